This design comes from an exercise in tuning for small area, a short achievable clock period and few clock cycles per item on the open sky130 flow, not from production work. At most, simulation tests tie the RTL to the original design; equivalence was not proved. The runs stand in the order in which they began. Some may have run side by side, so a run need not build on the results above it, and the first need not be the original design. The series may have gaps, and a smaller design here may also do less where the tests do not look. No functional check of the RTL was part of runs 3 to 8.

File: flow/design.v
package filter_pkg;
  localparam int PIX_W = 12;
  localparam int WIN_W = 9 * PIX_W;
  localparam int SLOT_C  = 96;
  localparam int SLOT_L  = 84;
  localparam int SLOT_R  = 72;
  localparam int SLOT_U  = 60;
  localparam int SLOT_D  = 48;
  localparam int SLOT_UL = 36;
  localparam int SLOT_UR = 24;
  localparam int SLOT_DL = 12;
  localparam int SLOT_DR = 0;
  typedef enum logic [1:0] {IDLE, PRIME, STREAM, FLUSH} state_t;
endpackage
module line_buffer #(
  parameter int DEPTH = 160,
  parameter int WIDTH = 12,
  parameter int AW    = 8
) (
  input  logic             clk,
  input  logic             we,
  input  logic [AW-1:0]    addr,
  input  logic [WIDTH-1:0] wdata,
  output logic [WIDTH-1:0] rdata
);
  logic [WIDTH-1:0] mem [DEPTH];
  assign rdata = mem[addr];
  always_ff @(posedge clk)
    if (we) mem[addr] <= wdata;
endmodule
module filter_window_scheduler #(
  parameter int IMG_W = 160,
  parameter int IMG_H = 120
) (
  input  logic             clk,
  input  logic             reset,
  input  logic             sof,
  input  logic [filter_pkg::PIX_W-1:0] pix_in,
  input  logic             pix_valid,
  output logic             pix_ready,
  output logic [filter_pkg::WIN_W-1:0] win_data,
  output logic             win_valid,
  input  logic             win_ready,
  output logic             win_last,
  output logic             busy
);
  localparam int PIX_W   = filter_pkg::PIX_W;
  localparam int WIN_W   = filter_pkg::WIN_W;
  localparam int SLOT_C  = filter_pkg::SLOT_C;
  localparam int SLOT_L  = filter_pkg::SLOT_L;
  localparam int SLOT_R  = filter_pkg::SLOT_R;
  localparam int SLOT_U  = filter_pkg::SLOT_U;
  localparam int SLOT_D  = filter_pkg::SLOT_D;
  localparam int SLOT_UL = filter_pkg::SLOT_UL;
  localparam int SLOT_UR = filter_pkg::SLOT_UR;
  localparam int SLOT_DL = filter_pkg::SLOT_DL;
  localparam int SLOT_DR = filter_pkg::SLOT_DR;
  localparam int XW = $clog2(IMG_W);
  localparam int YW = $clog2(IMG_H + 2);
  localparam logic [XW-1:0] X_LAST = XW'(IMG_W - 1);
  localparam logic [YW-1:0] Y_LAST = YW'(IMG_H - 1);
  filter_pkg::state_t state, state_nxt;
  logic [XW-1:0] ix, cx, lb_addr;
  logic [YW-1:0] iy, cy;
  logic [WIN_W-1:0] win_q, win_nxt;
  logic [PIX_W-1:0] lb0_rd, lb1_rd, pix_col;
  logic out_free, acc, restart, emit, advance;
  assign busy     = (state != filter_pkg::IDLE);
  assign out_free = !win_valid || win_ready;
  assign pix_ready = reset && (state != filter_pkg::FLUSH) && out_free;
  assign acc      = pix_valid && pix_ready;
  assign restart  = acc && sof;
  assign emit     = (state == filter_pkg::STREAM && acc && !sof) ||
                    (state == filter_pkg::FLUSH && out_free && !(win_valid && win_last));
  assign advance  = restart || emit || (state == filter_pkg::PRIME && acc);
  assign lb_addr  = restart ? '0 : ix;
  assign pix_col  = (state == filter_pkg::FLUSH) ? '0 : pix_in;
  line_buffer #(.DEPTH(IMG_W), .WIDTH(PIX_W), .AW(XW)) u_lb0 (
    .clk(clk), .we(advance), .addr(lb_addr), .wdata(pix_col), .rdata(lb0_rd));
  line_buffer #(.DEPTH(IMG_W), .WIDTH(PIX_W), .AW(XW)) u_lb1 (
    .clk(clk), .we(advance), .addr(lb_addr), .wdata(lb0_rd), .rdata(lb1_rd));
  always_comb begin
    win_nxt = win_q;
    for (int r = 0; r < 3; r++) begin
      win_nxt[(r * 3 + 0) * PIX_W +: PIX_W] = win_q[(r * 3 + 1) * PIX_W +: PIX_W];
      win_nxt[(r * 3 + 1) * PIX_W +: PIX_W] = win_q[(r * 3 + 2) * PIX_W +: PIX_W];
    end
    win_nxt[(0 * 3 + 2) * PIX_W +: PIX_W] = lb1_rd;
    win_nxt[(1 * 3 + 2) * PIX_W +: PIX_W] = lb0_rd;
    win_nxt[(2 * 3 + 2) * PIX_W +: PIX_W] = pix_col;
  end
  function automatic logic [WIN_W-1:0] pack_window(
    input logic [PIX_W-1:0] c, l, r, u, d, ul, ur, dl, dr);
    logic [WIN_W-1:0] w;
    w = '0;
    w[SLOT_C  +: PIX_W] = c;
    w[SLOT_L  +: PIX_W] = l;
    w[SLOT_R  +: PIX_W] = r;
    w[SLOT_U  +: PIX_W] = u;
    w[SLOT_D  +: PIX_W] = d;
    w[SLOT_UL +: PIX_W] = ul;
    w[SLOT_UR +: PIX_W] = ur;
    w[SLOT_DL +: PIX_W] = dl;
    w[SLOT_DR +: PIX_W] = dr;
    pack_window = w;
  endfunction
  function automatic logic [PIX_W-1:0] nb(input logic [WIN_W-1:0] w, input logic [1:0] r,
                                          input logic [1:0] c, input logic [XW-1:0] x,
                                          input logic [YW-1:0] y);
    logic out_x, out_y;
    logic [1:0] rr, cc;
    out_x = (c == 2'd0 && x == '0) || (c == 2'd2 && x == X_LAST);
    out_y = (r == 2'd0 && y == '0) || (r == 2'd2 && y == Y_LAST);
    nb = (out_x || out_y) ? '0 : w[(r * 3 + c) * PIX_W +: PIX_W];
  endfunction
  always_comb begin
    state_nxt = state;
    case (state)
      filter_pkg::IDLE:    if (restart) state_nxt = filter_pkg::PRIME;
      filter_pkg::PRIME:   if (!restart && acc && ix == '0 && iy == YW'(1)) state_nxt = filter_pkg::STREAM;
      filter_pkg::STREAM:  if (restart) state_nxt = filter_pkg::PRIME;
               else if (acc && ix == X_LAST && iy == Y_LAST) state_nxt = filter_pkg::FLUSH;
      filter_pkg::FLUSH:   if (win_valid && win_ready && win_last) state_nxt = filter_pkg::IDLE;
      default: state_nxt = filter_pkg::IDLE;
    endcase
  end
  always_ff @(posedge clk or negedge reset) begin
    if (!reset) begin
      state     <= filter_pkg::IDLE;
      ix        <= '0;
      iy        <= '0;
      cx        <= '0;
      cy        <= '0;
      win_q     <= '0;
      win_data  <= '0;
      win_valid <= 1'b0;
      win_last  <= 1'b0;
    end else begin
      state <= state_nxt;
      if (advance) begin
        win_q <= win_nxt;
        if (restart) begin
          ix <= XW'(1);
          iy <= '0;
        end else if (ix == X_LAST) begin
          ix <= '0;
          iy <= iy + 1'b1;
        end else begin
          ix <= ix + 1'b1;
        end
      end
      if (restart) begin
        cx        <= '0;
        cy        <= '0;
        win_valid <= 1'b0;
        win_last  <= 1'b0;
      end else if (emit) begin
        win_data  <= pack_window(nb(win_nxt, 2'd1, 2'd1, cx, cy), nb(win_nxt, 2'd1, 2'd0, cx, cy),
                                 nb(win_nxt, 2'd1, 2'd2, cx, cy), nb(win_nxt, 2'd0, 2'd1, cx, cy),
                                 nb(win_nxt, 2'd2, 2'd1, cx, cy), nb(win_nxt, 2'd0, 2'd0, cx, cy),
                                 nb(win_nxt, 2'd0, 2'd2, cx, cy), nb(win_nxt, 2'd2, 2'd0, cx, cy),
                                 nb(win_nxt, 2'd2, 2'd2, cx, cy));
        win_valid <= 1'b1;
        win_last  <= (cx == X_LAST) && (cy == Y_LAST);
        if (cx == X_LAST) begin
          cx <= '0;
          cy <= cy + 1'b1;
        end else begin
          cx <= cx + 1'b1;
        end
      end else if (win_ready) begin
        win_valid <= 1'b0;
        win_last  <= 1'b0;
      end
    end
  end
endmodule
File: flow/run.sh
#!/bin/bash
# synth_recipe.tcl (not shown) runs the flow's synth.tcl, then flattens the netlist and writes it again
# the make line also repeats each setting of config.mk as NAME=value (left out here)
make -C /OpenROAD-flow-scripts/flow DESIGN_CONFIG=/design/flow/config.mk WORK_HOME=/design/flow/orfs CLKGATE_MAP_FILE= SYNTH_SCRIPT=/design/flow/synth_recipe.tcl finish
File: flow/config.mk
export PLATFORM = sky130hd
export DESIGN_NAME = filter_window_scheduler
export DESIGN_NICKNAME = filter_window_scheduler
export VERILOG_FILES = /design/flow/design.v
export SDC_FILE = /design/flow/constraint.sdc
export NUM_CORES = 4
export LEC_CHECK = 0
export CAP_MARGIN = 20
export CORE_MARGIN = 2
export CORE_UTILIZATION = 40
export SLEW_MARGIN = 20
File: flow/constraint.sdc
create_clock -name core_clock -period 7.0 [get_ports {clk}]
set_input_delay 1.4000 -clock core_clock [delete_from_list [all_inputs] [get_ports {clk}]]
set_output_delay 1.4000 -clock core_clock [all_outputs]
set_load 0.01 [all_outputs]
==> results.toml, run 1 <==
[outcome]
outcome = "finished clean"

[cts]
clockBufferDepth = 4
cts_tree = "built"
cts_hold_buffers = 0
cts_root_buf = "clkbuf_16"
clock-sinks = 4054
insertion_delay_ps = 1030
cts_resized = 0
postCtsSetupBuffers = 0
cts_inserted_buffers = 413
clkTransAtPathRegs_ps = 60
htreeDepth = 5

[sta]
relSlewSlack = 0.0959
max_freq_mhz = 160
fin_crit_ps = 6260
setup-tns-final_ps = 0
finalSetupViolations = 0
hold_violations = 0
slew_viol_final = 0
fin_skew_ps = 114
period_share = 0.894
rsz0062_at_grt = "false"
tightestPinTransition_ps = 1360

[synthesis]
synth_nets = 9573
synth-edff-count = 3840
synth.top_cell.area_share = 0.726
ys_types = 92
postSynthCellCount = 9548
synth_common_cells = "edfxtp_1 (3,840), nand2_1 (562), nor2_1 (488)"
synth_xor_area_frac = 0.000662
muxShareOfSynthArea = 0.0704
synth-compound-area-share = 0.104
synth_comb_area_leader = "compound AO/OA/AOI/OAI gates"
synth_most_common_cell = "edfxtp_1"
synth-async-reset-ratio = 0.0528
yosys.area_share.simple = 0.0405
syn_area_sq_um = 159000
ys_ff_latch = 4054
synth_fa_ha_area_frac = 0.000630
synth_area_leaders = "edfxtp_1 (73%), dfrtp_1 (3.4%), mux2i_1 (2.6%), mux4_2 (2.3%), mux2_2 (2.2%)"
ys.flop_type = "edfxtp_1"
syn_area_per_cell_sq_um = 16.6
yosysTopAreaCell = "edfxtp_1"
synth_seq_area_share = 0.760
yosysWarnings = 2

[critical_path]
worstSetupStartpoint = "sof"
critPathLaunchType = "primary input"
critical_path_class = "primary input to flop"
path_buf_inv = 5
endpoint_kind = "flop"
ff2ff_setup_slack_ps = 740
crit_end = "u_lb1.mem[48][2]"
crit_cells = 12
path_delay_family = "buffers and inverters"
required_ps = 7610
max_stage_delay_ps = 850
crit_chain = "clkdlybuf4s50_1, and3_4, a31oi_4, buf_12, nand2_1, a21oi_1, o31ai_1, buf_4, a41oi_1, buf_4, a21oi_4, buf_12"
critPathArrivalTime_ps = 6870
cp_slowest_cell = "clkdlybuf4s50_1"
r2r_start = "ix[3]"
r2r_end = "u_lb1.mem[48][2]"
reg2reg_depth = 11
crit_fanout = 112

[route]
drc_errors = 0
totalWireLength_um = 619000
drt_iter0_markers = 18600
vias = 103000
wl_per_cell_um = 39.3
vias_per_cell = 6.56
dr.pass1.iters = 12
ant_nets = 0

[floorplan]
dieWidth_um = 634
ioPinCount = 129
dieHeight_um = 634
dieArea_sq_um = 402000
core-area_sq_um = 396000
rows = 231
initial_core_util = 0.401

[global_routing]
grt_pass1_vias = 95900
grt-ovfl-total = 0
grt_usage = 0.300
antenna_found_initial = 53
grt_pass1_wl_um = 829000
grt_start_max_net_pins = 159

[place]
placed_cell_area_sq_um = 172000
dp_hpwl_um = 374000
io_buffers = 128
gp_congestion = 1.01
placed_cells = 15000

[cells_and_area]
seqCellArea_sq_um = 121000
final_util = 0.468
area_growth_pct = 16.6
multi_input_area_sq_um = 35700
final_area_sq_um = 185000
drive_above_1_share = 0.198
fill_cells = 33100
fin_nets = 10200
layout.cells.non_filler = 15700

[job]
cap_violations = 0

[worst_hold_path]
hold_class = "primary input to asynchronous set/reset pin"
[cells by family after synthesis]
logic type,count (synthesis)
adders and majority gates,8
buffers and inverters,776
and+or+nand+nor,1457
AOI/OAI and AO/OA,2363
xor gates and xnor gates,12
DFF,4054
muxes,878
[worst min-delay path by stage]
stage                    end  slack, ps  cells after the start
6_report        win_data[89]        230                      1
5_1_grt        win_data[101]        220                      1
4_1_cts        win_data[100]        180                      1
3_5_place_dp       win_q[55]        460                      2
3_3_place_gp       win_q[86]        450                      2
2_1_floorplan      win_q[12]        440                      2
[cell usage in the layout, fill, tap and decap left out, types with 88 or more instances in the layout]
master and instances:
dfrtp_1 210, clkbuf_1 95, buf_12 132, clkinv_1 88, o22ai_1 243, nand3_1 88, nor2_1 322, a221oi_1 155
o21ai_0 367, nand2_1 559, a211oi_1 99, a21oi_1 384, a22oi_1 222, nor2_2 149, buf_4 572, a31oi_1 120
mux4_2 160, clkdlybuf4s50_1 127, clkbuf_16 419, edfxtp_1 3840, o221ai_1 106, mux2i_1 409, mux2_2 307, inv_1 95
[stage by stage]
stage | hold WS [ps] | setup WS, ps
finish | 228 | 739
global route | 224 | 944
CTS | 181 | 1150
detailed placement | 455 | 179
global placement | 448 | -228
floorplan | 438 | 366
[flip-flops by register name (all words and copies together) (netlist names)]
name and cells:
u_lb0.mem 1920, win_q 72, state 2, win_last 1
iy 7, cy 7, u_lb1.mem 1920, ix 8
win_valid 1, cx 8, win_data 108
[final cells by class]
type,instances,area share
repair buffers,839,0.0451
well taps,5242,0.0354
flip-flops and latches,4054,0.652
clock buffers,523,0.0592
multi-input cells,4718,0.193
inverters,111,0.00266
clock inverters,236,0.0126
diodes,25,0.000338
[metal layers]
| metal | GRT usage | part of all wire |
|---|---|---|
| met5 | 0 | 0.00037 |
| met4 | 0.186 | 0.075 |
| met3 | 0.105 | 0.15 |
| met2 | 0.433 | 0.42 |
| met1 | 0.387 | 0.35 |
Testbench counts, summed over its fixed seeds: cycles 309,792, items 307,200.
Power of run 1 is not shown: the default activity estimate is doubtful for this run.
==> inputs of run 2 (changes only) <==
==> flow/design.v (replaced) <==
package filter_pkg;
  localparam int PIX_W = 12;
  localparam int WIN_W = 9 * PIX_W;
endpackage
module line_buffer #(
  parameter int DEPTH = 160,
  parameter int WIDTH = 12,
  parameter int TAPS  = 4
) (
  input  logic                        clk,
  input  logic [TAPS-1:0]             wr,
  input  logic [WIDTH-1:0]            wdata,
  output logic [TAPS*WIDTH-1:0]       rd0,
  output logic [TAPS*WIDTH-1:0]       rd1
);
  localparam int S = DEPTH / TAPS;
  logic [DEPTH*WIDTH-1:0] r0, r1;
  always_ff @(posedge clk) begin
    r0 <= {r0[(DEPTH-1)*WIDTH-1:0], r0[DEPTH*WIDTH-1 -: WIDTH]};
    r1 <= {r1[(DEPTH-1)*WIDTH-1:0], r1[DEPTH*WIDTH-1 -: WIDTH]};
    for (int k = 0; k < TAPS; k++) begin
      if (wr[k]) begin
        r0[k*S*WIDTH +: WIDTH] <= wdata;
        r1[k*S*WIDTH +: WIDTH] <= r0[((k*S + DEPTH - 1) % DEPTH)*WIDTH +: WIDTH];
      end
    end
  end
  always_comb begin
    for (int k = 0; k < TAPS; k++) begin
      rd0[k*WIDTH +: WIDTH] = r0[((k*S + DEPTH - 1) % DEPTH)*WIDTH +: WIDTH];
      rd1[k*WIDTH +: WIDTH] = r1[((k*S + DEPTH - 1) % DEPTH)*WIDTH +: WIDTH];
    end
  end
endmodule
module filter_window_scheduler #(
  parameter int IMG_W = 160,
  parameter int IMG_H = 120,
  parameter int TAPS  = 8
) (
  input  logic             clk,
  input  logic             reset,
  input  logic             sof,
  input  logic [filter_pkg::PIX_W-1:0] pix_in,
  input  logic             pix_valid,
  output logic             pix_ready,
  output logic [filter_pkg::WIN_W-1:0] win_data,
  output logic             win_valid,
  input  logic             win_ready,
  output logic             win_last,
  output logic             busy
);
  localparam int PIX_W = filter_pkg::PIX_W;
  localparam int S     = IMG_W / TAPS;
  localparam int XW    = $clog2(IMG_W);
  localparam int YW    = $clog2(IMG_H);
  localparam int SW    = (S > 1) ? $clog2(S) : 1;
  localparam logic [XW-1:0] X_LAST = XW'(IMG_W - 1);
  localparam logic [YW-1:0] Y_LAST = YW'(IMG_H - 1);
  logic [XW-1:0] ix;
  logic [YW-1:0] iy;
  logic          taking;
  logic [XW-1:0] cx;
  logic [YW-1:0] cy;
  logic          em_act, em_own;
  logic [SW-1:0]   sub;
  logic [TAPS-1:0] tk;
  logic [PIX_W-1:0] w00, w01, w02, w10, w11, w12, w20, w21, w22;
  logic mask_l, mask_r;
  logic need_align, aligned, out_free, visit, pix_visit, first, arm, abandon, emit;
  logic up_m, dn_m;
  logic [TAPS-1:0] wr;
  logic [TAPS*PIX_W-1:0] rd0, rd1;
  logic [PIX_W-1:0] col_t, col_m, col_b;
  assign need_align = taking || em_act;
  assign aligned    = (sub == '0) || !need_align;
  assign out_free   = !win_valid || win_ready;
  assign pix_ready  = reset && aligned && out_free;
  assign visit      = aligned && out_free && ((pix_valid && (sof || taking)) || (em_act && !taking));
  assign pix_visit  = visit && pix_valid && (sof || taking);
  assign first      = pix_visit && sof;
  assign arm        = pix_visit && !sof && ix == '0 && iy == YW'(1);
  assign abandon    = first && taking && em_own;
  assign emit       = visit && em_act && !abandon;
  assign busy       = taking || em_act || (win_valid && win_last);
  assign up_m = pix_visit && !sof && iy == YW'(1);
  assign dn_m = !(pix_visit && !sof && iy != '0);
  always_comb begin
    col_t = '0;
    col_m = '0;
    for (int k = 0; k < TAPS; k++) begin
      col_t = col_t | (tk[k] ? rd1[k*PIX_W +: PIX_W] : '0);
      col_m = col_m | (tk[k] ? rd0[k*PIX_W +: PIX_W] : '0);
    end
    col_t = up_m ? '0 : col_t;
    col_b = dn_m ? '0 : pix_in;
  end
  assign wr = visit ? tk : '0;
  line_buffer #(.DEPTH(IMG_W), .WIDTH(PIX_W), .TAPS(TAPS)) u_lb (
    .clk(clk), .wr(wr), .wdata(pix_in), .rd0(rd0), .rd1(rd1));
  always_ff @(posedge clk) begin
    if (visit) begin
      w00 <= w01;  w01 <= w02;  w02 <= col_t;
      w10 <= w11;  w11 <= w12;  w12 <= col_m;
      w20 <= w21;  w21 <= w22;  w22 <= col_b;
    end
  end
  always_ff @(posedge clk or negedge reset) begin
    if (!reset) begin
      ix        <= '0;
      iy        <= '0;
      taking    <= 1'b0;
      cx        <= '0;
      cy        <= '0;
      em_act    <= 1'b0;
      em_own    <= 1'b0;
      sub       <= '0;
      tk        <= TAPS'(1);
      win_valid <= 1'b0;
      win_last  <= 1'b0;
      mask_l    <= 1'b0;
      mask_r    <= 1'b0;
    end else begin
      if (!need_align) begin
        sub <= '0;
      end else if (!visit) begin
        if (sub == SW'(S - 1)) begin
          sub <= '0;
          tk  <= {tk[TAPS-2:0], tk[TAPS-1]};
        end else begin
          sub <= sub + 1'b1;
        end
      end
      if (pix_visit) begin
        if (sof) begin
          ix     <= XW'(1);
          iy     <= '0;
          taking <= 1'b1;
        end else if (ix == X_LAST) begin
          ix <= '0;
          iy <= iy + 1'b1;
          if (iy == Y_LAST) taking <= 1'b0;
        end else begin
          ix <= ix + 1'b1;
        end
      end
      if (emit) begin
        win_valid <= 1'b1;
        win_last  <= (cx == X_LAST) && (cy == Y_LAST);
        mask_l    <= (cx == '0);
        mask_r    <= (cx == X_LAST);
        if (cx == X_LAST) begin
          cx <= '0;
          cy <= (cy == Y_LAST) ? '0 : cy + 1'b1;
          if (cy == Y_LAST) em_act <= 1'b0;
        end else begin
          cx <= cx + 1'b1;
        end
      end else if (win_ready) begin
        win_valid <= 1'b0;
        win_last  <= 1'b0;
      end
      if (abandon) begin
        em_act <= 1'b0;
        cx     <= '0;
        cy     <= '0;
      end
      if (arm) begin
        em_act <= 1'b1;
        cx     <= '0;
        cy     <= '0;
      end
      if (first)    em_own <= 1'b0;
      else if (arm) em_own <= 1'b1;
    end
  end
  always_comb begin
    logic [PIX_W-1:0] ml, mr;
    ml = {PIX_W{!mask_l}};
    mr = {PIX_W{!mask_r}};
    win_data[107:96] = w11;
    win_data[95:84]  = w10 & ml;
    win_data[83:72]  = w12 & mr;
    win_data[71:60]  = w01;
    win_data[59:48]  = w21;
    win_data[47:36]  = w00 & ml;
    win_data[35:24]  = w02 & mr;
    win_data[23:12]  = w20 & ml;
    win_data[11:0]   = w22 & mr;
  end
endmodule
==> run 2 against run 1 <==
Effect of this change: still clean on timing, DRC and antenna; global-route usage shrank 19 points; critical path depth shrank 7; routed wire length shrank 80%; final area shrank 44%; critical endpoint is now pix_ready; largest cell class unchanged; highest routed layer unchanged.
==> results.toml, run 2 <==
[synthesis]
synth-edff-count = 108
synth_nets = 4707
yosysTopAreaCell = "dfxtp_1"
ys_ff_latch = 3998
ys_types = 60
syn_area_sq_um = 87300
syn_area_per_cell_sq_um = 18.7
postSynthCellCount = 4680
synth_area_leaders = "dfxtp_1 (88%), edfxtp_1 (3.7%), mux2_4 (1.7%), dfrtp_1 (1.4%), mux2_2 (1.3%)"
ys.flop_type = "dfxtp_1"
synth.top_cell.area_share = 0.880
synth_seq_area_share = 0.932
synth_common_cells = "dfxtp_1 (3,840), edfxtp_1 (108), mux2_2 (101)"
yosysWarnings = 2
synth-async-reset-ratio = 0.0125
synth_most_common_cell = "dfxtp_1"

[cts]
cts_hold_buffers = 0
insertion_delay_ps = 940
cts_root_buf = "clkbuf_16"
cts_inserted_buffers = 364
cts_resized = 0
clock-sinks = 3998
clkTransAtPathRegs_ps = 70
cts_tree = "built"
htreeDepth = 5
clockBufferDepth = 4
postCtsSetupBuffers = 0

[floorplan]
ioPinCount = 129
rows = 171
initial_core_util = 0.402
core-area_sq_um = 217000
dieWidth_um = 471
dieHeight_um = 471
dieArea_sq_um = 222000

[sta]
finalSetupViolations = 0
fin_crit_ps = 4420
slew_viol_final = 0
tightestPinTransition_ps = 1200
hold_violations = 0
setup-tns-final_ps = 0
max_freq_mhz = 226
relSlewSlack = 0.200
rsz0062_at_grt = "false"
period_share = 0.631
fin_skew_ps = 79.6

[place]
dp_hpwl_um = 67000
gp_congestion = 0.709
io_buffers = 128
placed_cells = 7624

[cells_and_area]
multi_input_area_sq_um = 5470
layout.cells.non_filler = 8281
fin_nets = 5163
seqCellArea_sq_um = 81400
final_common_cell = "dfxtp_1"
area_growth_pct = 19.2
final_cell_mix = "dfxtp_1 (3,840), clkbuf_16 (377), clkdlybuf4s50_1 (127)"
fill_cells = 17800
reg.largest.list = "u_lb.r0 x1920, u_lb.r1 x1920"
drive_above_1_share = 0.153

[worst_hold_path]
min_to = "u_lb.r0[659]"
holdPathStages = 0
hp-start = "u_lb.r0[647]"
hold_class = "flop to flop"

[global_routing]
grt_usage = 0.112
grt-ovfl-total = 0
grt_pass1_wl_um = 189000
grt_start_max_net_pins = 52
antenna_found_initial = 11
grt_pass1_vias = 32700

[critical_path]
r2r_end = "u_lb.r0[1205]"
required_ps = 5600
r2r_start = "sub[0]"
endpoint_kind = "primary output"
critPathLaunchType = "primary input"
crit_fanout = 5
critical_path_class = "primary input to primary output"
ff2ff_setup_slack_ps = 3290
critPathArrivalTime_ps = 3020
reg2reg_depth = 8

[route]
ant_nets = 0
dr.pass1.iters = 5
vias = 32800
totalWireLength_um = 124000
wl_per_cell_um = 15.0
drt_iter0_markers = 1670
vias_per_cell = 3.95
drc_errors = 0

[outcome]
outcome = "finished clean"

[job]
cap_violations = 0
## run 2: cell count changes after synthesis, moves of 206 or more
cell / change
dfxtp_1: +3840
edfxtp_1: -3732
nand2_1: -536
nor2_1: -461
mux2i_1: -406
a21oi_1: -371
o21ai_0: -356
buf_2: -283
o22ai_1: -243
mux2_2: -206
## run 2: how the worst max path moves through the flow
stage                     cells after the start             to  startpoint
after global routing                          5      pix_ready   win_ready
final                                         5      pix_ready   win_ready
after detailed placement                      6  u_lb.r0[1204]         sof
after CTS                                     6      pix_ready      sub[0]
after global placement                        6  u_lb.r1[1204]         sof
after floorplan                               3      pix_ready   win_ready
## run 2: per-stage QoR
step / hold WS, ps / worst slack [ps] / area (sq um) / utilization
2_1_floorplan: 310 / 3630 / 87300 / -
3_3_place_gp: 310 / 2170 / 91900 / 0.423
3_5_place_dp: 312 / 2080 / 91900 / 0.423
4_1_cts: 271 / 2590 / 104000 / 0.479
5_1_grt: 273 / 2550 / 104000 / 0.479
6_report: 271 / 2580 / 104000 / 0.479
## run 2: final cells by class
cell class	count	area share
repair buffers	145	0.0135
flip-flops and latches	3998	0.782
clock buffers	526	0.104
well taps	2854	0.0343
inverters	11	0.000397
diodes	10	0.000240
clock inverters	121	0.0130
multi-input cells	616	0.0525
## run 2: worst max-delay path, stage by stage
cell and delay [ps]:
clkdlybuf4s50_1 450, nor2b_1 430, a21oi_4 60, and2_2 210, clkdlybuf4s50_1 470
## run 2: per-layer routing
layer | global-route usage | wire length (um) | up-vias
met5 | 0 | 23 | -
met4 | 0.0479 | 3610 | 4
met3 | 0.0291 | 6100 | 284
met2 | 0.161 | 52200 | 704
met1 | 0.158 | 62300 | 15700
li1 | - | - | 16000
## run 2: logic make-up (layout without fill, tap and decap cells)
logic type | count (synthesis) | count (layout) | share of synthesized area
AOI/OAI and AO/OA | 157 | 157 | 0.0131
xor gates and xnor gates | 13 | 13 | 0.00130
adders and majority gates | 10 | 10 | 0.00143
buffers and inverters | 66 | 803 | 0.00563
DFF | 3998 | 3998 | 0.932
muxes | 205 | 205 | 0.0307
other | 0 | 10 | 0
and+or+nand+nor | 231 | 231 | 0.0159
Testbench counts for the RTL of run 2, summed over its fixed seeds: cycles 308,496, items 307,200.
Power of run 2 is not shown: the default activity estimate is doubtful for this run.
==> inputs of run 3 (changes only) <==
==> flow/design.v (replaced) <==
package filter_pkg;
  localparam int PIX_W = 12;
  localparam int WIN_W = 9 * PIX_W;
endpackage
module line_buffer #(
  parameter int DEPTH = 160,
  parameter int WIDTH = 12,
  parameter int TAPS  = 4
) (
  input  logic                        clk,
  input  logic [TAPS-1:0]             wr,
  input  logic [WIDTH-1:0]            wdata,
  output logic [TAPS*WIDTH-1:0]       rd0,
  output logic [TAPS*WIDTH-1:0]       rd1
);
  localparam int S = DEPTH / TAPS;
  logic [DEPTH*WIDTH-1:0] r0, r1;
  always_ff @(posedge clk) begin
    r0 <= {r0[(DEPTH-1)*WIDTH-1:0], r0[DEPTH*WIDTH-1 -: WIDTH]};
    r1 <= {r1[(DEPTH-1)*WIDTH-1:0], r1[DEPTH*WIDTH-1 -: WIDTH]};
    for (int k = 0; k < TAPS; k++) begin
      if (wr[k]) begin
        r0[k*S*WIDTH +: WIDTH] <= wdata;
        r1[k*S*WIDTH +: WIDTH] <= r0[((k*S + DEPTH - 1) % DEPTH)*WIDTH +: WIDTH];
      end
    end
  end
  always_comb begin
    for (int k = 0; k < TAPS; k++) begin
      rd0[k*WIDTH +: WIDTH] = r0[((k*S + DEPTH - 1) % DEPTH)*WIDTH +: WIDTH];
      rd1[k*WIDTH +: WIDTH] = r1[((k*S + DEPTH - 1) % DEPTH)*WIDTH +: WIDTH];
    end
  end
endmodule
module filter_window_scheduler #(
  parameter int IMG_W = 160,
  parameter int IMG_H = 120,
  parameter int TAPS  = 8
) (
  input  logic             clk,
  input  logic             reset,
  input  logic             sof,
  input  logic [filter_pkg::PIX_W-1:0] pix_in,
  input  logic             pix_valid,
  output logic             pix_ready,
  output logic [filter_pkg::WIN_W-1:0] win_data,
  output logic             win_valid,
  input  logic             win_ready,
  output logic             win_last,
  output logic             busy
);
  localparam int PIX_W = filter_pkg::PIX_W;
  localparam int S     = IMG_W / TAPS;
  localparam int XW    = $clog2(IMG_W);
  localparam int YW    = $clog2(IMG_H);
  localparam int SW    = (S > 1) ? $clog2(S) : 1;
  localparam int TW    = (TAPS > 1) ? $clog2(TAPS) : 1;
  localparam logic [XW-1:0] X_LAST = XW'(IMG_W - 1);
  localparam logic [YW-1:0] Y_LAST = YW'(IMG_H - 1);
  logic [XW-1:0] ix;
  logic [YW-1:0] iy;
  logic          taking;
  logic             sk_v, sk_sof;
  logic [PIX_W-1:0] sk_pix;
  logic [XW-1:0] cx;
  logic [YW-1:0] cy;
  logic          em_act, em_own;
  logic [SW-1:0] sub;
  logic          sub0;    
  logic [TW-1:0] tk;
  logic [PIX_W-1:0] w00, w01, w02, w10, w11, w12, w20, w21, w22;
  logic mr_t, mr_m, mr_b;
  logic need_align, out_free, src_pix, src_sof, visit, pix_visit, first, arm, abandon, emit;
  logic acc, to_skid, up_m, dn_m, last_win, ml;
  logic taking_n, em_act_n, win_valid_n, win_last_n, sk_v_n, sk_sof_n;
  logic [TAPS-1:0] wr;
  logic [TAPS*PIX_W-1:0] rd0, rd1;
  logic [PIX_W-1:0] pix, col_t, col_m, col_b;
  assign pix_ready  = reset && !sk_v;
  assign acc        = pix_valid && !sk_v;
  assign need_align = taking || em_act;
  assign out_free   = !win_valid || win_ready;
  assign src_sof    = sk_v ? sk_sof : sof;
  assign pix        = sk_v ? sk_pix : pix_in;
  assign src_pix    = (sk_v || pix_valid) && (src_sof || taking);
  assign visit      = sub0 && out_free && (src_pix || (em_act && !taking));
  assign pix_visit  = visit && src_pix;
  assign to_skid    = acc && (sof || taking) && !visit;
  assign first      = pix_visit && src_sof;
  assign arm        = pix_visit && !src_sof && ix == '0 && iy == YW'(1);
  assign abandon    = first && taking && em_own;
  assign emit       = visit && em_act && !abandon;
  assign last_win   = cx == X_LAST && cy == Y_LAST;
  assign up_m = pix_visit && !src_sof && iy == YW'(1);
  assign dn_m = !(pix_visit && !src_sof && iy != '0);
  always_comb begin
    col_t = '0;
    col_m = '0;
    for (int k = 0; k < TAPS; k++) begin
      col_t = col_t | ((tk == TW'(k)) ? rd1[k*PIX_W +: PIX_W] : '0);
      col_m = col_m | ((tk == TW'(k)) ? rd0[k*PIX_W +: PIX_W] : '0);
    end
    col_t = up_m ? '0 : col_t;
    col_b = dn_m ? '0 : pix;
    for (int k = 0; k < TAPS; k++)
      wr[k] = visit && tk == TW'(k);
  end
  line_buffer #(.DEPTH(IMG_W), .WIDTH(PIX_W), .TAPS(TAPS)) u_lb (
    .clk(clk), .wr(wr), .wdata(pix), .rd0(rd0), .rd1(rd1));
  always_comb begin
    taking_n = taking;
    if (pix_visit) begin
      if (src_sof) taking_n = 1'b1;
      else if (ix == X_LAST && iy == Y_LAST) taking_n = 1'b0;
    end
    em_act_n = em_act;
    if (emit && last_win) em_act_n = 1'b0;
    if (abandon)          em_act_n = 1'b0;
    if (arm)              em_act_n = 1'b1;
    win_valid_n = emit ? 1'b1 : (win_ready ? 1'b0 : win_valid);
    win_last_n  = emit ? last_win : (win_ready ? 1'b0 : win_last);
    sk_v_n   = sk_v ? !visit : to_skid;
    sk_sof_n = sk_v ? sk_sof : sof;
  end
  assign ml = emit && cx == '0;
  always_ff @(posedge clk) begin
    if (visit) begin
      w00 <= ml ? '0 : w01;  w01 <= w02;  w02 <= col_t;
      w10 <= ml ? '0 : w11;  w11 <= w12;  w12 <= col_m;
      w20 <= ml ? '0 : w21;  w21 <= w22;  w22 <= col_b;
    end
    if (!sk_v) begin
      sk_pix <= pix_in;
      sk_sof <= sof;
    end
    if (emit) begin
      mr_t <= cx == X_LAST || cy == '0;
      mr_m <= cx == X_LAST;
      mr_b <= cx == X_LAST || cy == Y_LAST;
    end
    win_last <= win_last_n;
    if (!need_align) begin
      sub <= '0;
    end else if (!visit) begin
      if (sub == SW'(S - 1)) begin
        sub <= '0;
        tk  <= (tk == TW'(TAPS - 1)) ? '0 : tk + 1'b1;
      end else begin
        sub <= sub + 1'b1;
      end
    end
    if (pix_visit) begin
      if (src_sof) begin
        ix <= XW'(1);
        iy <= '0;
      end else if (ix == X_LAST) begin
        ix <= '0;
        iy <= iy + 1'b1;
      end else begin
        ix <= ix + 1'b1;
      end
    end
    if (arm || abandon) begin
      cx <= '0;
      cy <= '0;
    end else if (emit) begin
      if (cx == X_LAST) begin
        cx <= '0;
        cy <= (cy == Y_LAST) ? '0 : cy + 1'b1;
      end else begin
        cx <= cx + 1'b1;
      end
    end
    if (first)    em_own <= 1'b0;
    else if (arm) em_own <= 1'b1;
  end
  always_ff @(posedge clk or negedge reset) begin
    if (!reset) begin
      taking    <= 1'b0;
      em_act    <= 1'b0;
      win_valid <= 1'b0;
      sk_v      <= 1'b0;
      sub0      <= 1'b1;
      busy      <= 1'b0;
    end else begin
      taking    <= taking_n;
      em_act    <= em_act_n;
      win_valid <= win_valid_n;
      sk_v      <= sk_v_n;
      sub0      <= !need_align || visit || sub == SW'(S - 1);
      busy      <= taking_n || em_act_n || (win_valid_n && win_last_n) || (sk_v_n && sk_sof_n);
    end
  end
  assign win_data[107:96] = w11;
  assign win_data[95:84]  = w10;
  assign win_data[83:72]  = w12 & {PIX_W{!mr_m}};
  assign win_data[71:60]  = w01;
  assign win_data[59:48]  = w21;
  assign win_data[47:36]  = w00;
  assign win_data[35:24]  = w02 & {PIX_W{!mr_t}};
  assign win_data[23:12]  = w20;
  assign win_data[11:0]   = w22 & {PIX_W{!mr_b}};
endmodule
--- a/flow/config.mk
+++ b/flow/config.mk
@@ -8,4 +8,8 @@
 export CAP_MARGIN = 20
 export CORE_MARGIN = 2
 export CORE_UTILIZATION = 40
+export CTS_BUF_LIST = sky130_fd_sc_hd__clkbuf_8
+export CTS_CLUSTER_DIAMETER = 45
+export CTS_CLUSTER_SIZE = 18
+export SETUP_SLACK_MARGIN = 4.0
 export SLEW_MARGIN = 20
==> run 3 against run 2 <==
Effect of this change: worst setup slack better by 920 ps; final area fell by 5.9%; clock skew fell by 11 ps; highest routed layer unchanged; worst hold slack lost 63 ps; critical path type is now flop to primary output; critical path depth is 1 lower; synthesized area down 0.30%.
==> results.toml, run 3 <==
[outcome]
outcome = "finished clean"

[route]
dr.pass1.iters = 6
ant_nets = 0
drc_errors = 0
wl_per_cell_um = 15.1
drt_iter0_markers = 1971
totalWireLength_um = 124000
vias = 32800
vias_per_cell = 3.98

[critical_path]
crit_fanout = 3
critPathLaunchType = "flop"
critPathArrivalTime_ps = 2100
required_ps = 5600
endpoint_kind = "primary output"
path_buf_inv = 3
cp_common_cell = "buf_6"
max_stage_delay_ps = 510
cp_slowest_cell = "edfxtp_1"
path_delay_family = "flip-flops"
crit_chain = "buf_6, buf_6, nor2b_1, buf_2"
critical_path_class = "flop to primary output"

[floorplan]
dieArea_sq_um = 221000
rows = 171
initial_core_util = 0.402
core-area_sq_um = 217000
dieHeight_um = 471
ioPinCount = 129
dieWidth_um = 471

[synthesis]
ys_types = 65
synth-edff-count = 129
synth_comb_area_leader = "multiplexers"
ys_ff_latch = 4010
postSynthCellCount = 4792
synth_xor_area_frac = 0.00161
synth_area_leaders = "dfxtp_1 (89%), edfxtp_1 (4.4%), mux2_2 (1.5%), a222oi_1 (0.56%), nor2b_1 (0.55%)"
synth.top_cell.area_share = 0.891
muxShareOfSynthArea = 0.0187
synth_fa_ha_area_frac = 0.00230
yosysTopAreaCell = "dfxtp_1"
ys.flop_type = "dfxtp_1"
synth_most_common_cell = "dfxtp_1"
synth_seq_area_share = 0.937
synth-async-reset-ratio = 0.00150
yosys.area_share.simple = 0.0179
synth-compound-area-share = 0.0172
synth_nets = 4825
syn_area_sq_um = 87100
yosysWarnings = 2
syn_area_per_cell_sq_um = 18.2
synth_common_cells = "dfxtp_1 (3,875), edfxtp_1 (129), mux2_2 (116)"

[global_routing]
grt_usage = 0.111
grt-ovfl-total = 0
grt_pass1_wl_um = 188000
antenna_found_initial = 13
grt_start_max_net_pins = 51
grt_pass1_vias = 32600

[place]
io_buffers = 128
dp_slack_ps = 2090
gp_congestion = 0.735
dp_hpwl_um = 71200

[cells_and_area]
reg.largest.list = "u_lb.r0 x1920, u_lb.r1 x1920"
area_growth_pct = 12.5
fin_nets = 5255
final_cell_mix = "dfxtp_1 (3,874), clkbuf_8 (330), edfxtp_1 (129)"
final_common_cell = "dfxtp_1"
drive_above_1_share = 0.144

[sta]
rsz0062_at_grt = "true"
slew_viol_final = 0
max_freq_mhz = 286
period_share = 0.500
tightestPinTransition_ps = 1020
finalSetupViolations = 0
fin_skew_ps = 69.0
relSlewSlack = 0.318
fin_crit_ps = 3500
hold_violations = 0
setup_slack_ps = 3500
setup-tns-final_ps = 0

[cts]
clock-sinks = 4010
cts_root_buf = "clkbuf_8"
cts_tree = "built"
insertion_delay_ps = 1020
clkTransAtPathRegs_ps = 100
htreeDepth = 5
cts_hold_buffers = 0
clockBufferDepth = 4
cts_inserted_buffers = 311

[job]
cap_violations = 0

[worst_hold_path]
hold_class = "primary input to asynchronous set/reset pin"
## run 3: changes by cell type after synthesis, sizes merged, moves of 35 or more
cell,delta
mux2,-81
a22oi,-74
nor2,+58
a222oi,+49
a21oi,+46
dfrtp,-44
dfxtp,+35
## run 3: worst paths after layout
path                          startpoint       endpoint  slack [ps]  cells past startpoint
max                                 mr_m   win_data[76]        3500                      4
min                                reset      win_valid         210                      1
max reg2reg                        tk[2]   u_lb.r1[249]        4110                      4
min reg2reg                u_lb.r1[1062]  u_lb.r1[1074]         270                      0
max in group asynchronous          reset           sub0        6560                      1
min in group core_clock    u_lb.r1[1062]  u_lb.r1[1074]         270                      0
## run 3: layer usage
layer / part of all wire / track usage / vias up
met5: 0.000089 / 0 / -
met4: 0.023 / 0.0390 / 2
met3: 0.044 / 0.0268 / 240
met2: 0.45 / 0.175 / 576
met1: 0.48 / 0.149 / 15800
li1: - / - / 16200
## run 3: area by class of cell
type | instances | area, sq um
fill | 18500 | 119000
tap | 2854 | 3570
timing repair buffer | 183 | 1440
clock buffer | 330 | 4540
clock inverter | 136 | 1310
multi-input combinational | 686 | 5310
sequential | 4010 | 81600
inverter | 30 | 115
antenna | 6 | 15.0
## run 3: cell families (layout without fill, tap and decap cells)
family                     Yosys count  in the layout
AOI/OAI and AO/OA                  210            210
DFF                               4010           4010
and+or+nand+nor                    294            298
adders and majority gates           16             16
buffers and inverters              100            679
muxes                              146            146
other                                0              6
xor gates and xnor gates            16             16
## run 3: what timing repair did
action / CTS / global route
setup endpoints to repair: 302 / 180
setup buffers: 27 / 4
resized for setup: 495 / 52
pin swaps: 3 / 4
cloned: 3 / 1
## run 3: per-stage QoR
| stage | utilization | area, sq um | hold slack (ps) | std cells |
|---|---|---|---|---|
| 6_report | 0.452 | 97900 | 208 | 8235 |
| 5_1_grt | 0.452 | 97900 | 113 | 8230 |
| 4_1_cts | 0.451 | 97700 | 71.2 | 8224 |
| 3_5_place_dp | 0.424 | 91800 | 312 | 7728 |
| 3_3_place_gp | 0.424 | 91800 | 310 | 7727 |
| 2_1_floorplan | - | 87100 | 310 | 4792 |
## run 3: worst register-to-register path, stage by stage (launching register included)
cell and delay, ps:
edfxtp_1 590, inv_2 120, buf_4 750, nand4_4 740, mux2_2 550
Power of run 3 is not shown: the default activity estimate is doubtful for this run.
==> inputs of run 4 (changes only) <==
--- a/flow/config.mk
+++ b/flow/config.mk
@@ -8,8 +8,8 @@
 export CAP_MARGIN = 20
 export CORE_MARGIN = 2
 export CORE_UTILIZATION = 40
-export CTS_BUF_LIST = sky130_fd_sc_hd__clkbuf_8
-export CTS_CLUSTER_DIAMETER = 45
-export CTS_CLUSTER_SIZE = 18
+export CTS_BUF_LIST = sky130_fd_sc_hd__clkbuf_16
+export CTS_CLUSTER_DIAMETER = 60
+export CTS_CLUSTER_SIZE = 32
 export SETUP_SLACK_MARGIN = 4.0
 export SLEW_MARGIN = 20
==> run 4 against run 3 <==
Effect of this change: maximum frequency is 5.4% higher; count of clock-buffer cells in the layout shrank 163; final cell count fell by 2.3%.
==> results.toml, run 4 <==
[route]
vias_per_cell = 3.99
wl_per_cell_um = 15.1
drc_errors = 0
dr.pass1.iters = 7
ant_nets = 0
vias = 32100
totalWireLength_um = 122000
drt_iter0_markers = 2124

[synthesis]
postSynthCellCount = 4792
synth_common_cells = "dfxtp_1 (3,875), edfxtp_1 (129), mux2_2 (116)"
synth_area_leaders = "dfxtp_1 (89%), edfxtp_1 (4.4%), mux2_2 (1.5%), a222oi_1 (0.56%), nor2b_1 (0.55%)"
synth_seq_area_share = 0.937
ys.flop_type = "dfxtp_1"
yosysTopAreaCell = "dfxtp_1"
synth.top_cell.area_share = 0.891
synth-async-reset-ratio = 0.00150
synth_most_common_cell = "dfxtp_1"
yosys.area_share.simple = 0.0179
synth_nets = 4825
synth-compound-area-share = 0.0172
syn_area_per_cell_sq_um = 18.2
ys_ff_latch = 4010
synth_fa_ha_area_frac = 0.00230
syn_area_sq_um = 87100
synth_xor_area_frac = 0.00161
muxShareOfSynthArea = 0.0187
synth_comb_area_leader = "multiplexers"
ys_types = 65
synth-edff-count = 129
yosysWarnings = 2

[cells_and_area]
area_growth_pct = 12.4
final_cell_mix = "dfxtp_1 (3,875), clkbuf_16 (167), edfxtp_1 (129)"
reg.largest.list = "u_lb.r0 x1920, u_lb.r1 x1920"
seqCellArea_sq_um = 81600
fill_cells = 18400
drive_above_1_share = 0.101
final_util = 0.452
layout.cells.non_filler = 8046
final_common_cell = "dfxtp_1"
fin_nets = 5116
multi_input_area_sq_um = 5320

[global_routing]
grt_start_max_net_pins = 51
gr-usage-met2 = 0.173
grt_util_met1 = 0.150
grt-ovfl-total = 0
use_met3 = 0.0213
grt_usage = 0.109
antenna_found_initial = 12
grt_pass1_wl_um = 184000
grt_pass1_vias = 30900
busiest_layer = "met2"

[sta]
rsz0062_at_grt = "true"
tightestPinTransition_ps = 1070
fin_skew_ps = 48.0
setup_slack_ps = 3680
hold_violations = 0
period_share = 0.474
max_freq_mhz = 301
relSlewSlack = 0.289
finalSetupViolations = 0
slew_viol_final = 0
fin_crit_ps = 3320
setup-tns-final_ps = 0

[critical_path]
critical_path_class = "flop to primary output"
required_ps = 5600
critPathArrivalTime_ps = 1920
reg2reg_depth = 4
endpoint_kind = "primary output"
critPathLaunchType = "flop"
crit_fanout = 3

[place]
dp_slack_ps = 2090
gp_congestion = 0.735
placed_cells = 7728
dp_hpwl_um = 71200
io_buffers = 128

[floorplan]
ioPinCount = 129
initial_core_util = 0.402
core-area_sq_um = 217000
dieWidth_um = 471
dieHeight_um = 471
dieArea_sq_um = 221000
rows = 171

[job]
cap_violations = 0

[cts]
clockBufferDepth = 3
cts_inserted_buffers = 165
htreeDepth = 4
clock-sinks = 4010
clkTransAtPathRegs_ps = 100
cts_tree = "built"
insertion_delay_ps = 820
cts_root_buf = "clkbuf_16"

[worst_hold_path]
holdPathStages = 0
hold_class = "flop to flop"

[outcome]
outcome = "finished clean"
[run 4: cell counts after synthesis]
No cell type changed its count.
[run 4: cell type report]
class | count | share of cell area
Clock buffer | 167 | 0.0427
Multi-Input combinational cell | 686 | 0.0544
Inverter | 30 | 0.00118
Tap cell | 2854 | 0.0365
Clock inverter | 102 | 0.0126
Sequential cell | 4010 | 0.834
Antenna cell | 7 | 0.000179
Timing Repair Buffer | 190 | 0.0187
[run 4: kinds of logic after synthesis]
family                   after synthesis
AND/OR/NAND/NOR                      294
flip-flops                          4010
AO/OA/AOI/OAI                        210
adder cells (fa/ha/maj)               16
multiplexers                         146
XOR/XNOR                              16
buffers and inverters                100
[run 4: per-stage QoR]
step	hold slack, ps	instance area, sq um
2_1_floorplan	310	87100
3_3_place_gp	310	91800
3_5_place_dp	312	91800
4_1_cts	275	97600
5_1_grt	281	97900
6_report	280	97900
[run 4: repair_timing]
action,CTS,global route
cloned,4,0
setup buffers,28,9
hold buffers,0,0
gates resized for setup,325,56
pin swaps,6,2
hold endpoints to repair,0,0
setup endpoints to repair,356,202
[run 4: worst max-delay path, stage by stage, from the launching register on]
cell	delay, ps
edfxtp_1	510
buf_6	200
buf_6	120
nor2b_1	110
buf_2	140
[run 4: worst paths after layout]
| kind | from | slack [ps] | to |
|---|---|---|---|
| worst max-delay path | mr_m | 3680 | win_data[75] |
| worst min-delay path | u_lb.r0[627] | 280 | u_lb.r0[639] |
| worst max register to register | tk[2] | 4110 | u_lb.r1[483] |
| worst min register to register | u_lb.r0[627] | 280 | u_lb.r0[639] |
| max in group asynchronous | reset | 6360 | sub0 |
| min in group asynchronous | reset | 440 | win_valid |
[run 4: per-layer routing]
layer  routed length [um]  vias to the layer above
met5                   46                        -
met4                 3170                        6
li1                     -                    15900
met2                54500                      445
met3                 4840                      217
met1                59400                    15500
Power of run 4 is not shown: the default activity estimate is doubtful for this run.
==> inputs of run 5 (changes only) <==
--- a/flow/design.v
+++ b/flow/design.v
@@ -35,7 +35,7 @@
 module filter_window_scheduler #(
   parameter int IMG_W = 160,
   parameter int IMG_H = 120,
-  parameter int TAPS  = 8
+  parameter int TAPS  = 4
 ) (
   input  logic             clk,
   input  logic             reset,
@@ -69,9 +69,9 @@
   logic          sub0;    
   logic [TW-1:0] tk;
   logic [PIX_W-1:0] w00, w01, w02, w10, w11, w12, w20, w21, w22;
-  logic mr_t, mr_m, mr_b;
+  logic [PIX_W-1:0] o0, o1, o2;
   logic need_align, out_free, src_pix, src_sof, visit, pix_visit, first, arm, abandon, emit;
-  logic acc, to_skid, up_m, dn_m, last_win, ml;
+  logic acc, to_skid, up_m, dn_m, last_win, ml, mr;
   logic taking_n, em_act_n, win_valid_n, win_last_n, sk_v_n, sk_sof_n;
   logic [TAPS-1:0] wr;
   logic [TAPS*PIX_W-1:0] rd0, rd1;
@@ -123,20 +123,19 @@
     sk_sof_n = sk_v ? sk_sof : sof;
   end
   assign ml = emit && cx == '0;
+  assign mr = emit && cx == X_LAST;
   always_ff @(posedge clk) begin
     if (visit) begin
       w00 <= ml ? '0 : w01;  w01 <= w02;  w02 <= col_t;
       w10 <= ml ? '0 : w11;  w11 <= w12;  w12 <= col_m;
       w20 <= ml ? '0 : w21;  w21 <= w22;  w22 <= col_b;
+      o0 <= mr ? '0 : col_t;
+      o1 <= mr ? '0 : col_m;
+      o2 <= mr ? '0 : col_b;
     end
     if (!sk_v) begin
       sk_pix <= pix_in;
       sk_sof <= sof;
-    end
-    if (emit) begin
-      mr_t <= cx == X_LAST || cy == '0;
-      mr_m <= cx == X_LAST;
-      mr_b <= cx == X_LAST || cy == Y_LAST;
     end
     win_last <= win_last_n;
     if (!need_align) begin
@@ -193,11 +192,11 @@
   end
   assign win_data[107:96] = w11;
   assign win_data[95:84]  = w10;
-  assign win_data[83:72]  = w12 & {PIX_W{!mr_m}};
+  assign win_data[83:72]  = o1;
   assign win_data[71:60]  = w01;
   assign win_data[59:48]  = w21;
   assign win_data[47:36]  = w00;
-  assign win_data[35:24]  = w02 & {PIX_W{!mr_t}};
+  assign win_data[35:24]  = o0;
   assign win_data[23:12]  = w20;
-  assign win_data[11:0]   = w22 & {PIX_W{!mr_b}};
+  assign win_data[11:0]   = o2;
 endmodule
--- a/flow/config.mk
+++ b/flow/config.mk
@@ -11,5 +11,5 @@
 export CTS_BUF_LIST = sky130_fd_sc_hd__clkbuf_16
 export CTS_CLUSTER_DIAMETER = 60
 export CTS_CLUSTER_SIZE = 32
-export SETUP_SLACK_MARGIN = 4.0
+export SETUP_SLACK_MARGIN = 3.9
 export SLEW_MARGIN = 20
==> run 5 against run 4 <==
Effect of this change: still clean; routed wire length fell by 5.3%; count of clock-buffer cells in the layout did not move; worst setup slack improved by 120 ps; final area fell by 1.2%; synthesized cell count fell by 3.5%; maximum frequency rose by 3.8%; worst hold slack improved by 7.6 ps; non-clock buffer count fell by 31; sequential share of layout area rose by 2.0 points; critical endpoint is now pix_ready.
==> results.toml, run 5 <==
[synthesis]
ys_types = 57
postSynthCellCount = 4625
yosysTopAreaCell = "dfxtp_1"
synth.top_cell.area_share = 0.899
synth_fa_ha_area_frac = 0.00188
synth_most_common_cell = "dfxtp_1"
synth-edff-count = 161
yosys.area_share.simple = 0.0156
ys_ff_latch = 4043
ys.flop_type = "dfxtp_1"
synth_nets = 4655
synth_comb_area_leader = "simple AND/OR/NAND/NOR gates"
synth_common_cells = "dfxtp_1 (3,876), edfxtp_1 (161), nand2_1 (81)"
synth-compound-area-share = 0.0110
muxShareOfSynthArea = 0.00870
yosysWarnings = 2
synth_seq_area_share = 0.957
synth_xor_area_frac = 0.00223
syn_area_sq_um = 86300
synth_area_leaders = "dfxtp_1 (90%), edfxtp_1 (5.6%), mux2_2 (0.39%), nand2_1 (0.35%), nor2_1 (0.34%)"
syn_area_per_cell_sq_um = 18.7
synth-async-reset-ratio = 0.00148

[place]
dp_hpwl_um = 72600
gp_congestion = 0.777
io_buffers = 128

[cts]
cts_tree = "built"
cts_root_buf = "clkbuf_16"
clkTransAtPathRegs_ps = 100
clock-sinks = 4043
cts_inserted_buffers = 166
insertion_delay_ps = 830
clockBufferDepth = 3
htreeDepth = 4

[route]
dr.pass1.iters = 6
ant_nets = 0
routed.top_layer = "met4"
wl_per_cell_um = 14.7
totalWireLength_um = 115000
drc_errors = 0
drt_iter0_markers = 1975
met1_length_um = 56700
dr_wl_met3_um = 4950
vias = 30200
vias_per_cell = 3.83
wl_met2_um = 49600

[global_routing]
grt_pass1_vias = 29000
grt_usage = 0.104
grt_start_max_net_pins = 71
antenna_found_initial = 15
grt_pass1_wl_um = 170000
grt-ovfl-total = 0

[critical_path]
critPathArrivalTime_ps = 1800
reg2reg_depth = 7
required_ps = 5600
crit_fanout = 7
critical_path_class = "primary input to primary output"
critPathLaunchType = "primary input"
endpoint_kind = "primary output"

[cells_and_area]
reg.largest.list = "u_lb.r0 x1920, u_lb.r1 x1920"
drive_above_1_share = 0.0790
area_growth_pct = 12.0
fin_nets = 4939
final_cell_mix = "dfxtp_1 (3,876), clkbuf_16 (167), edfxtp_1 (161)"
fill_cells = 18200
final_common_cell = "dfxtp_1"

[sta]
hold_violations = 0
period_share = 0.457
setup-tns-final_ps = 0
finalSetupViolations = 0
rsz0062_at_grt = "true"
fin_crit_ps = 3200
relSlewSlack = 0.382
hold_slack_ps = 287
slew_viol_final = 0
max_freq_mhz = 313
tightestPinTransition_ps = 901
fin_skew_ps = 48.2

[floorplan]
ioPinCount = 129
dieWidth_um = 469
rows = 170
dieHeight_um = 469
dieArea_sq_um = 220000
initial_core_util = 0.402
core-area_sq_um = 215000

[job]
cap_violations = 0

[worst_hold_path]
holdPathStages = 0
hold_class = "flop to flop"

[outcome]
outcome = "finished clean"
==> run 5: cell types whose count changed in the layout (fill, tap and decap cells not counted), moves of 19 or more <==
| cell | before | now |
|---|---|---|
| nand2_1 | 54 | 81 |
| mux2_2 | 116 | 30 |
| a21oi_1 | 62 | 25 |
| edfxtp_1 | 129 | 161 |
| clkdlybuf4s15_2 | 2 | 25 |
| clkdlybuf4s15_1 | 39 | 8 |
| a22oi_1 | 0 | 25 |
| nor2b_1 | 56 | 37 |
| a222oi_1 | 49 | 0 |
| dlygate4sd2_1 | 32 | 62 |
| buf_6 | 33 | 3 |
==> run 5: final timing paths <==
path                       slack (ps)            to    startpoint
setup / recovery                 3800     pix_ready         reset
hold / removal                    290  u_lb.r0[337]  u_lb.r0[325]
setup reg to reg                 4280         o2[6]          sk_v
hold reg to reg                   290  u_lb.r0[337]  u_lb.r0[325]
max in group asynchronous        6350          sub0         reset
min in group asynchronous         350          busy         reset
==> run 5: per-layer routing <==
metal	vias up	track usage
met2	447	0.159
met5	-	0
met1	14400	0.142
met3	225	0.0253
met4	0	0.0424
li1	15100	-
==> run 5: cell type report <==
class / instances / area (sq um) / area share
antenna: 12 / 30.0 / 0.000311
clock buffer: 167 / 4180 / 0.0432
clock inverter: 105 / 1310 / 0.0135
inverter: 27 / 109 / 0.00113
multi-input combinational: 512 / 3470 / 0.0359
sequential: 4043 / 82600 / 0.854
tap: 2838 / 3550 / 0.0367
timing repair buffer: 159 / 1470 / 0.0152
==> run 5: what timing repair did <==
| action | 4_1_cts | 5_1_grt |
|---|---|---|
| gates cloned | 1 | 0 |
| hold buffers | 0 | 0 |
| pin swaps | 3 | 0 |
| setup endpoints to repair | 415 | 187 |
| gates resized for setup | 245 | 18 |
| setup buffers | 8 | 9 |
==> run 5: worst max-delay path: stages <==
cell     delay [ps]
buf_12          110
nor2b_4         140
buf_6           130
==> run 5: kinds of logic (layout without fill, tap and decap cells) <==
family	count (synthesis)	in the layout
other	0	12
DFF	4043	4043
muxes	61	61
adders and majority gates	13	13
AOI/OAI and AO/OA	142	142
buffers and inverters	71	458
xor gates and xnor gates	22	22
and+or+nand+nor	273	274
==> run 5: stage by stage <==
stage               area, sq um   util  setup WS (ps)  instances
floorplan                 86300      -           2070       4625
global placement          91000  0.424           2270       7561
detailed placement        91000  0.424           2280       7561
CTS                       96600  0.450           3640       7842
global route              96700  0.450           3790       7852
finish                    96700  0.451           3800       7863
Power of run 5 is not shown: the default activity estimate is doubtful for this run.
==> inputs of run 6 (changes only) <==
--- a/flow/design.v
+++ b/flow/design.v
@@ -35,7 +35,7 @@
 module filter_window_scheduler #(
   parameter int IMG_W = 160,
   parameter int IMG_H = 120,
-  parameter int TAPS  = 4
+  parameter int TAPS  = 8
 ) (
   input  logic             clk,
   input  logic             reset,
==> run 6 against run 5 <==
Effect of this change: synthesized cell count rose by 5.8%; first-iteration DRC count rose by 17%; sequential share of layout area fell by 1.6 points; maximum frequency fell by 0.71%; final area rose by 1.9%; still clean on timing, DRC and antenna; worst hold slack improved by 14 ps; non-clock buffer count rose by 18; largest cell class unchanged; worst setup slack got worse by 23 ps; routed wire length rose by 12%.
==> results.toml, run 6 <==
[sta]
max_freq_mhz = 310
slew_viol_final = 0
fin_skew_ps = 42.5
period_share = 0.460
relSlewSlack = 0.275
hold_violations = 0
setup-tns-final_ps = 0
rsz0062_at_grt = "true"
fin_crit_ps = 3220
finalSetupViolations = 0
tightestPinTransition_ps = 1060
hold_slack_ps = 301

[global_routing]
grt_usage = 0.114
grt-ovfl-total = 0
grt_pass1_wl_um = 191000
antenna_found_initial = 18
grt_start_max_net_pins = 53
grt_pass1_vias = 31400

[floorplan]
dieWidth_um = 473
dieArea_sq_um = 224000
initial_core_util = 0.402
rows = 172
ioPinCount = 129
core-area_sq_um = 219000
dieHeight_um = 473

[synthesis]
syn_area_sq_um = 88100
ys.flop_type = "dfxtp_1"
yosysTopAreaCell = "dfxtp_1"
synth-edff-count = 162
synth-async-reset-ratio = 0.00148
synth_common_cells = "dfxtp_1 (3,875), edfxtp_1 (162), nand2_1 (161)"
ys_ff_latch = 4043
syn_area_per_cell_sq_um = 18.0
synth_seq_area_share = 0.938
synth_area_leaders = "dfxtp_1 (88%), edfxtp_1 (5.5%), mux2_2 (1.2%), nand2_1 (0.69%), o21ai_0 (0.62%)"
yosysWarnings = 2
ys_types = 59
synth.top_cell.area_share = 0.881
synth_nets = 4927
synth_most_common_cell = "dfxtp_1"
postSynthCellCount = 4895

[cells_and_area]
reg.largest.list = "u_lb.r0 x1920, u_lb.r1 x1920"
final_common_cell = "dfxtp_1"
area_growth_pct = 12.0
drive_above_1_share = 0.0858
final_cell_mix = "dfxtp_1 (3,875), clkbuf_16 (174), edfxtp_1 (162)"
fin_nets = 5193
final_util = 0.450

[route]
wl_per_cell_um = 15.8
met1_length_um = 62200
drc_errors = 0
vias_per_cell = 4.02
wl_met2_um = 58100
drt_iter0_markers = 2308
vias = 32700
totalWireLength_um = 129000
routed.top_layer = "met5"
ant_nets = 0
dr_wl_met3_um = 5180
dr.pass1.iters = 7

[critical_path]
critPathArrivalTime_ps = 1820
critPathLaunchType = "primary input"
cp_slowest_cell = "clkbuf_4"
critical_path_class = "primary input to primary output"
path_buf_inv = 2
crit_chain = "clkbuf_4, nor2b_4, clkbuf_2"
max_stage_delay_ps = 160
endpoint_kind = "primary output"
crit_fanout = 7
required_ps = 5600
path_delay_family = "buffers and inverters"

[place]
io_buffers = 128
dp_hpwl_um = 78900
gp_congestion = 0.762

[cts]
clockBufferDepth = 3
clock-sinks = 4043
insertion_delay_ps = 840
cts_root_buf = "clkbuf_16"
clkTransAtPathRegs_ps = 100
htreeDepth = 4
cts_hold_buffers = 0
cts_inserted_buffers = 165
cts_tree = "built"

[worst_hold_path]
hold_class = "flop to flop"

[outcome]
outcome = "finished clean"

[job]
cap_violations = 0
run 6: changes by cell type after synthesis, moves of 8 or more:
cell / previous run / this run
a222oi_1: 0 / 35
nand2_1: 81 / 161
buf_2: 14 / 6
mux2_2: 30 / 92
o21ai_0: 55 / 109
a22oi_1: 25 / 17
clkbuf_1: 20 / 56
mux2_4: 18 / 9
nor2b_1: 39 / 5
and2_1: 7 / 55
a221oi_1: 12 / 0
nor2_1: 78 / 66
a31oi_1: 1 / 10
run 6: metrics by stage:
step | instance area, sq um | worst slack (ps) | std cells
CTS | 98500 | 3090 | 8138
detailed placement | 92900 | 2000 | 7850
global placement | 92900 | 2150 | 7850
global route | 98600 | 3750 | 8140
finish | 98600 | 3780 | 8151
floorplan | 88100 | 3920 | 4895
run 6: cell type report:
cell class / instances / area, sq um
diodes: 11 / 27.5
repair buffers: 177 / 1510
clock inverters: 101 / 1270
well taps: 2871 / 3590
inverters: 27 / 101
fillers: 18700 / 121000
flip-flops and latches: 4043 / 82600
multi-input cells: 747 / 5140
clock buffers: 174 / 4350
run 6: timing repair:
action	CTS	global route
cloned	2	0
setup buffers	11	2
pin swaps	6	1
gates resized for setup	178	15
setup endpoints to repair	398	104
run 6: worst reg2reg max path: stages, from the launching register on:
cell and delay [ps]:
edfxtp_1 450, inv_1 120, ha_2 540, buf_6 450, and2_1 220, buf_4 320, o21ai_4 140, buf_6 230
mux2_2 330
run 6: worst paths after layout:
path / cells past startpoint / endpoint / startpoint / slack [ps]
hold reg to reg: 0 / u_lb.r1[1484] / u_lb.r1[1472] / 300
min in group asynchronous: 1 / busy / reset / 380
setup / recovery: 3 / pix_ready / reset / 3780
setup reg to reg: 8 / u_lb.r1[965] / tk[0] / 4090
max in group asynchronous: 1 / sub0 / reset / 6410
hold / removal: 0 / u_lb.r1[1484] / u_lb.r1[1472] / 300
run 6: metal layers:
layer  vias up  track usage
met5         -            0
li1      16100            -
met2       506        0.180
met3       212       0.0206
met1     15900        0.158
met4         2       0.0380
run 6: kinds of logic (layout without fill, tap and decap cells):
family,count (synthesis),after routing,synth area share
buf+inv,107,479,0.00529
simple gates,363,365,0.0192
other cells,0,11,0
fa+ha+maj,15,15,0.00213
compound gates,231,231,0.0183
xor+xnor,18,18,0.00179
mux,118,118,0.0152
flops,4043,4043,0.938
Power of run 6 is not shown: the default activity estimate is doubtful for this run.
==> inputs of run 7 (changes only) <==
--- a/flow/design.v
+++ b/flow/design.v
@@ -35,7 +35,7 @@
 module filter_window_scheduler #(
   parameter int IMG_W = 160,
   parameter int IMG_H = 120,
-  parameter int TAPS  = 8
+  parameter int TAPS  = 4
 ) (
   input  logic             clk,
   input  logic             reset,
--- a/flow/config.mk
+++ b/flow/config.mk
@@ -9,7 +9,7 @@
 export CORE_MARGIN = 2
 export CORE_UTILIZATION = 40
 export CTS_BUF_LIST = sky130_fd_sc_hd__clkbuf_16
-export CTS_CLUSTER_DIAMETER = 60
-export CTS_CLUSTER_SIZE = 32
-export SETUP_SLACK_MARGIN = 3.9
+export CTS_CLUSTER_DIAMETER = 50
+export CTS_CLUSTER_SIZE = 40
+export SETUP_SLACK_MARGIN = 3.85
 export SLEW_MARGIN = 20
==> run 7 against run 6 <==
Effect of this change: final cell count fell by 1.6%; worst hold slack got worse by 28 ps; via count shrank 5.9%; critical endpoint unchanged; maximum frequency grew 0.26%; critical path depth stayed put; highest routed layer is now met4; final area grew 1.6%; register-to-register slack gained 130 ps.
==> results.toml, run 7 <==
[cells_and_area]
drive_above_1_share = 0.106
final_cell_mix = "dfxtp_1 (3,876), clkbuf_16 (223), edfxtp_1 (161)"
final_common_cell = "dfxtp_1"
fill_cells = 17800
fin_nets = 4998
reg.largest.list = "u_lb.r0 x1920, u_lb.r1 x1920"
area_growth_pct = 16.1

[synthesis]
syn_area_per_cell_sq_um = 18.7
synth-edff-count = 161
synth-async-reset-ratio = 0.00148
yosysTopAreaCell = "dfxtp_1"
synth_common_cells = "dfxtp_1 (3,876), edfxtp_1 (161), nand2_1 (81)"
yosysWarnings = 2
synth_most_common_cell = "dfxtp_1"
ys_ff_latch = 4043
ys_types = 57
postSynthCellCount = 4625
synth.top_cell.area_share = 0.899
synth_nets = 4655
synth_area_leaders = "dfxtp_1 (90%), edfxtp_1 (5.6%), mux2_2 (0.39%), nand2_1 (0.35%), nor2_1 (0.34%)"
syn_area_sq_um = 86300
ys.flop_type = "dfxtp_1"
synth_seq_area_share = 0.957

[place]
dp_hpwl_um = 72600
gp_congestion = 0.777
io_buffers = 128

[sta]
max_freq_mhz = 311
fin_crit_ps = 3210
setup-tns-final_ps = 0
relSlewSlack = 0.349
finalSetupViolations = 0
fin_skew_ps = 65.0
tightestPinTransition_ps = 969
slew_viol_final = 0
period_share = 0.459
hold_violations = 0
rsz0062_at_grt = "true"

[cts]
insertion_delay_ps = 880
htreeDepth = 4
clkTransAtPathRegs_ps = 100
clockBufferDepth = 3
cts_inserted_buffers = 222
cts_root_buf = "clkbuf_16"
cts_tree = "built"
clock-sinks = 4043
cts_hold_buffers = 0

[critical_path]
endpoint_kind = "primary output"
path_buf_inv = 2
r2r_end = "w02[1]"
critical_path_class = "primary input to primary output"
max_stage_delay_ps = 150
critPathLaunchType = "primary input"
r2r_start = "sk_v"
required_ps = 5600
critPathArrivalTime_ps = 1810
reg2reg_depth = 8
crit_chain = "buf_12, nor2b_4, buf_6"
path_delay_family = "buffers and inverters"
crit_fanout = 7
cp_slowest_cell = "nor2b_4"
ff2ff_setup_slack_ps = 4220

[global_routing]
grt_pass1_wl_um = 173000
grt-ovfl-total = 0
antenna_found_initial = 11
grt_usage = 0.105
grt_pass1_vias = 29700
grt_start_max_net_pins = 71

[route]
vias_per_cell = 3.84
dr.pass1.iters = 7
totalWireLength_um = 116000
ant_nets = 0
drt_iter0_markers = 1886
wl_per_cell_um = 14.5
vias = 30800
drc_errors = 0

[worst_hold_path]
min_to = "u_lb.r0[1274]"
holdPathStages = 0
hold_class = "flop to flop"
hp-start = "u_lb.r0[1262]"

[floorplan]
dieArea_sq_um = 220000
ioPinCount = 129
initial_core_util = 0.402
rows = 170
dieWidth_um = 469
dieHeight_um = 469
core-area_sq_um = 215000

[job]
cap_violations = 0

[outcome]
outcome = "finished clean"
## run 7: cell count changes in the layout (fill, tap and decap cells not counted), sizes merged, moves of 35 or more
cell and delta:
inv +50, clkbuf +50, and2 -48, mux2 -54, nand2 -80, a222oi -35, o21ai -56, clkinv +44
## run 7: worst reg2reg max path, cell delays in order, from the launching register on
cell and delay [ps]:
dfrtp_4 510, buf_4 170, mux2i_4 230, a2111oi_4 380
buf_6 280, nor2_4 80, clkinvlp_4 120, clkbuf_8 340
buf_12 310
## run 7: cell families after synthesis
kind of cell             share of synthesized area
XOR/XNOR                                   0.00223
flip-flops                                   0.957
buffers and inverters                      0.00377
AND/OR/NAND/NOR                             0.0156
adder cells (fa/ha/maj)                    0.00188
multiplexers                               0.00870
AO/OA/AOI/OAI                               0.0110
## run 7: worst max-delay path by stage
stage | startpoint | endpoint | slack [ps] | cells after the start
2_1_floorplan | sof | tk[0] | 2070 | 6
3_3_place_gp | reset | pix_ready | 2270 | 3
3_5_place_dp | reset | pix_ready | 2280 | 3
4_1_cts | reset | pix_ready | 3590 | 3
5_1_grt | reset | pix_ready | 3770 | 3
6_report | reset | pix_ready | 3790 | 3
## run 7: through the flow
stage	hold slack, ps	instances	instance area, sq um	setup WS [ps]	util
floorplan	310	4625	86300	2070	-
global placement	310	7561	91000	2270	0.424
detailed placement	312	7561	91000	2280	0.424
CTS	271	7990	100000	3590	0.466
global route	249	8007	100000	3770	0.467
finish	272	8017	100000	3790	0.467
## run 7: per-layer routing
layer	GRT usage	wire length, um
met1	0.144	56400
met2	0.162	50200
met3	0.0262	5520
met4	0.0408	4170
met5	0	0
## run 7: area by class of cell
type	count	area (sq um)	share of cell area
Tap cell	2838	3550	0.0355
Clock inverter	201	3350	0.0334
Timing Repair Buffer	162	1500	0.0149
Antenna cell	11	27.5	0.000275
Clock buffer	223	5580	0.0557
Multi-Input combinational cell	512	3470	0.0346
Sequential cell	4043	82600	0.824
Inverter	27	109	0.00109
## run 7: timing repair
action | 4_1_cts | 5_1_grt
pin swaps | 1 | 4
setup buffers | 4 | 16
gates resized for setup | 200 | 18
gates cloned | 1 | 0
setup endpoints to repair | 394 | 89
Power of run 7 is not shown: the default activity estimate is doubtful for this run.
==> inputs of run 8 (changes only) <==
==> flow/flow/run.sh (new file) <==
#!/bin/bash
set -euo pipefail
export CTS_ARGS="-sink_clustering_enable -repair_clock_nets -sink_clustering_size 32 -sink_clustering_max_diameter 60 -buf_list sky130_fd_sc_hd__clkbuf_16 -dont_use_dummy_load"
echo "CTS_ARGS=$CTS_ARGS" > standard.log
bash standard.sh >> standard.log 2>&1
==> flow/standard.sh (new file) <==
#!/bin/bash
# synth_recipe.tcl (not shown) runs the flow's synth.tcl, then flattens the netlist and writes it again
# the make line also repeats each setting of config.mk as NAME=value (left out here)
make -C /OpenROAD-flow-scripts/flow DESIGN_CONFIG=/design/flow/config.mk WORK_HOME=/design/flow/orfs CLKGATE_MAP_FILE= SYNTH_SCRIPT=/design/flow/synth_recipe.tcl "${@:-finish}"
--- a/flow/config.mk
+++ b/flow/config.mk
@@ -9,7 +9,7 @@
 export CORE_MARGIN = 2
 export CORE_UTILIZATION = 40
 export CTS_BUF_LIST = sky130_fd_sc_hd__clkbuf_16
-export CTS_CLUSTER_DIAMETER = 50
-export CTS_CLUSTER_SIZE = 40
-export SETUP_SLACK_MARGIN = 3.85
+export CTS_CLUSTER_DIAMETER = 60
+export CTS_CLUSTER_SIZE = 32
+export SETUP_SLACK_MARGIN = 3.9
 export SLEW_MARGIN = 20
removed: flow/run.sh
==> run 8 against run 7 <==
Effect of this change: via count shrank 2.4%; maximum frequency grew 0.45%; synthesized cell count is the same; sequential share of layout area grew 4.0 points; die area is the same; largest cell class unchanged; critical endpoint unchanged; worst hold slack lost 19 ps; global-route usage shrank 0.19 points; register-to-register slack gained 110 ps; clock skew grew 12 ps; final area shrank 4.7%.
==> results.toml, run 8 <==
[global_routing]
grt_start_max_net_pins = 71
grt_pass1_wl_um = 170000
grt-ovfl-total = 0
grt_usage = 0.103
antenna_found_initial = 13
grt_pass1_vias = 29000

[route]
ant_nets = 0
drc_errors = 0
vias_per_cell = 3.87
wl_per_cell_um = 14.8
drt_iter0_markers = 1923
totalWireLength_um = 115000
vias = 30100
dr.pass1.iters = 5

[cts]
cts_inserted_buffers = 166
clkTransAtPathRegs_ps = 100
clockBufferDepth = 3
htreeDepth = 4
insertion_delay_ps = 810
cts_tree = "built"
cts_hold_buffers = 0
clock-sinks = 4043
cts_root_buf = "clkbuf_16"

[synthesis]
postSynthCellCount = 4625
synth_comb_area_leader = "simple AND/OR/NAND/NOR gates"
synth.top_cell.area_share = 0.899
ys_types = 57
synth-async-reset-ratio = 0.00148
synth_common_cells = "dfxtp_1 (3,876), edfxtp_1 (161), nand2_1 (81)"
synth_xor_area_frac = 0.00223
yosys.area_share.simple = 0.0156
synth_area_leaders = "dfxtp_1 (90%), edfxtp_1 (5.6%), mux2_2 (0.39%), nand2_1 (0.35%), nor2_1 (0.34%)"
synth_most_common_cell = "dfxtp_1"
ys.flop_type = "dfxtp_1"
synth-compound-area-share = 0.0110
syn_area_sq_um = 86300
synth_nets = 4655
synth_fa_ha_area_frac = 0.00188
yosysWarnings = 2
muxShareOfSynthArea = 0.00870
syn_area_per_cell_sq_um = 18.7
ys_ff_latch = 4043
yosysTopAreaCell = "dfxtp_1"
synth_seq_area_share = 0.957
synth-edff-count = 161

[critical_path]
r2r_end = "w11[4]"
required_ps = 5600
endpoint_kind = "primary output"
ff2ff_setup_slack_ps = 4330
crit_fanout = 7
critPathLaunchType = "primary input"
r2r_start = "sk_v"
reg2reg_depth = 7
critical_path_class = "primary input to primary output"
critPathArrivalTime_ps = 1800

[floorplan]
core-area_sq_um = 215000
dieHeight_um = 469
ioPinCount = 129
dieWidth_um = 469
rows = 170
dieArea_sq_um = 220000
initial_core_util = 0.402

[sta]
max_freq_mhz = 313
setup-tns-final_ps = 0
tightestPinTransition_ps = 899
hold_slack_ps = 254
fin_skew_ps = 77.1
hold_violations = 0
period_share = 0.457
slew_viol_final = 0
rsz0062_at_grt = "true"
fin_crit_ps = 3200
relSlewSlack = 0.383
finalSetupViolations = 0

[place]
gp_congestion = 0.777
io_buffers = 128
dp_hpwl_um = 72600
placed_cell_area_sq_um = 91000

[outcome]
outcome = "finished clean"

[cells_and_area]
final_area_sq_um = 95500
area_growth_pct = 10.6
final_cell_mix = "dfxtp_1 (3,876), clkbuf_16 (166), edfxtp_1 (161)"
fill_cells = 18300
fin_nets = 4948
reg.largest.list = "u_lb.r0 x1920, u_lb.r1 x1920"
final_common_cell = "dfxtp_1"
drive_above_1_share = 0.0631

[worst_hold_path]
hp-start = "u_lb.r0[325]"
min_to = "u_lb.r0[337]"
hold_class = "flop to flop"
holdPathStages = 0

[job]
cap_violations = 0
## run 8: cell types whose count changed in the layout (fill, tap and decap cells not counted), moves of 7 or more
cell and change:
clkbuf_16 -57, inv_16 -36, inv_12 -31, clkinv_16 -30, clkinv_8 -29, inv_6 -21, inv_8 -16, bufinv_16 -7
clkinv_1 -7, clkinv_4 -7, inv_1 -7
## run 8: what timing repair did
item,in CTS,in global routing
cloned,1,0
pin swaps,3,2
setup buffers,7,19
resized for setup,199,18
endpoints found under the setup margin,414,162
## run 8: logic make-up (layout without fill, tap and decap cells)
kind of cell / Yosys count / after routing
xor+xnor: 22 / 22
fa+ha+maj: 13 / 13
flops: 4043 / 4043
other cells: 0 / 14
buf+inv: 71 / 361
simple gates: 273 / 274
compound gates: 142 / 142
mux: 61 / 61
## run 8: area by class of cell
class | count | area (sq um) | area share
inverters | 27 | 109 | 0.00114
repair buffers | 168 | 1560 | 0.0163
clock buffers | 166 | 4150 | 0.0435
well taps | 2838 | 3550 | 0.0372
multi-input cells | 512 | 3490 | 0.0365
flip-flops and latches | 4043 | 82600 | 0.865
diodes | 14 | 35.0 | 0.000367
## run 8: critical path: stages
cell	delay, ps
buf_12	110
nor2b_4	140
buf_6	130
## run 8: how the worst max path moves through the flow
stage	depth (start not counted)	from	slack, ps	endpoint
3_5_place_dp	3	reset	2280	pix_ready
5_1_grt	3	reset	3790	pix_ready
4_1_cts	2	sk_v	3630	pix_ready
6_report	3	reset	3800	pix_ready
2_1_floorplan	6	sof	2070	tk[0]
3_3_place_gp	3	reset	2270	pix_ready
## run 8: per-layer routing
layer | track usage | wire [um] | up-vias | share of wire
met1 | 0.141 | 56000 | 14400 | 0.49
met4 | 0.0389 | 3710 | 0 | 0.032
met3 | 0.0240 | 5080 | 217 | 0.044
met2 | 0.160 | 50000 | 432 | 0.44
li1 | - | - | 15000 | -
met5 | 0 | 0 | - | 0
## run 8: metrics by stage
| step | cells | worst slack (ps) | utilization |
|---|---|---|---|
| finish | 7768 | 3800 | 0.445 |
| global placement | 7561 | 2270 | 0.424 |
| global route | 7755 | 3790 | 0.445 |
| floorplan | 4625 | 2070 | - |
| detailed placement | 7561 | 2280 | 0.424 |
| CTS | 7735 | 3630 | 0.444 |
Power of run 8 is not shown: the default activity estimate is doubtful for this run.
==> inputs of run 9 (changes only) <==
--- a/flow/design.v
+++ b/flow/design.v
@@ -5,7 +5,7 @@
 module line_buffer #(
   parameter int DEPTH = 160,
   parameter int WIDTH = 12,
-  parameter int TAPS  = 4
+  parameter int TAPS  = 16
 ) (
   input  logic                        clk,
   input  logic [TAPS-1:0]             wr,
@@ -35,7 +35,7 @@
 module filter_window_scheduler #(
   parameter int IMG_W = 160,
   parameter int IMG_H = 120,
-  parameter int TAPS  = 4
+  parameter int TAPS  = 16
 ) (
   input  logic             clk,
   input  logic             reset,
@@ -60,7 +60,7 @@
   logic [XW-1:0] ix;
   logic [YW-1:0] iy;
   logic          taking;
-  logic             sk_v, sk_sof;
+  logic             sk_e, sk_v, sk_sof;
   logic [PIX_W-1:0] sk_pix;
   logic [XW-1:0] cx;
   logic [YW-1:0] cy;
@@ -76,8 +76,9 @@
   logic [TAPS-1:0] wr;
   logic [TAPS*PIX_W-1:0] rd0, rd1;
   logic [PIX_W-1:0] pix, col_t, col_m, col_b;
-  assign pix_ready  = reset && !sk_v;
-  assign acc        = pix_valid && !sk_v;
+  assign sk_v       = !sk_e;
+  assign pix_ready  = reset && sk_e;
+  assign acc        = pix_valid && sk_e;
   assign need_align = taking || em_act;
   assign out_free   = !win_valid || win_ready;
   assign src_sof    = sk_v ? sk_sof : sof;
@@ -178,14 +179,14 @@
       taking    <= 1'b0;
       em_act    <= 1'b0;
       win_valid <= 1'b0;
-      sk_v      <= 1'b0;
+      sk_e      <= 1'b1;
       sub0      <= 1'b1;
       busy      <= 1'b0;
     end else begin
       taking    <= taking_n;
       em_act    <= em_act_n;
       win_valid <= win_valid_n;
-      sk_v      <= sk_v_n;
+      sk_e      <= !sk_v_n;
       sub0      <= !need_align || visit || sub == SW'(S - 1);
       busy      <= taking_n || em_act_n || (win_valid_n && win_last_n) || (sk_v_n && sk_sof_n);
     end
==> flow/run.sh (new file) <==
#!/bin/bash
# synth_recipe.tcl (not shown) runs the flow's synth.tcl, then flattens the netlist and writes it again
# the make line also repeats each setting of config.mk as NAME=value (left out here)
make -C /OpenROAD-flow-scripts/flow DESIGN_CONFIG=/design/flow/config.mk WORK_HOME=/design/flow/orfs CLKGATE_MAP_FILE= SYNTH_SCRIPT=/design/flow/synth_recipe.tcl finish
removed: flow/flow/run.sh
removed: flow/standard.sh
==> run 9 against run 8 <==
Effect of this change: via count rose by 24%; worst setup slack improved by 6.0 ps; still clean; critical path type unchanged; synthesized area rose by 6.6%; final area rose by 7.7%; global-route usage rose by 2.8 points; synthesized cell count rose by 18%.
==> results.toml, run 9 <==
[outcome]
outcome = "finished clean"

[critical_path]
endpoint_kind = "primary output"
critical_path_class = "primary input to primary output"
cp_slowest_cell = "and2_1"
ff2ff_setup_slack_ps = 3910
max_stage_delay_ps = 150
crit_fanout = 7
worstSetupStartpoint = "reset"
critPathArrivalTime_ps = 1790
critPathLaunchType = "primary input"
required_ps = 5600
r2r_start = "tk[1]"
crit_chain = "buf_6, and2_1, buf_2"

[cells_and_area]
fin_nets = 5731
area_growth_pct = 11.8
final_common_cell = "dfxtp_1"
drive_above_1_share = 0.106
reg.largest.list = "u_lb.r0 x1920, u_lb.r1 x1920"
final_cell_mix = "dfxtp_1 (3,874), nor2_1 (270), a21oi_1 (219)"

[floorplan]
core-area_sq_um = 229000
dieHeight_um = 484
rows = 176
ioPinCount = 129
initial_core_util = 0.401
dieWidth_um = 484
dieArea_sq_um = 234000

[worst_hold_path]
hp-start = "u_lb.r1[99]"
hold_class = "flop to flop"

[synthesis]
synth_most_common_cell = "dfxtp_1"
synth.top_cell.area_share = 0.843
syn_area_sq_um = 92000
synth_common_cells = "dfxtp_1 (3,874), nor2_1 (271), a21oi_1 (219)"
ys_ff_latch = 4043
synth_comb_area_leader = "compound AO/OA/AOI/OAI gates"
synth-async-reset-ratio = 0.00148
yosysTopAreaCell = "dfxtp_1"
yosysWarnings = 2
synth-edff-count = 163
synth_area_leaders = "dfxtp_1 (84%), edfxtp_1 (5.3%), mux2_2 (2.6%), a21oi_1 (1.2%), nor2_1 (1.1%)"
ys.flop_type = "dfxtp_1"
synth_seq_area_share = 0.898
postSynthCellCount = 5467
synth-compound-area-share = 0.0336
muxShareOfSynthArea = 0.0306
synth_xor_area_frac = 0.00219
synth_nets = 5496
syn_area_per_cell_sq_um = 16.8
ys_types = 71
synth_fa_ha_area_frac = 0.00163
yosys.area_share.simple = 0.0258

[global_routing]
grt_pass1_vias = 36500
antenna_found_initial = 7
grt_usage = 0.131
grt_pass1_wl_um = 230000
grt_start_max_net_pins = 155
grt-ovfl-total = 0

[sta]
hold_violations = 0
tightestPinTransition_ps = 1070
rsz0062_at_grt = "true"
slew_viol_final = 0
setup-tns-final_ps = 0
period_share = 0.456
fin_crit_ps = 3190
fin_skew_ps = 49.8
finalSetupViolations = 0
max_freq_mhz = 313
relSlewSlack = 0.288

[route]
ant_nets = 0
drc_errors = 0
vias = 37400
wl_per_cell_um = 17.9
vias_per_cell = 4.24
drt_iter0_markers = 2485
totalWireLength_um = 158000
dr.pass1.iters = 7

[cts]
cts_inserted_buffers = 165
clockBufferDepth = 3
htreeDepth = 4
cts_root_buf = "clkbuf_16"
clkTransAtPathRegs_ps = 110
clock-sinks = 4043
insertion_delay_ps = 840
cts_hold_buffers = 0
cts_tree = "built"

[place]
gp_congestion = 0.749
dp_hpwl_um = 93200
io_buffers = 128

[job]
cap_violations = 0
-- run 9: cell families after synthesis --
family / after synthesis
adder cells (fa/ha/maj): 12
XOR/XNOR: 23
buffers and inverters: 172
AO/OA/AOI/OAI: 455
multiplexers: 245
flip-flops: 4043
AND/OR/NAND/NOR: 517
-- run 9: per-layer routing --
| metal | track usage | wire (um) |
|---|---|---|
| met5 | 0 | 0 |
| met1 | 0.192 | 79500 |
| met3 | 0.0222 | 6510 |
| met4 | 0.0371 | 3500 |
| met2 | 0.199 | 68700 |
-- run 9: repair_timing --
item,CTS,global route
resized for setup,198,20
cloned,0,2
setup endpoints to repair,750,259
pin swaps,11,6
setup buffers,22,10
-- run 9: worst paths after layout --
kind	end	cells after the start
max in group asynchronous	sub0	1
hold / removal	u_lb.r1[111]	0
hold reg to reg	u_lb.r1[111]	0
setup / recovery	pix_ready	3
min in group asynchronous	em_act	1
setup reg to reg	o0[9]	8
-- run 9: area by class of cell --
class                   instances  area, sq um
diodes                          3         7.51
repair buffers                215         2110
inverters                      25         96.3
fillers                     19800       126000
flip-flops and latches       4043        82600
clock buffers                 170         4250
well taps                    3026         3790
multi-input cells            1252         8890
clock inverters                96         1100
-- run 9: through the flow --
stage,area [sq um],hold WS (ps),instances,utilization,setup slack (ps)
floorplan,92000,310,5467,-,3770
finish,103000,304,8830,0.449,3810
global route,103000,285,8828,0.449,3790
detailed placement,97100,312,8527,0.424,2230
global placement,97100,310,8527,0.424,2350
CTS,103000,290,8815,0.448,3770
-- run 9: worst max-delay path, delay by kind of cell --
family	cells	cell delay [ps]
buffers and inverters	2	250
AND/OR/NAND/NOR	1	150
Testbench counts for the RTL of run 9, summed over its fixed seeds: cycles 308,496, items 307,200.
Power of run 9 is not shown: the default activity estimate is doubtful for this run.
==> inputs of run 10 (changes only) <==
==> flow/flow/run.sh (new file) <==
#!/bin/bash
set -euo pipefail
export CTS_ARGS="-sink_clustering_enable -repair_clock_nets -sink_clustering_size 32 -sink_clustering_max_diameter 60 -buf_list sky130_fd_sc_hd__clkbuf_16 -dont_use_dummy_load"
export BUFFER_PORTS_ARGS="-buffer_cell sky130_fd_sc_hd__buf_2"
echo "CTS_ARGS=$CTS_ARGS" > standard.log
echo "BUFFER_PORTS_ARGS=$BUFFER_PORTS_ARGS" >> standard.log
bash standard.sh >> standard.log 2>&1
==> flow/standard.sh (new file) <==
#!/bin/bash
# synth_recipe.tcl (not shown) runs the flow's synth.tcl, then flattens the netlist and writes it again
# the make line also repeats each setting of config.mk as NAME=value (left out here)
make -C /OpenROAD-flow-scripts/flow DESIGN_CONFIG=/design/flow/config.mk WORK_HOME=/design/flow/orfs CLKGATE_MAP_FILE= SYNTH_SCRIPT=/design/flow/synth_recipe.tcl "${@:-finish}"
removed: flow/run.sh
==> run 10 against run 9 <==
Effect of this change: still clean; routed wire length is 2.9% lower; global-route usage is 0.12 points lower; worst hold slack worse by 54 ps; final area is 1.8% lower; via count is 0.77% lower; critical path depth stayed put; critical path type unchanged.
==> results.toml, run 10 <==
[outcome]
outcome = "finished clean"

[sta]
fin_crit_ps = 3130
period_share = 0.447
setup-tns-final_ps = 0
relSlewSlack = 0.317
rsz0062_at_grt = "true"
slew_viol_final = 0
hold_slack_ps = 250
tightestPinTransition_ps = 1020
hold_violations = 0
finalSetupViolations = 0
max_freq_mhz = 319
fin_skew_ps = 87.4

[worst_hold_path]
min_to = "u_lb.r1[236]"
hp-start = "u_lb.r1[224]"
holdPathStages = 0
hold_class = "flop to flop"

[critical_path]
required_ps = 5600
critPathLaunchType = "primary input"
critPathArrivalTime_ps = 1730
max_stage_delay_ps = 120
ff2ff_setup_slack_ps = 3910
endpoint_kind = "primary output"
path_delay_family = "buffers and inverters"
cp_slowest_cell = "and2_4"
path_buf_inv = 2
critical_path_class = "primary input to primary output"
crit_chain = "buf_12, and2_4, buf_6"
reg2reg_depth = 8
r2r_end = "w02[9]"
crit_fanout = 2
r2r_start = "tk[0]"

[cts]
insertion_delay_ps = 820
htreeDepth = 4
cts_tree = "built"
clockBufferDepth = 3
cts_inserted_buffers = 162
clkTransAtPathRegs_ps = 100
cts_root_buf = "clkbuf_16"
cts_hold_buffers = 0
clock-sinks = 4043

[global_routing]
grt_start_max_net_pins = 108
grt-ovfl-total = 0
antenna_found_initial = 10
grt_usage = 0.130
grt_pass1_wl_um = 228000
grt_pass1_vias = 36400
busiest_layer = "met2"
gr-usage-met2 = 0.199
grt_util_met1 = 0.188
use_met3 = 0.0233

[floorplan]
initial_core_util = 0.401
rows = 176
dieHeight_um = 484
core-area_sq_um = 229000
dieWidth_um = 484
ioPinCount = 129
dieArea_sq_um = 234000

[cells_and_area]
fill_cells = 19800
reg.largest.list = "u_lb.r0 x1920, u_lb.r1 x1920"
final_area_sq_um = 101000
drive_above_1_share = 0.115
final_cell_mix = "dfxtp_1 (3,874), nor2_1 (270), a21oi_1 (219)"
fin_nets = 5729
final_common_cell = "dfxtp_1"
area_growth_pct = 9.80

[synthesis]
synth_most_common_cell = "dfxtp_1"
syn_area_sq_um = 92000
ys.flop_type = "dfxtp_1"
yosysWarnings = 2
synth_common_cells = "dfxtp_1 (3,874), nor2_1 (271), a21oi_1 (219)"
synth_area_leaders = "dfxtp_1 (84%), edfxtp_1 (5.3%), mux2_2 (2.6%), a21oi_1 (1.2%), nor2_1 (1.1%)"
yosysTopAreaCell = "dfxtp_1"
synth-async-reset-ratio = 0.00148
ys_types = 71
synth-edff-count = 163
synth.top_cell.area_share = 0.843
syn_area_per_cell_sq_um = 16.8
synth_seq_area_share = 0.898
ys_ff_latch = 4043
postSynthCellCount = 5467
synth_nets = 5496

[route]
vias_per_cell = 4.25
totalWireLength_um = 154000
drc_errors = 0
wl_per_cell_um = 17.6
dr.pass1.iters = 5
vias = 37100
drt_iter0_markers = 2623
ant_nets = 0

[place]
io_buffers = 128
dp_hpwl_um = 91700
placed_cell_area_sq_um = 96500
gp_congestion = 0.748

[job]
cap_violations = 0
## run 10: kinds of logic (layout without fill, tap and decap cells)
group / Yosys count / count (layout) / synth area share
multiplexers: 245 / 245 / 0.0306
adder cells (fa/ha/maj): 12 / 12 / 0.00163
other: 0 / 2 / 0
flip-flops: 4043 / 4043 / 0.898
buffers and inverters: 172 / 403 / 0.00804
AO/OA/AOI/OAI: 455 / 455 / 0.0336
AND/OR/NAND/NOR: 517 / 517 / 0.0258
XOR/XNOR: 23 / 23 / 0.00219
## run 10: worst max path at each step
stage / from / to / slack, ps / cells past startpoint
2_1_floorplan: win_ready / u_lb.r1[366] / 3770 / 6
3_3_place_gp: win_ready / w22[6] / 2620 / 6
3_5_place_dp: win_ready / w22[6] / 2550 / 6
4_1_cts: tk[3] / u_lb.r1[846] / 3740 / 6
5_1_grt: tk[0] / w02[9] / 3850 / 8
6_report: reset / pix_ready / 3870 / 3
## run 10: repair_timing
item,4_1_cts,5_1_grt
pin swaps,5,5
gates resized for setup,32,11
setup buffers,22,9
endpoints found under the setup margin,615,122
## run 10: final cells by class
type,instances,area (sq um),area share
clock buffer,162,4050,0.0401
sequential,4043,82600,0.818
timing repair buffer,216,1550,0.0153
inverter,25,96.3,0.000954
multi-input combinational,1252,8890,0.0881
antenna,2,5.00,0.0000496
tap,3026,3790,0.0375
## run 10: routing by layer
| metal | up-vias | wire [um] |
|---|---|---|
| met1 | 18200 | 77400 |
| met3 | 210 | 6020 |
| met4 | 4 | 3180 |
| li1 | 18100 | - |
| met5 | - | 24 |
| met2 | 559 | 67000 |
## run 10: through the flow
| stage | setup slack, ps | std cells | util |
|---|---|---|---|
| final | 3870 | 8726 | 0.441 |
| after global routing | 3850 | 8726 | 0.441 |
| after CTS | 3740 | 8715 | 0.440 |
| after detailed placement | 2550 | 8531 | 0.421 |
| after global placement | 2620 | 8531 | 0.421 |
| after floorplan | 3770 | 5467 | - |
Power of run 10 is not shown: the default activity estimate is doubtful for this run.
==> inputs of run 11 (changes only) <==
--- a/flow/config.mk
+++ b/flow/config.mk
@@ -5,9 +5,10 @@
 export SDC_FILE = /design/flow/constraint.sdc
 export NUM_CORES = 4
 export LEC_CHECK = 0
+export ABC_AREA = 1
 export CAP_MARGIN = 20
 export CORE_MARGIN = 2
-export CORE_UTILIZATION = 40
+export CORE_UTILIZATION = 60
 export CTS_BUF_LIST = sky130_fd_sc_hd__clkbuf_16
 export CTS_CLUSTER_DIAMETER = 60
 export CTS_CLUSTER_SIZE = 32
==> run 11 against run 10 <==
Effect of this change: still clean; critical path depth up 4; maximum frequency grew 0.99%; die area is 33% lower; worst hold slack better by 14 ps; via count increased by 5.2%; non-clock buffer count fell by 8; final area shrank 1.2%; highest routed layer is now met4.
==> results.toml, run 11 <==
[route]
drt_iter0_markers = 2754
vias_per_cell = 4.71
drc_errors = 0
wl_per_cell_um = 19.8
ant_nets = 0
dr.pass1.iters = 5
totalWireLength_um = 164000
vias = 39100

[global_routing]
grt_start_max_net_pins = 71
busiest_layer = "met1"
grt-ovfl-total = 0
grt_util_met1 = 0.318
use_met3 = 0.0309
antenna_found_initial = 8
grt_usage = 0.210
grt_pass1_vias = 37000
gr-usage-met2 = 0.316
grt_pass1_wl_um = 238000

[cells_and_area]
reg.largest.list = "u_lb.r0 x1920, u_lb.r1 x1920"
fin_nets = 6290
drive_above_1_share = 0.0914
final_common_cell = "dfxtp_1"
area_growth_pct = 8.42
final_cell_mix = "dfxtp_1 (3,874), nand2_1 (761), o21ai_0 (274)"

[critical_path]
path_delay_family = "simple AND/OR/NAND/NOR gates"
ff2ff_setup_slack_ps = 3900
cp_common_cell = "nand2_1"
critical_path_class = "flop to flop"
endpoint_kind = "flop"
path_buf_inv = 1
crit_fanout = 9
max_stage_delay_ps = 720
critPathArrivalTime_ps = 3650
crit_cells = 7
critPathLaunchType = "flop"
cp_slowest_cell = "nand2_1"
reg2reg_depth = 7
required_ps = 7550
crit_chain = "nand2_1, inv_1, nand2_1, o21ai_0, nor2_1, nand4_1, and2_1"

[synthesis]
synth_most_common_cell = "dfxtp_1"
ys_types = 41
synth_common_cells = "dfxtp_1 (3,874), nand2_1 (771), o21ai_0 (274)"
ys.flop_type = "dfxtp_1"
syn_area_sq_um = 92000
synth_area_leaders = "dfxtp_1 (84%), edfxtp_1 (5.3%), nand2_1 (3.1%), mux2_2 (1.5%), o21ai_0 (1.5%)"
synth_nets = 6036
synth-async-reset-ratio = 0.00148
postSynthCellCount = 6007
synth_seq_area_share = 0.897
synth-edff-count = 163
yosysWarnings = 2
syn_area_per_cell_sq_um = 15.3
yosysTopAreaCell = "dfxtp_1"
ys_ff_latch = 4043
synth.top_cell.area_share = 0.843

[place]
gp_congestion = 0.784
io_buffers = 128
dp_hpwl_um = 104000

[cts]
insertion_delay_ps = 810
cts_tree = "built"
htreeDepth = 4
clockBufferDepth = 3
cts_root_buf = "clkbuf_16"
clock-sinks = 4043
cts_inserted_buffers = 167
clkTransAtPathRegs_ps = 110
cts_hold_buffers = 0

[sta]
fin_skew_ps = 61.5
slew_viol_final = 0
tightestPinTransition_ps = 1150
fin_crit_ps = 3100
setup-tns-final_ps = 0
relSlewSlack = 0.232
hold_violations = 0
rsz0062_at_grt = "true"
period_share = 0.443
finalSetupViolations = 0
max_freq_mhz = 323

[floorplan]
rows = 143
dieWidth_um = 396
dieArea_sq_um = 157000
ioPinCount = 129
initial_core_util = 0.605
dieHeight_um = 396
core-area_sq_um = 152000

[worst_hold_path]
holdPathStages = 0
hold_class = "flop to flop"

[job]
cap_violations = 0

[outcome]
outcome = "finished clean"
run 11: cell types whose count changed after synthesis, moves of 87 or more:
cell     previous run  this run
inv_1              24       240
nor2_1            271       171
o21ai_0            33       274
nand2_1            65       771
mux2_2            210       123
a21oi_1           219        28
run 11: cell families after synthesis:
family | Yosys count | synth area share
xor gates and xnor gates | 10 | 0.000952
DFF | 4043 | 0.897
buffers and inverters | 367 | 0.0163
AOI/OAI and AO/OA | 362 | 0.0207
and+or+nand+nor | 1090 | 0.0479
adders and majority gates | 12 | 0.00163
muxes | 123 | 0.0150
run 11: cell type report:
cell class,instances,area [sq um]
antenna,2,5.00
clock buffer,167,4180
fill,11000,52300
inverter,244,941
multi-input combinational,1597,8190
sequential,4043,82600
tap,2030,2540
timing repair buffer,208,1330
run 11: worst paths after layout:
path	start	end
worst max-delay path	tk[2]	o1[10]
worst min-delay path	u_lb.r1[54]	u_lb.r1[66]
worst max register to register	tk[2]	o1[10]
worst min register to register	u_lb.r1[54]	u_lb.r1[66]
max in group asynchronous	reset	sk_e
min in group asynchronous	reset	taking
run 11: routing by layer:
metal,vias to the layer above,wire (um)
li1,19200,-
met1,19000,82300
met2,707,70400
met3,251,6990
met4,0,4290
met5,-,0
run 11: through the flow:
step / hold WS, ps / setup WS [ps] / area (sq um) / instances / utilization
global route: 251 / 3890 / 99800 / 8289 / 0.656
CTS: 260 / 3910 / 99600 / 8274 / 0.655
detailed placement: 312 / 2420 / 95200 / 8096 / 0.626
global placement: 310 / 2440 / 95200 / 8096 / 0.626
finish: 263 / 3900 / 99800 / 8291 / 0.656
floorplan: 310 / 3980 / 92100 / 6007 / -
run 11: what timing repair did:
| item | CTS | global route |
|---|---|---|
| pin swaps | 1 | 1 |
| gates resized for setup | 31 | 15 |
| endpoints found under the setup margin | 437 | 139 |
| setup buffers | 11 | 15 |
Power of run 11 is not shown: the default activity estimate is doubtful for this run.
==> inputs of run 12 (changes only) <==
--- a/flow/config.mk
+++ b/flow/config.mk
@@ -8,7 +8,7 @@
 export ABC_AREA = 1
 export CAP_MARGIN = 20
 export CORE_MARGIN = 2
-export CORE_UTILIZATION = 60
+export CORE_UTILIZATION = 40
 export CTS_BUF_LIST = sky130_fd_sc_hd__clkbuf_16
 export CTS_CLUSTER_DIAMETER = 60
 export CTS_CLUSTER_SIZE = 32
==> run 12 against run 11 <==
Effect of this change: count of clock-buffer cells in the layout shrank 1; core utilization is 22 points lower; maximum frequency rose by 0.64%; final cell count up 12%; non-clock buffer count fell by 1; largest cell class unchanged; critical endpoint is now pix_ready; final area rose by 1.4%; sequential share of layout area decreased by 1.1 points; flip-flop and latch count stayed put; critical path depth fell by 3; global-route usage shrank 6.8 points; via count fell by 0.67%; clock skew is 69 ps higher.
==> results.toml, run 12 <==
[sta]
hold_violations = 0
slew_viol_final = 0
setup-tns-final_ps = 0
fin_crit_ps = 3080
relSlewSlack = 0.340
period_share = 0.440
rsz0062_at_grt = "true"
max_freq_mhz = 325
fin_skew_ps = 130
finalSetupViolations = 0
tightestPinTransition_ps = 987

[synthesis]
synth_seq_area_share = 0.897
syn_area_per_cell_sq_um = 15.3
synth_most_common_cell = "dfxtp_1"
ys_types = 41
synth.top_cell.area_share = 0.843
ys_ff_latch = 4043
ys.flop_type = "dfxtp_1"
synth-async-reset-ratio = 0.00148
syn_area_sq_um = 92000
postSynthCellCount = 6007
synth_common_cells = "dfxtp_1 (3,874), nand2_1 (771), o21ai_0 (274)"
yosysTopAreaCell = "dfxtp_1"
synth_nets = 6036
synth_area_leaders = "dfxtp_1 (84%), edfxtp_1 (5.3%), nand2_1 (3.1%), mux2_2 (1.5%), o21ai_0 (1.5%)"
synth-edff-count = 163
yosysWarnings = 2

[cts]
cts_hold_buffers = 0
htreeDepth = 4
cts_tree = "built"
clkTransAtPathRegs_ps = 90
insertion_delay_ps = 850
clock-sinks = 4043
cts_root_buf = "clkbuf_16"
cts_inserted_buffers = 166
clockBufferDepth = 3

[place]
dp_hpwl_um = 106000
placed_cells = 9096
io_buffers = 128
placed_cell_area_sq_um = 96400
gp_congestion = 0.795

[route]
vias_per_cell = 4.18
totalWireLength_um = 169000
wl_per_cell_um = 18.2
vias = 38800
drc_errors = 0
drt_iter0_markers = 2795
dr.pass1.iters = 5
ant_nets = 0

[global_routing]
grt_pass1_vias = 37500
grt_start_max_net_pins = 73
grt-ovfl-total = 0
grt_usage = 0.142
grt_pass1_wl_um = 244000
antenna_found_initial = 6

[critical_path]
crit_chain = "buf_12, nand2_4, inv_2, buf_6"
required_ps = 5600
critPathLaunchType = "primary input"
critPathArrivalTime_ps = 1680
path_delay_family = "buffers and inverters"
crit_fanout = 2
endpoint_kind = "primary output"
cp_slowest_cell = "buf_12"
path_buf_inv = 3
critical_path_class = "primary input to primary output"
max_stage_delay_ps = 100

[floorplan]
initial_core_util = 0.401
dieHeight_um = 484
core-area_sq_um = 229000
ioPinCount = 129
dieArea_sq_um = 234000
dieWidth_um = 484
rows = 176

[cells_and_area]
reg.largest.list = "u_lb.r0 x1920, u_lb.r1 x1920"
final_cell_mix = "dfxtp_1 (3,874), nand2_1 (759), o21ai_0 (274)"
fin_nets = 6291
drive_above_1_share = 0.0915
layout.cells.non_filler = 9290
final_common_cell = "dfxtp_1"
final_area_sq_um = 101000
area_growth_pct = 9.92

[outcome]
outcome = "finished clean"

[job]
cap_violations = 0

[worst_hold_path]
hold_class = "flop to flop"
run 12: cell counts after synthesis:
No cell type changed its count.
run 12: final timing paths:
check                         startpoint            end  slack [ps]  cells after the start
setup / recovery                   reset      pix_ready        3920                      4
hold / removal             u_lb.r0[1274]  u_lb.r0[1286]         250                      0
setup reg to reg                    sk_e   u_lb.r1[361]        3980                     10
hold reg to reg            u_lb.r0[1274]  u_lb.r0[1286]         250                      0
max in group asynchronous          reset           sub0        6310                      2
min in group asynchronous          reset         em_act         470                      2
run 12: area by class of cell:
cell class / instances / area, sq um
fillers: 20100 / 128000
inverters: 244 / 936
well taps: 3026 / 3790
diodes: 4 / 10.0
clock buffers: 166 / 4150
repair buffers: 207 / 1360
multi-input cells: 1600 / 8320
flip-flops and latches: 4043 / 82600
run 12: metal layers:
metal	vias up	track usage	routed length, um
met5	-	0	9
met4	2	0.0434	4810
met3	236	0.0231	6540
met2	615	0.219	73500
met1	18800	0.204	83900
li1	19200	-	-
run 12: what timing repair did:
action,4_1_cts,5_1_grt
setup endpoints to repair,543,25
cloned,3,0
resized for setup,64,7
setup buffers,17,4
pin swaps,2,3
run 12: metrics by stage:
stage          utilization  setup WS, ps  hold WS (ps)
2_1_floorplan            -          3980           310
3_3_place_gp         0.420          2660           309
3_5_place_dp         0.420          2550           312
4_1_cts              0.441          3910           250
5_1_grt              0.441          3870           248
6_report             0.441          3920           249
run 12: cell families (layout without fill, tap and decap cells):
family / count (synthesis) / after routing / synth area share
compound gates: 362 / 362 / 0.0207
xor+xnor: 10 / 10 / 0.000952
fa+ha+maj: 12 / 12 / 0.00163
buf+inv: 367 / 617 / 0.0163
flops: 4043 / 4043 / 0.897
mux: 123 / 123 / 0.0150
other cells: 0 / 4 / 0
simple gates: 1090 / 1093 / 0.0479
run 12: worst register-to-register path: cells and delay by family (launching register included):
family        cells  cell delay, ps
buf+inv           4             910
flops             1             630
mux               1             420
simple gates      5            1010
Power of run 12 is not shown: the default activity estimate is doubtful for this run.
==> inputs of run 13 (changes only) <==
--- a/flow/config.mk
+++ b/flow/config.mk
@@ -12,5 +12,5 @@
 export CTS_BUF_LIST = sky130_fd_sc_hd__clkbuf_16
 export CTS_CLUSTER_DIAMETER = 60
 export CTS_CLUSTER_SIZE = 32
-export SETUP_SLACK_MARGIN = 3.9
+export SETUP_SLACK_MARGIN = 4.1
 export SLEW_MARGIN = 20
==> run 13 against run 12 <==
Effect of this change: still clean on timing, DRC and antenna; synthesized cell count unchanged; first-iteration DRC count increased by 4.8%; routed wire length increased by 1.3%; critical endpoint unchanged.
==> results.toml, run 13 <==
[floorplan]
dieHeight_um = 484
dieArea_sq_um = 234000
ioPinCount = 129
core-area_sq_um = 229000
rows = 176
initial_core_util = 0.401
dieWidth_um = 484

[worst_hold_path]
hp-start = "u_lb.r0[650]"
holdPathStages = 0
min_to = "u_lb.r0[662]"
hold_class = "flop to flop"

[route]
vias = 39200
dr.pass1.iters = 5
vias_per_cell = 4.21
drc_errors = 0
ant_nets = 0
totalWireLength_um = 171000
drt_iter0_markers = 2929
wl_per_cell_um = 18.4

[synthesis]
synth_seq_area_share = 0.897
yosysWarnings = 2
syn_area_per_cell_sq_um = 15.3
postSynthCellCount = 6007
synth_nets = 6036
synth-edff-count = 163
ys.flop_type = "dfxtp_1"
ys_types = 41
ys_ff_latch = 4043
synth_most_common_cell = "dfxtp_1"
syn_area_sq_um = 92000
synth-async-reset-ratio = 0.00148
synth_area_leaders = "dfxtp_1 (84%), edfxtp_1 (5.3%), nand2_1 (3.1%), mux2_2 (1.5%), o21ai_0 (1.5%)"
synth.top_cell.area_share = 0.843
synth_common_cells = "dfxtp_1 (3,874), nand2_1 (771), o21ai_0 (274)"
yosysTopAreaCell = "dfxtp_1"

[cells_and_area]
reg.largest.list = "u_lb.r0 x1920, u_lb.r1 x1920"
fill_cells = 20300
drive_above_1_share = 0.0960
fin_nets = 6303
final_common_cell = "dfxtp_1"
area_growth_pct = 10.3
final_cell_mix = "dfxtp_1 (3,874), nand2_1 (756), o21ai_0 (274)"

[critical_path]
cp_slowest_cell = "buf_12"
crit_chain = "buf_12, nand2_4, inv_2, buf_6"
r2r_end = "o1[5]"
endpoint_kind = "primary output"
critical_path_class = "primary input to primary output"
ff2ff_setup_slack_ps = 4120
r2r_start = "tk[2]"
reg2reg_depth = 8
crit_fanout = 7
required_ps = 5600
critPathArrivalTime_ps = 1720
critPathLaunchType = "primary input"
max_stage_delay_ps = 120

[cts]
clkTransAtPathRegs_ps = 110
cts_hold_buffers = 0
clock-sinks = 4043
cts_inserted_buffers = 170
htreeDepth = 4
insertion_delay_ps = 850
cts_tree = "built"
clockBufferDepth = 3
cts_root_buf = "clkbuf_16"

[sta]
tightestPinTransition_ps = 1100
fin_crit_ps = 3120
period_share = 0.445
setup-tns-final_ps = 0
finalSetupViolations = 0
slew_viol_final = 0
rsz0062_at_grt = "true"
fin_skew_ps = 94.9
max_freq_mhz = 321
hold_violations = 0
relSlewSlack = 0.262

[outcome]
outcome = "finished clean"

[place]
io_buffers = 128
gp_congestion = 0.820
dp_hpwl_um = 109000

[job]
cap_violations = 0

[global_routing]
grt_pass1_wl_um = 246000
grt_start_max_net_pins = 76
antenna_found_initial = 7
grt_usage = 0.143
grt-ovfl-total = 0
grt_pass1_vias = 38000
[run 13: changes by cell type in the layout (fill, tap and decap cells not counted), moves of 3 or more]
cell        change
nand2_8         +5
buf_2           -5
inv_1           -6
nor2_1          -4
buf_4           +4
diode_2         +5
clkinvlp_4      +7
nand2_1         -3
nand3_1         -3
buf_8           +5
nor2_2          +4
nand3_2         +3
clkbuf_16       +4
[run 13: critical path: cells and delay by family]
| family | cells | cell delay [ps] |
|---|---|---|
| AND/OR/NAND/NOR | 1 | 60 |
| buffers and inverters | 3 | 250 |
[run 13: cells by family after synthesis]
family	after synthesis	share of synthesized area
fa+ha+maj	12	0.00163
mux	123	0.0150
compound gates	362	0.0207
flops	4043	0.897
simple gates	1090	0.0479
buf+inv	367	0.0163
xor+xnor	10	0.000952
[run 13: timing repair]
item	4_1_cts	5_1_grt
gates resized for setup	81	20
pin swaps	7	3
setup buffers	24	13
endpoints found under the setup margin	644	286
gates cloned	3	2
[run 13: metrics by stage]
| stage | hold slack (ps) | utilization | std cells | worst slack [ps] | cell area [sq um] |
|---|---|---|---|---|---|
| global placement | 310 | 0.420 | 9086 | 3110 | 96400 |
| detailed placement | 312 | 0.420 | 9086 | 3100 | 96400 |
| global route | 252 | 0.442 | 9299 | 3870 | 102000 |
| floorplan | 310 | - | 6007 | 4100 | 92100 |
| finish | 249 | 0.443 | 9307 | 3880 | 102000 |
| CTS | 250 | 0.441 | 9283 | 3850 | 101000 |
[run 13: final cells by class]
class | instances | area, sq um | share of cell area
inverters | 244 | 952 | 0.00938
repair buffers | 213 | 1460 | 0.0144
flip-flops and latches | 4043 | 82600 | 0.813
diodes | 9 | 22.5 | 0.000222
multi-input cells | 1602 | 8460 | 0.0834
well taps | 3026 | 3790 | 0.0373
clock buffers | 170 | 4250 | 0.0419
[run 13: worst max-delay path by stage]
stage	startpoint	end	slack, ps	cells past startpoint
6_report	reset	pix_ready	3880	4
5_1_grt	sk_e	pix_ready	3870	3
4_1_cts	sk_e	pix_ready	3850	3
3_5_place_dp	pix_valid	u_lb.r1[1324]	3100	10
3_3_place_gp	pix_valid	u_lb.r1[1325]	3110	10
2_1_floorplan	reset	pix_ready	4100	2
[run 13: layer usage]
layer,vias up,global-route usage,part of all wire
li1,19200,-,-
met2,664,0.229,0.45
met4,0,0.0360,0.019
met5,-,0,0
met1,19100,0.204,0.49
met3,226,0.0198,0.035
Power of run 13 is not shown: the default activity estimate is doubtful for this run.
==> inputs of run 14 (changes only) <==
--- a/flow/config.mk
+++ b/flow/config.mk
@@ -12,5 +12,5 @@
 export CTS_BUF_LIST = sky130_fd_sc_hd__clkbuf_16
 export CTS_CLUSTER_DIAMETER = 60
 export CTS_CLUSTER_SIZE = 32
-export SETUP_SLACK_MARGIN = 4.1
+export SETUP_SLACK_MARGIN = 3.8
 export SLEW_MARGIN = 20
==> run 14 against run 13 <==
Effect of this change: clock skew up 17 ps; via count fell by 1.1%; count of clock-buffer cells in the layout shrank 4; still clean on timing, DRC and antenna; routed wire length is 0.56% lower; global-route usage hardly changed; sequential share of layout area increased by 0.35 points; critical path depth unchanged.
==> results.toml, run 14 <==
[cts]
clkTransAtPathRegs_ps = 110
cts_tree = "built"
insertion_delay_ps = 840
cts_hold_buffers = 0
htreeDepth = 4
cts_root_buf = "clkbuf_16"
cts_inserted_buffers = 166
clockBufferDepth = 3
clock-sinks = 4043

[cells_and_area]
final_common_cell = "dfxtp_1"
multi_input_area_sq_um = 8320
final_util = 0.441
fill_cells = 20200
fin_nets = 6286
final_area_sq_um = 101000
area_growth_pct = 9.86
final_cell_mix = "dfxtp_1 (3,874), nand2_1 (758), o21ai_0 (274)"
reg.largest.list = "u_lb.r0 x1920, u_lb.r1 x1920"
seqCellArea_sq_um = 82600
drive_above_1_share = 0.0914

[synthesis]
yosysTopAreaCell = "dfxtp_1"
synth_nets = 6036
ys_types = 41
synth.top_cell.area_share = 0.843
syn_area_per_cell_sq_um = 15.3
syn_area_sq_um = 92000
yosysWarnings = 2
synth_xor_area_frac = 0.000952
synth_comb_area_leader = "simple AND/OR/NAND/NOR gates"
postSynthCellCount = 6007
synth_seq_area_share = 0.897
ys_ff_latch = 4043
synth_common_cells = "dfxtp_1 (3,874), nand2_1 (771), o21ai_0 (274)"
synth-async-reset-ratio = 0.00148
synth-compound-area-share = 0.0207
synth_most_common_cell = "dfxtp_1"
synth_fa_ha_area_frac = 0.00163
yosys.area_share.simple = 0.0479
ys.flop_type = "dfxtp_1"
muxShareOfSynthArea = 0.0150
synth_area_leaders = "dfxtp_1 (84%), edfxtp_1 (5.3%), nand2_1 (3.1%), mux2_2 (1.5%), o21ai_0 (1.5%)"
synth-edff-count = 163

[floorplan]
dieHeight_um = 484
dieArea_sq_um = 234000
initial_core_util = 0.401
dieWidth_um = 484
ioPinCount = 129
core-area_sq_um = 229000
rows = 176

[sta]
finalSetupViolations = 0
setup-tns-final_ps = 0
fin_crit_ps = 3170
relSlewSlack = 0.286
rsz0062_at_grt = "false"
max_freq_mhz = 316
hold_slack_ps = 257
fin_skew_ps = 112
slew_viol_final = 0
tightestPinTransition_ps = 1070
hold_violations = 0
period_share = 0.452

[route]
dr.pass1.iters = 6
totalWireLength_um = 170000
vias_per_cell = 4.17
wl_per_cell_um = 18.3
ant_nets = 0
drc_errors = 0
vias = 38800
drt_iter0_markers = 3053

[global_routing]
grt_pass1_wl_um = 245000
grt_start_max_net_pins = 52
grt_usage = 0.143
antenna_found_initial = 13
grt-ovfl-total = 0
grt_pass1_vias = 37400

[outcome]
outcome = "finished clean"

[critical_path]
required_ps = 5600
critPathLaunchType = "primary input"
crit_fanout = 7
critPathArrivalTime_ps = 1770
endpoint_kind = "primary output"
critical_path_class = "primary input to primary output"

[place]
placed_cell_area_sq_um = 96500
dp_hpwl_um = 108000
gp_congestion = 0.792
io_buffers = 128

[job]
cap_violations = 0

[worst_hold_path]
hold_class = "flop to flop"
==> run 14: cell counts after synthesis <==
No cell type changed its count.
==> run 14: cell type report <==
cell class / count / share of cell area
antenna: 11 / 0.000272
clock buffer: 166 / 0.0411
inverter: 244 / 0.00928
multi-input combinational: 1600 / 0.0822
sequential: 4043 / 0.817
tap: 3026 / 0.0374
timing repair buffer: 202 / 0.0127
==> run 14: per-layer routing <==
layer  GRT usage  vias up  share of wire
li1            -    19200              -
met1       0.202    18700           0.48
met2       0.220      682           0.44
met3      0.0267      247          0.047
met4      0.0528        2          0.034
met5           0        -       0.000047
==> run 14: timing repair <==
| item | in CTS | in global routing |
|---|---|---|
| cloned | 3 | 0 |
| resized for setup | 53 | 7 |
| pin swaps | 2 | 2 |
| setup buffers | 14 | 6 |
| setup endpoints to repair | 556 | 20 |
==> run 14: critical path: stages <==
cell and delay, ps:
buf_4 150, nand2_2 60, inv_1 30, buf_2 120
==> run 14: worst paths after layout <==
check / from / end / slack (ps) / cells after the start
max in group asynchronous: reset / sub0 / 6420 / 1
max: reset / pix_ready / 3830 / 4
min: u_lb.r0[1251] / u_lb.r0[1263] / 260 / 0
min in group asynchronous: reset / win_valid / 370 / 1
max reg2reg: sk_e / u_lb.r1[845] / 3940 / 9
min reg2reg: u_lb.r0[1251] / u_lb.r0[1263] / 260 / 0
==> run 14: metrics by stage <==
| step | instances | worst slack [ps] |
|---|---|---|
| after CTS | 9275 | 3810 |
| after floorplan | 6007 | 3800 |
| after detailed placement | 9092 | 2570 |
| final | 9292 | 3830 |
| after global placement | 9090 | 2600 |
| after global routing | 9291 | 3800 |
==> run 14: cells by family (layout without fill, tap and decap cells) <==
group,Yosys count,after routing
simple gates,1090,1093
xor+xnor,10,10
fa+ha+maj,12,12
flops,4043,4043
other cells,0,11
buf+inv,367,612
mux,123,123
compound gates,362,362
Power of run 14 is not shown: the default activity estimate is doubtful for this run.
==> inputs of run 15 (changes only) <==
--- a/flow/config.mk
+++ b/flow/config.mk
@@ -12,5 +12,5 @@
 export CTS_BUF_LIST = sky130_fd_sc_hd__clkbuf_16
 export CTS_CLUSTER_DIAMETER = 60
 export CTS_CLUSTER_SIZE = 32
-export SETUP_SLACK_MARGIN = 3.8
+export SETUP_SLACK_MARGIN = 4.0
 export SLEW_MARGIN = 20
==> run 15 against run 14 <==
Effect of this change: flip-flop and latch count stayed put; non-clock buffer count is 1 lower; global-route usage is 0.12 points lower; final cell count hardly changed; sequential share of layout area is 0.12 points lower; via count is 0.37% higher; first-iteration DRC count is 11% lower.
==> results.toml, run 15 <==
[outcome]
outcome = "finished clean"

[sta]
fin_skew_ps = 115
finalSetupViolations = 0
relSlewSlack = 0.275
setup_slack_ps = 3880
hold_slack_ps = 255
rsz0062_at_grt = "true"
fin_crit_ps = 3120
period_share = 0.445
tightestPinTransition_ps = 1090
setup-tns-final_ps = 0
slew_viol_final = 0
hold_violations = 0
max_freq_mhz = 321

[route]
dr.pass1.iters = 5
ant_nets = 0
drc_errors = 0
drt_iter0_markers = 2707
totalWireLength_um = 168000
wl_per_cell_um = 18.1
vias = 38900
vias_per_cell = 4.19

[global_routing]
grt_pass1_wl_um = 245000
grt-ovfl-total = 0
grt_pass1_vias = 38300
grt_usage = 0.142
grt_start_max_net_pins = 69
antenna_found_initial = 7

[critical_path]
max_stage_delay_ps = 120
r2r_end = "o0[8]"
worstSetupStartpoint = "reset"
crit_chain = "buf_6, nand2_4, inv_2, buf_6"
endpoint_kind = "primary output"
r2r_start = "tk[1]"
ff2ff_setup_slack_ps = 4070
critical_path_class = "primary input to primary output"
cp_slowest_cell = "buf_6"
critPathLaunchType = "primary input"
cp_common_cell = "buf_6"
path_delay_family = "buffers and inverters"
critPathArrivalTime_ps = 1720
reg2reg_depth = 11
crit_fanout = 7
path_buf_inv = 3
required_ps = 5600

[place]
dp_slack_ps = 2430
gp_congestion = 0.773
dp_hpwl_um = 106000
placed_cells = 9082
io_buffers = 128

[floorplan]
dieArea_sq_um = 234000
core-area_sq_um = 229000
initial_core_util = 0.401
rows = 176
ioPinCount = 129
dieWidth_um = 484
dieHeight_um = 484

[cts]
cts_root_buf = "clkbuf_16"
htreeDepth = 4
clkTransAtPathRegs_ps = 100
cts_inserted_buffers = 168
cts_tree = "built"
insertion_delay_ps = 850
clock-sinks = 4043
clockBufferDepth = 3

[synthesis]
ys_types = 41
synth_most_common_cell = "dfxtp_1"
synth_nets = 6036
yosysTopAreaCell = "dfxtp_1"
ys.flop_type = "dfxtp_1"
synth.top_cell.area_share = 0.843
ys_ff_latch = 4043
muxShareOfSynthArea = 0.0150
synth_comb_area_leader = "simple AND/OR/NAND/NOR gates"
synth-compound-area-share = 0.0207
yosysWarnings = 2
synth_fa_ha_area_frac = 0.00163
yosys.area_share.simple = 0.0479
synth_common_cells = "dfxtp_1 (3,874), nand2_1 (771), o21ai_0 (274)"
postSynthCellCount = 6007
synth-edff-count = 163
synth_seq_area_share = 0.897
synth-async-reset-ratio = 0.00148
syn_area_per_cell_sq_um = 15.3
synth_xor_area_frac = 0.000952
synth_area_leaders = "dfxtp_1 (84%), edfxtp_1 (5.3%), nand2_1 (3.1%), mux2_2 (1.5%), o21ai_0 (1.5%)"
syn_area_sq_um = 92000

[cells_and_area]
reg.largest.list = "u_lb.r0 x1920, u_lb.r1 x1920"
final_common_cell = "dfxtp_1"
drive_above_1_share = 0.0932
layout.cells.non_filler = 9285
final_cell_mix = "dfxtp_1 (3,874), nand2_1 (755), o21ai_0 (274)"
area_growth_pct = 10.0
fin_nets = 6287

[worst_hold_path]
holdPathStages = 0
hold_class = "flop to flop"
hp-start = "u_lb.r1[1292]"
min_to = "u_lb.r1[1304]"

[job]
cap_violations = 0
run 15: cell counts after synthesis:
Identical to the previous run, type by type.
run 15: metal layers:
metal / global-route usage / share of wire / vias up
met2: 0.226 / 0.45 / 602
li1: - / - / 19200
met3: 0.0246 / 0.040 / 260
met5: 0 / 0 / -
met4: 0.0401 / 0.025 / 0
met1: 0.199 / 0.49 / 18900
run 15: what timing repair did:
action                                  in CTS  in global routing
endpoints found under the hold margin        0                  0
gates resized for setup                     73                 13
hold buffers                                 0                  0
endpoints found under the setup margin     611                 39
pin swaps                                    3                  1
setup buffers                               20                  9
cloned                                       3                  0
run 15: cells by family (layout without fill, tap and decap cells):
kind of cell | Yosys count | count (layout)
DFF | 4043 | 4043
and+or+nand+nor | 1090 | 1093
buffers and inverters | 367 | 613
AOI/OAI and AO/OA | 362 | 362
muxes | 123 | 123
adders and majority gates | 12 | 12
xor gates and xnor gates | 10 | 10
other | 0 | 3
run 15: layout make-up:
type | instances | area, sq um
Fill cell | 20200 | 128000
Sequential cell | 4043 | 82600
Multi-Input combinational cell | 1600 | 8390
Clock buffer | 168 | 4200
Tap cell | 3026 | 3790
Antenna cell | 3 | 7.51
Inverter | 244 | 941
Timing Repair Buffer | 201 | 1320
run 15: metrics by stage:
step                instance area, sq um   util
floorplan                          92100      -
global placement                   96400  0.420
detailed placement                 96400  0.420
CTS                               101000  0.441
global route                      101000  0.441
finish                            101000  0.441
run 15: how the worst max path moves through the flow:
| stage | end | depth (start not counted) |
|---|---|---|
| global route | pix_ready | 3 |
| floorplan | sub[3] | 11 |
| detailed placement | w10[4] | 9 |
| finish | pix_ready | 4 |
| CTS | win_data[24] | 1 |
| global placement | w10[4] | 9 |
Power of run 15 is not shown: the default activity estimate is doubtful for this run.

## port drivers added, routing unchanged
In the flow no input, the clock included, has a driving cell. The finished layouts below were timed again as built, in two steps. Step 1, drivers: a clkbuf_16 drives clk and a buf_2 each remaining input, both assumed. Step 2, shift: input delay + t, output delay - t, t = (earliest + latest rising clock arrival at the registers) / 2. This alone moves slack from input paths to output paths. Slacks: ideal / step 1 / step 2; pairs: ideal / step 1.
run	t (ns)	slack for setup (ns)	slew at the worst register clock pin (ns)	worst data-port slew with drivers (ns)	cell pins on the clock port's net
run 1	1.092	0.739 / 0.739 / -0.259	0.07 / 0.07	0.06	1
run 2	0.983	2.585 / 2.558 / 1.992	0.07 / 0.07	0.13	1
run 3	1.071	3.503 / 3.427 / 2.992	0.11 / 0.11	0.15	1
run 4	0.888	3.681 / 3.601 / 3.175	0.11 / 0.11	0.15	1
run 5	0.894	3.801 / 3.738 / 2.963	0.11 / 0.11	0.18	1
run 6	0.904	3.778 / 3.753 / 3.083	0.11 / 0.11	0.13	1
run 7	0.935	3.786 / 3.723 / 2.915	0.11 / 0.11	0.16	1
run 8	0.849	3.801 / 3.738 / 3.048	0.11 / 0.11	0.18	1
run 9	0.897	3.807 / 3.772 / 3.085	0.12 / 0.12	0.04	1
run 10	0.874	3.869 / 3.820 / 3.299	0.11 / 0.11	0.08	1
run 11	0.863	3.899 / 3.864 / 3.157	0.11 / 0.11	0.07	1
run 12	0.881	3.919 / 3.870 / 3.245	0.11 / 0.11	0.06	1
run 13	0.883	3.885 / 3.835 / 3.363	0.11 / 0.11	0.06	1
run 14	0.873	3.833 / 3.807 / 3.064	0.11 / 0.11	0.05	1
run 15	0.886	3.883 / 3.851 / 3.308	0.12 / 0.12	0.06	1
Met with ideal ports but missed after step 2: setup timing in run 1. The setup slack of run 1, which loses most, moves by 0.000 ns with the drivers and by -0.998 ns with both steps.
